Context: an optimization exercise on an open-source flow, tuned for small area. The choices shown serve that exercise and are no tape-out recipe.
Only simulation tests tie the RTL to the original design; equivalence was not proved.
Order is by start time. A run may have started before the one above it ended, and the first run may already hold edits.
Some runs may be left out. An edit can pass the tests and still lose a function that they never use.
In runs 3 to 7 the design's own scripts or RTL, not TritonCTS, make the clock network.
The clock port is modelled as an ideal driver, which makes a skipped or thinned clock tree look cheaper than it is; a real chip needs a root buffer or a tree.

File: flow/config.mk
export PLATFORM = sky130hd
export DESIGN_NAME = ws2812_tx_up
export DESIGN_NICKNAME = ws2812_tx_up
export VERILOG_FILES = /design/flow/design.v
export SDC_FILE = /design/flow/constraint.sdc
export NUM_CORES = 4
export LEC_CHECK = 0
export CAP_MARGIN = 20
export CORE_MARGIN = 2
export CORE_UTILIZATION = 40
export SLEW_MARGIN = 20
File: flow/constraint.sdc
create_clock -name core_clock -period 12.0 [get_ports {clkn}]
set_input_delay 2.4000 -clock core_clock [delete_from_list [all_inputs] [get_ports {clkn}]]
set_output_delay 2.4000 -clock core_clock [all_outputs]
set_load 0.01 [all_outputs]
File: flow/design.v
package ambi_led_pkg;
    localparam int WS_TBIT    = 186;
    localparam int WS_T0H     = 59;
    localparam int WS_T1H     = 119;
    localparam int WS_TRST    = 41580;
    localparam int NUM_LED_UP = 78;
endpackage
module ws2812_tx_up (
    input  logic        clkn,
    input  logic        reset,
    input  logic        dv_RGB_in,
    input  logic [23:0] RGB_in,
    output logic        led_dout,
    output logic        busy,
    output logic        frame_done,
    output logic        drop
);
    localparam int NLED = ambi_led_pkg::NUM_LED_UP;    
    localparam int TBIT = ambi_led_pkg::WS_TBIT;       
    localparam int T0H  = ambi_led_pkg::WS_T0H;        
    localparam int T1H  = ambi_led_pkg::WS_T1H;        
    localparam int TRST = ambi_led_pkg::WS_TRST;       
    localparam int FRAME = NLED * 24 * TBIT + TRST;
    localparam int END_C = (FRAME - 1) % TBIT;
    localparam int END_N = (FRAME - 1 - T0H) / TBIT + 1;
    localparam int END_W = END_N / 24;
    localparam int END_J = END_N % 24;
    logic [NLED*24-1:0] ring;
    logic [23:0]        tail;
    logic               busy_q, drop_q, dout_q, bitv_q;
    logic [6:0]         p_q;         
    logic [7:0]         c_q;         
    logic [4:0]         j_q;         
    logic [6:0]         w_q;         
    logic               launch, last, c_end, c_t0, c_t1, sel_bit, dout_set;
    assign tail   = ring[NLED*24-1 -: 24];
    assign launch = !busy_q && dv_RGB_in && (p_q == 7'(NLED - 1));
    assign last   = busy_q && (w_q == 7'(END_W)) && (j_q == 5'(END_J)) && (c_q == 8'(END_C));
    assign c_end  = (c_q == 8'(TBIT - 1));
    assign c_t0   = (c_q == 8'(T0H - 1));
    assign c_t1   = (c_q == 8'(T1H - 1));
    always_comb begin
        if (j_q < 5'd8)       sel_bit = tail[5'd15 - j_q];
        else if (j_q < 5'd16) sel_bit = tail[5'd31 - j_q];
        else                  sel_bit = tail[5'd23 - j_q];
    end
    assign dout_set = launch || (busy_q && c_end && (w_q < 7'(NLED)));
    always_ff @(negedge clkn) begin
        ring <= {ring[NLED*24-25:0], busy_q ? tail : RGB_in};
    end
    always_ff @(negedge clkn) begin
        c_q <= (launch || c_end) ? 8'd0 : c_q + 8'd1;
        if (launch) begin
            j_q <= '0;
            w_q <= '0;
        end else if (c_t0) begin
            j_q <= (j_q == 5'd23) ? 5'd0 : j_q + 5'd1;
            if (j_q == 5'd23) w_q <= w_q + 7'd1;
        end
        if (busy_q && (p_q == w_q)) bitv_q <= sel_bit;
    end
    always_ff @(negedge clkn or posedge reset) begin
        if (reset) begin
            busy_q <= 1'b0;
            p_q    <= '0;
            drop_q <= 1'b0;
            dout_q <= 1'b0;
        end else begin
            busy_q <= launch || (busy_q && !last);
            p_q    <= ((p_q == 7'(NLED - 1)) || last || (!busy_q && !dv_RGB_in)) ? 7'd0 : p_q + 7'd1;
            drop_q <= busy_q ? dv_RGB_in : (!dv_RGB_in && (p_q != 7'd0));
            dout_q <= dout_set || (dout_q && !c_t1 && !(c_t0 && !bitv_q));
        end
    end
    assign led_dout   = dout_q;
    assign busy       = busy_q;
    assign frame_done = last;
    assign drop       = drop_q;
endmodule
File: flow/run.sh
#!/bin/bash
# synth_recipe.tcl (not shown) runs the flow's synth.tcl, then flattens the netlist and writes it again
# the make line also repeats each setting of config.mk as NAME=value (left out here)
make -C /OpenROAD-flow-scripts/flow DESIGN_CONFIG=/design/flow/config.mk WORK_HOME=/design/flow/orfs CLKGATE_MAP_FILE= SYNTH_SCRIPT=/design/flow/synth_recipe.tcl finish
==> results.json, run 1 <==
{
  "status": "timing/DRC/antenna clean",
  "synth_seq_area_share_pct": 96.12,
  "finalWirelength_mm": 59.49,
  "grt_overflow": 0,
  "htreeDepth": 4,
  "synth-simple-area-share_pct": 1.327,
  "holdWs_ns": 0.2851,
  "setup_viol": 0,
  "ys.warnings.count": 1,
  "rsz0062_at_grt": "false",
  "yosysUniqueCellTypes": 45,
  "cpPeakStageDelay_ns": 0.59,
  "die_x_um": 319.0,
  "grt_pass1_wl_mm": 104.3,
  "ant_nets": 0,
  "antenna_found_initial": 8,
  "met2_length_mm": 27.19,
  "finalHoldViolCount": 0,
  "crit_slowest_cell": "dfxtp_1",
  "netlist_area_um2": 39700,
  "critPathCaptureType": "primary output",
  "hp-class": "reg -> reg",
  "clock_sinks": 1903,
  "hold_end": "ring[345]$_DFF_N_",
  "dp.cells": 3418,
  "grt_pass1_vias": 26720,
  "hold_depth": 0,
  "clk_latency_ns": 0.75,
  "start_util_pct": 40.34,
  "cts_made_buffers": 174,
  "critical_path.top_delay_family": "simple AND/OR/NAND/NOR gates",
  "r2r_start": "j_q[0]$_SDFFE_NP0N_",
  "tns_ns": 0,
  "reg2reg_depth": 5,
  "drv_slew": 0,
  "viasPerCell": 3.742,
  "ctsResizeCount": 0,
  "start_kind": "register",
  "worst_slew_pin_slew_ns": 0.6277,
  "maxCapViolations": 0,
  "cts_root_buf": "clkbuf_16",
  "cts_tree": "built",
  "synth_xor_xnor_area_share_pct": 0.5074,
  "crit_type": "reg -> out",
  "final_util_pct": 55.49,
  "grt.total_usage_pct": 12.45,
  "hold_start": "ring[321]$_DFF_N_",
  "syn_inst": 2109,
  "muxShareOfSynthArea_pct": 1.087,
  "drt-initial-drc-count": 736,
  "wl_met3_mm": 2.444,
  "worstPathArrival_ns": 8.72,
  "drive_gt1_share_pct": 7.146,
  "synth-seq-cells": 1903,
  "vias": 21060,
  "synth_ff_type": "dfxtp_1",
  "die_y_um": 319.0,
  "worst-r2r-setup-slack_ns": 9.49,
  "drcViolationCount": 0,
  "areaGrowthSynthToFinish_pct": 37.57,
  "fin_cells": 5627,
  "cp.required_ns": 9.60,
  "cts_setup_buffers": 0,
  "synthAdderAreaFrac_pct": 0.3782,
  "layout.nets": 4238,
  "grt_max_degree": 32,
  "wl_met1_mm": 28.03,
  "dieArea_um2": 101800,
  "avgSynthCellArea_um2": 18.82,
  "top_layer": "met5",
  "hold_buffers": 0,
  "maxSlewHeadroom_pct": 58.16,
  "fin_skew_ns": 0.06467,
  "firstDrtPassIters": 5,
  "synth-edff-count": 1,
  "r2r-end": "w_q[5]$_SDFFE_NP0P_",
  "clk_pin_slew_worst_paths_ns": 0.04,
  "fill_cells": 7885,
  "synth_comb_area_leader": "simple AND/OR/NAND/NOR gates",
  "cts_max_path_buffers": 3,
  "critPathBufInv": 1,
  "path_cells": "nor4bb_1, nand3_1, nor2_1, clkdlybuf4s50_1",
  "boundaryPins": 31,
  "gp_congestion": 0.7721,
  "wl_per_cell_um": 10.57,
  "io_buffers": 30,
  "synth_compound_area_share_pct": 0.3656,
  "rows": 115,
  "dp_hpwl_mm": 22.91,
  "core_um2": 98420,
  "syn-num-nets": 2148,
  "cp_max_fo": 14,
  "async_flop_share_pct": 0.5255
}
## state kept, by name, summed over array words and instances (netlist names)
| name | cells |
|---|---|
| busy_q | 1 |
| bitv_q | 1 |
| c_q | 8 |
| p_q | 7 |
| w_q | 7 |
| dout_q | 1 |
| drop_q | 1 |
| ring | 1872 |
| j_q | 5 |
## routing by layer
metal  up-vias  global-route usage, %
met5         -                      0
met4         2                  11.50
met3       160                  9.049
met2       343                  16.65
met1      9700                  12.53
li1      10850                      -
## worst max path at each step
stage	startpoint	endpoint	cells past startpoint
floorplan	j_q[0]$_SDFFE_NP0N_	frame_done	6
global placement	c_q[2]$_SDFF_NP0_	frame_done	4
detailed placement	c_q[2]$_SDFF_NP0_	frame_done	4
CTS	c_q[2]$_SDFF_NP0_	frame_done	4
global route	c_q[2]$_SDFF_NP0_	frame_done	4
finish	c_q[2]$_SDFF_NP0_	frame_done	4
## layout make-up
cell class              count  area, um2  area share (%)
well taps                1287       1610           2.949
repair buffers             31      307.8          0.5636
multi-input cells         183       1455           2.664
clock buffers             175       4379           8.019
diodes                      2      5.005        0.009164
flip-flops and latches   1903      38160           69.87
clock inverters          2033       8651           15.84
inverters                  13      48.80         0.08935
## worst reg2reg max path, delay by kind of cell, from the launching register on
family / cells / cell delay [ns]
AO/OA/AOI/OAI: 1 / 0.20
adder cells (fa/ha/maj): 1 / 0.36
flip-flops: 1 / 0.69
AND/OR/NAND/NOR: 3 / 1.19
## cell usage after synthesis (all sizes together), types with 2 or more instances
library cell,count,area share (%)
a21o,2,0.038
a21oi,6,0.076
and2,3,0.047
and3,3,0.047
and4,2,0.044
and4b,3,0.076
clkbuf,8,0.076
dfrtn,10,0.63
dfxtp,1892,95
ha,12,0.38
inv,14,0.13
mux2,25,0.71
mux2i,6,0.15
mux4,4,0.23
nand2,8,0.076
nand2b,5,0.079
nand3,14,0.18
nand4,8,0.13
nor2,25,0.24
nor2b,2,0.032
nor3,2,0.025
nor4,4,0.079
nor4bb,2,0.050
o211ai,2,0.038
o21ai,5,0.063
or2,2,0.032
or3,3,0.047
or4,2,0.047
xnor2,16,0.35
xor2,7,0.15
## cell usage in the layout, fill, tap and decap left out, types with 8 or more instances in the layout
master           instances
nand3_1                 14
clkbuf_16              175
nor2_1                  25
mux2_2                  25
bufinv_16               24
dfxtp_1               1892
clkinvlp_2              47
nand2_1                  8
inv_1                 1947
xnor2_1                 16
ha_1                    12
nand4_1                  8
dfrtn_1                 10
clkdlybuf4s50_1         30
## cells by family after synthesis
family	count (synthesis)
XOR/XNOR	23
adder cells (fa/ha/maj)	12
multiplexers	35
AND/OR/NAND/NOR	91
buffers and inverters	23
flip-flops	1903
AO/OA/AOI/OAI	22
## stage by stage
stage / instance area (um2) / setup slack, ns
after floorplan: 39700 / 2.210
after global placement: 41580 / 1.734
after detailed placement: 41580 / 1.642
after CTS: 54610 / 0.8647
after global routing: 54610 / 0.7221
final: 54610 / 0.8820
Power of run 1 is not shown: the default activity estimate is doubtful for this run.
==> run 2: changes to the inputs <==
==> flow/design.v (replaced) <==
package ambi_led_pkg;
    localparam int WS_TBIT    = 186;
    localparam int WS_T0H     = 59;
    localparam int WS_T1H     = 119;
    localparam int WS_TRST    = 41580;
    localparam int NUM_LED_UP = 78;
endpackage
module ws2812_tx_up (
    input  logic        clkn,
    input  logic        reset,
    input  logic        dv_RGB_in,
    input  logic [23:0] RGB_in,
    output logic        led_dout,
    output logic        busy,
    output logic        frame_done,
    output logic        drop
);
    localparam int NLED = ambi_led_pkg::NUM_LED_UP;    
    localparam int TBIT = ambi_led_pkg::WS_TBIT;       
    localparam int T0H  = ambi_led_pkg::WS_T0H;        
    localparam int T1H  = ambi_led_pkg::WS_T1H;        
    localparam int TRST = ambi_led_pkg::WS_TRST;       
    logic [NLED*24-1:0] ring;
    logic [23:0]        tail;
    logic               busy_q, drop_q, dout_q, bitv_q;
    logic [6:0]         q_q;
    logic [7:0]         c_q;         
    logic [4:0]         j_q;         
    logic [6:0]         w_q;         
    logic               launch, last, c_end, c_t0, c_t1, q_end, q_zero, w_inc, in_bits;
    logic               sel_bit, dout_set;
    assign tail    = ring[NLED*24-1 -: 24];
    assign c_end   = c_q[7] & c_q[5] & c_q[4] & c_q[3] & c_q[0];                           
    assign c_t0    = c_q == 8'(T0H - 1);                                                   
    assign c_t1    = c_q == 8'(T1H - 1);                                                   
    assign q_end   = q_q[6] & q_q[3] & q_q[2] & q_q[0];                                    
    assign q_zero  = q_q == 7'd0;
    assign in_bits = !(w_q[6] & (w_q[4] | (w_q[3] & w_q[2] & w_q[1])));                    
    assign w_inc   = c_t0 & j_q[4] & j_q[2] & j_q[1] & j_q[0];                             
    assign launch  = !busy_q && dv_RGB_in && q_end;
    assign last    = busy_q && w_q[6] && w_q[4] && w_q[2] && w_q[1] && w_q[0] && j_q[3]    
                     && c_q[5] && !c_q[3] && c_q[2] && c_q[0];                             
    always_comb begin
        if (j_q < 5'd8)       sel_bit = tail[5'd15 - j_q];
        else if (j_q < 5'd16) sel_bit = tail[5'd31 - j_q];
        else                  sel_bit = tail[5'd23 - j_q];
    end
    assign dout_set = launch || (busy_q && c_end && in_bits);
    always_ff @(negedge clkn) begin
        ring <= {ring[NLED*24-25:0], busy_q ? tail : RGB_in};
    end
    always_ff @(negedge clkn) begin
        c_q <= (launch || c_end) ? 8'd0 : c_q + 8'd1;
        if (launch) begin
            j_q <= '0;
            w_q <= '0;
        end else if (w_inc) begin
            j_q <= '0;
            w_q <= w_q + 7'd1;
        end else if (c_t0) begin
            j_q <= j_q + 5'd1;
        end
        if (busy_q && q_zero) bitv_q <= sel_bit;
    end
    always_ff @(negedge clkn or posedge reset) begin
        if (reset) begin
            busy_q <= 1'b0;
            q_q    <= '0;
            drop_q <= 1'b0;
            dout_q <= 1'b0;
        end else begin
            busy_q <= launch || (busy_q && !last);
            if (last || (!busy_q && !dv_RGB_in)) q_q <= '0;
            else if (busy_q && w_inc)            q_q <= q_q;
            else if (q_end)                      q_q <= '0;
            else                                 q_q <= q_q + 7'd1;
            drop_q <= busy_q ? dv_RGB_in : (!dv_RGB_in && !q_zero);
            dout_q <= dout_set || (dout_q && !c_t1 && !(c_t0 && !bitv_q));
        end
    end
    assign led_dout   = dout_q;
    assign busy       = busy_q;
    assign frame_done = last;
    assign drop       = drop_q;
endmodule
==> flow/flow/run.sh (new file) <==
#!/bin/bash
# Own layout flow: the standard ORFS flow, with two clock-tree changes.
#  * The synthesised netlist clocks the non-reset flip-flops through one inverter
#    on clkn (there is no plain negative-edge flip-flop in sky130hd). ORFS's
#    repair_clock_inverters would clone that inverter next to every flip-flop;
#    here it is kept as a single inverter and CTS buffers its output net instead.
#  * CTS uses larger sink clusters and no dummy loads.
# Each tool's full output goes to the ORFS logs under orfs/logs and to the
# log files written here.
set -euo pipefail
here=$(pwd)
export PRE_CTS_TCL=$here/flow/pre_cts.tcl
export CTS_ARGS="-sink_clustering_enable -repair_clock_nets -dont_use_dummy_load -buf_list ${CTS_BUFS:-sky130_fd_sc_hd__clkbuf_16} -sink_clustering_size ${CTS_SIZE:-30} -sink_clustering_max_diameter ${CTS_DIAM:-150} ${CTS_EXTRA:-}"
export CLK_INV_CELL=${CLK_INV_CELL:-sky130_fd_sc_hd__clkinv_8}
export BUFFER_PORTS_ARGS="-buffer_cell sky130_fd_sc_hd__buf_1"
bash standard.sh "${@:-finish}" > "$here/standard_flow.log" 2>&1
==> flow/flow/pre_cts.tcl (new file) <==
# Keep the single clock inverter from synthesis: CTS buffers its output net.
# Give it the drive of a clock-tree root so the tree below sees a sharp edge.
proc repair_clock_inverters {args} {
  puts "pre_cts.tcl: repair_clock_inverters skipped"
}
set clk_net [get_nets clkn]
foreach pin [get_pins -of_objects $clk_net -filter "direction==input"] {
  set inst [get_cells -of_objects $pin]
  if {[string match "*inv*" [get_property $inst ref_name]]} {
    puts "pre_cts.tcl: clock inverter [get_full_name $inst] -> $::env(CLK_INV_CELL)"
    replace_cell $inst $::env(CLK_INV_CELL)
  }
}
==> flow/standard.sh (new file) <==
#!/bin/bash
# synth_recipe.tcl (not shown) runs the flow's synth.tcl, then flattens the netlist and writes it again
# the make line also repeats each setting of config.mk as NAME=value (left out here)
make -C /OpenROAD-flow-scripts/flow DESIGN_CONFIG=/design/flow/config.mk WORK_HOME=/design/flow/orfs CLKGATE_MAP_FILE= SYNTH_SCRIPT=/design/flow/synth_recipe.tcl "${@:-finish}"
removed: flow/run.sh
==> run 2 against run 1 <==
Net effect: routed wire length down 28%; sequential share of layout area up 18 points; final area down 20%; largest cell class unchanged.
==> results.json, run 2 <==
{
  "layout.nets": 2256,
  "start_util_pct": 40.29,
  "setup_viol": 0,
  "fill_cells": 8394,
  "top_usage_layer": "met1",
  "gr-usage-met3_pct": 1.342,
  "worstPathArrival_ns": 8.59,
  "synth-edff-count": 1,
  "rsz0062_at_grt": "false",
  "ys.warnings.count": 1,
  "wl_per_cell_um": 12.20,
  "layout_common_cells": "dfxtp_1 (1892), clkbuf_16 (88), buf_1 (30)",
  "syn_inst": 2112,
  "async_flop_share_pct": 0.5255,
  "ctsResizeCount": 0,
  "drt-initial-drc-count": 952,
  "drive_gt1_share_pct": 5.363,
  "finalHoldViolCount": 0,
  "dieArea_um2": 101500,
  "cp.required_ns": 9.60,
  "crit_slowest_cell": "nor3_1",
  "hp-class": "reg -> reg",
  "areaGrowthSynthToFinish_pct": 9.859,
  "gp_congestion": 0.7543,
  "synth_ff_type": "dfxtp_1",
  "cts_tree": "built",
  "grt_overflow": 0,
  "cts_setup_buffers": 0,
  "grt_pass1_vias": 13770,
  "viasPerCell": 3.821,
  "synth_seq_area_share_pct": 96.37,
  "synth-seq-cells": 1903,
  "netlist.area_leader.share_pct": 95.66,
  "vias": 13410,
  "largest_reg_flops": 1872,
  "io_buffers": 30,
  "rows": 115,
  "critPathCaptureType": "primary output",
  "grt_max_degree": 31,
  "maxCapViolations": 0,
  "grt_pass1_wl_mm": 71.54,
  "crit_type": "reg -> out",
  "fin_skew_ns": 0.1362,
  "cp_max_fo": 9,
  "grt.total_usage_pct": 8.388,
  "yosysTopAreaCell": "dfxtp_1",
  "hold_buffers": 0,
  "largest_register": "ring",
  "clk_pin_slew_worst_paths_ns": 0.11,
  "drv_slew": 0,
  "finalWirelength_mm": 42.80,
  "drcViolationCount": 0,
  "die_y_um": 318.6,
  "core_um2": 98280,
  "netlist_area_um2": 39590,
  "dp_hpwl_mm": 22.51,
  "clk_latency_ns": 1.08,
  "status": "timing/DRC/antenna clean",
  "syn-num-nets": 2147,
  "layout_commonest_cell": "dfxtp_1",
  "regArea_um2": 38160,
  "yosysUniqueCellTypes": 47,
  "antenna_found_initial": 4,
  "cpPeakStageDelay_ns": 0.78,
  "path_cells": "nand4b_1, nor3_1, buf_1",
  "ant_nets": 0,
  "yosysMostFrequentCell": "dfxtp_1",
  "use_met2_pct": 11.81,
  "start_kind": "register",
  "worst_slew_pin_slew_ns": 0.9329,
  "boundaryPins": 31,
  "maxSlewHeadroom_pct": 37.33,
  "avgSynthCellArea_um2": 18.75,
  "firstDrtPassIters": 7,
  "reg_top3": "ring x1872, c_q x8",
  "ys_top_cells_by_count": "dfxtp_1 (1892), mux2_2 (24), nor2_1 (21)",
  "multi_input_area_um2": 1344,
  "synthTopCellsByArea": "dfxtp_1 (96%), mux2_2 (0.68%), dfrtn_1 (0.63%)",
  "tns_ns": 0,
  "met1_usage_pct": 13.16,
  "die_x_um": 318.6
}
run 2: final timing paths:
check / from / end / slack (ns) / cells after the start
min in group asynchronous: reset / q_q[4]$_DFFE_NP0P_ / 7.17 / 2
max in group asynchronous: reset / q_q[6]$_DFFE_NP0P_ / 4.51 / 2
max: c_q[2]$_SDFF_NP0_ / frame_done / 1.01 / 3
min: ring[797]$_DFF_N_ / ring[821]$_DFF_N_ / 0.28 / 0
max reg2reg: busy_q$_DFF_NP0_ / q_q[6]$_DFFE_NP0P_ / 9.45 / 5
min reg2reg: ring[797]$_DFF_N_ / ring[821]$_DFF_N_ / 0.28 / 0
run 2: layout make-up:
cell class / count / area share, %
Clock buffer: 88 / 5.063
Sequential cell: 1903 / 87.72
Multi-Input combinational cell: 186 / 3.089
Tap cell: 1287 / 3.702
Inverter: 10 / 0.1151
Timing Repair Buffer: 32 / 0.2934
Antenna cell: 3 / 0.01726
run 2: logic make-up after synthesis:
logic type | share of synthesized area, %
multiplexers | 0.9860
buffers and inverters | 0.2496
adder cells (fa/ha/maj) | 0.2528
AO/OA/AOI/OAI | 0.5562
AND/OR/NAND/NOR | 1.321
flip-flops | 96.37
XOR/XNOR | 0.2654
run 2: critical path, delay by kind of cell, from the launching register on:
| family | cells | cell delay [ns] |
|---|---|---|
| buffers and inverters | 1 | 0.23 |
| flip-flops | 1 | 0.46 |
| AND/OR/NAND/NOR | 2 | 0.94 |
run 2: metrics by stage:
step / setup slack, ns / hold WS [ns] / utilization [%] / instance area, um2 / cells
CTS: 1.023 / 0.2828 / 44.25 / 43490 / 3506
finish: 1.013 / 0.2848 / 44.26 / 43500 / 3509
global placement: 2.147 / 0.3104 / 42.00 / 41270 / 3418
floorplan: 2.361 / 0.3096 / - / 39590 / 2112
global route: 0.7777 / 0.2777 / 44.25 / 43490 / 3506
detailed placement: 2.077 / 0.3121 / 42.00 / 41270 / 3418
run 2: layer usage:
| metal | routed length [um] | vias up |
|---|---|---|
| li1 | - | 6746 |
| met1 | 23640 | 6323 |
| met2 | 16150 | 224 |
| met3 | 1742 | 114 |
| met4 | 1266 | 0 |
| met5 | 0 | - |
Power of run 2 is not shown: the default activity estimate is doubtful for this run.
==> run 3: changes to the inputs <==
==> flow/flow/run.sh (replaced) <==
#!/bin/bash
# Own layout flow: the standard ORFS flow (standard.sh) with its own clock tree.
#  * The synthesised netlist clocks the non-reset flip-flops through one inverter
#    on clkn (sky130hd has no plain negative-edge flip-flop). ORFS's
#    repair_clock_inverters would clone that inverter next to every flip-flop;
#    here it stays a single inverter, sized up, at the root of the tree.
#  * flow/my_cts.tcl builds the clock tree in place of TritonCTS: one leaf
#    buffer per cluster of nearby flip-flops, driven by the inverter.
# Everything else (synthesis, floorplan, placement, timing repair, routing,
# finishing) is the standard flow. Each tool's full output goes to the ORFS
# logs under orfs/logs and to standard_flow.log here.
set -euo pipefail
here=$(pwd)
export PRE_CTS_TCL=$here/flow/pre_cts.tcl
export CLK_INV_CELL=${CLK_INV_CELL:-sky130_fd_sc_hd__clkinv_16}
export MY_CTS_LEAF=${MY_CTS_LEAF:-36}
export MY_CTS_MID=${MY_CTS_MID:-0}
export BUFFER_PORTS_ARGS="-buffer_cell sky130_fd_sc_hd__buf_1"
bash standard.sh "${@:-finish}" > "$here/standard_flow.log" 2>&1
==> flow/flow/my_cts.tcl (new file) <==
# A plain two- or three-level clock tree for this design, built in place of
# TritonCTS (clock_tree_synthesis is redefined below, before cts.tcl calls it).
#
# The design has two clock nets: clkn itself, which clocks the few flip-flops
# with an asynchronous reset and the one clock inverter synthesis made, and the
# inverter's output, which clocks every other flip-flop. The inverter's sinks
# are split by recursive bisection of their placed locations into clusters of
# at most MY_CTS_LEAF sinks; each cluster gets one leaf buffer at its centroid.
# With MY_CTS_MID > 0 the leaf buffers are grouped the same way under that many
# mid-level buffers. The clkn flip-flops get one buffer of their own, so the
# clock port drives only that buffer and the inverter.

proc my_cts_env {name default} {
  if {[info exists ::env($name)] && $::env($name) ne ""} { return $::env($name) }
  return $default
}

# items: list of {obj x y}; k clusters; returns list of clusters (lists of items)
proc my_cts_bisect {items k} {
  if {$k <= 1 || [llength $items] <= 1} { return [list $items] }
  set xs [lmap it $items {lindex $it 1}]
  set ys [lmap it $items {lindex $it 2}]
  set dx [expr {[tcl::mathfunc::max {*}$xs] - [tcl::mathfunc::min {*}$xs]}]
  set dy [expr {[tcl::mathfunc::max {*}$ys] - [tcl::mathfunc::min {*}$ys]}]
  set idx [expr {$dx >= $dy ? 1 : 2}]
  set sorted [lsort -integer -index $idx $items]
  set k1 [expr {$k / 2}]
  set n [llength $sorted]
  set n1 [expr {int(round(double($n) * $k1 / $k))}]
  return [concat [my_cts_bisect [lrange $sorted 0 [expr {$n1 - 1}]] $k1] \
                 [my_cts_bisect [lrange $sorted $n1 end] [expr {$k - $k1}]]]
}

proc my_cts_center {items} {
  set sx 0.0; set sy 0.0
  foreach it $items { set sx [expr {$sx + [lindex $it 1]}]; set sy [expr {$sy + [lindex $it 2]}] }
  set n [llength $items]
  return [list [expr {int($sx / $n)}] [expr {int($sy / $n)}]]
}

set ::my_cts_count 0
# Drive the items' pins (item obj = dbITerm) from a new buffer at their centroid,
# whose input joins net in_net. Returns the new buffer's input item {iterm x y}.
proc my_cts_buffer {items master in_net prefix} {
  set block [ord::get_db_block]
  set i [incr ::my_cts_count]
  set sta_inst [make_instance "${prefix}_$i" [$master getName]]
  set sta_net [make_net "${prefix}net_$i"]
  set name [get_full_name $sta_inst]
  set nname [get_full_name $sta_net]
  foreach it $items {
    set iterm [lindex $it 0]
    set pin "[[$iterm getInst] getName]/[[$iterm getMTerm] getName]"
    disconnect_pin [get_nets [[$iterm getNet] getName]] [get_pins $pin]
    connect_pin $sta_net [get_pins $pin]
  }
  connect_pin $sta_net [get_pins $name/X]
  connect_pin [get_nets [$in_net getName]] [get_pins $name/A]
  set inst [$block findInst $name]
  [$block findNet $nname] setSigType CLOCK
  lassign [my_cts_center $items] x y
  set w [$master getWidth]
  $inst setLocation [expr {$x - $w / 2}] $y
  $inst setPlacementStatus PLACED
  return [list [$inst findITerm A] $x $y]
}

proc my_cts_sinks {net} {
  set sinks {}
  foreach iterm [$net getITerms] {
    if {[$iterm isInputSignal] || [$iterm getIoType] eq "INPUT"} {
      set inst [$iterm getInst]
      set box [$inst getBBox]
      lappend sinks [list $iterm [expr {([$box xMin] + [$box xMax]) / 2}] [expr {([$box yMin] + [$box yMax]) / 2}]]
    }
  }
  return $sinks
}

proc clock_tree_synthesis {args} {
  set db [ord::get_db]
  set block [ord::get_db_block]
  set leaf_size [my_cts_env MY_CTS_LEAF 40]
  set mid [my_cts_env MY_CTS_MID 0]
  set leaf_m [$db findMaster [my_cts_env MY_CTS_LEAF_CELL sky130_fd_sc_hd__clkbuf_16]]
  set mid_m [$db findMaster [my_cts_env MY_CTS_MID_CELL sky130_fd_sc_hd__clkbuf_16]]
  set port_m [$db findMaster [my_cts_env MY_CTS_PORT_CELL sky130_fd_sc_hd__clkbuf_4]]
  set clk [$block findNet clkn]
  $clk setSigType CLOCK
  # The inverter on clkn and its output net.
  set inv ""
  foreach iterm [$clk getITerms] {
    set inst [$iterm getInst]
    if {[string match "*inv*" [[$inst getMaster] getName]]} { set inv $inst }
  }
  if {$inv eq ""} { error "my_cts: no clock inverter on clkn" }
  set inv_out [[$inv findITerm Y] getNet]
  $inv_out setSigType CLOCK
  # Leaves under the inverter.
  set sinks [my_cts_sinks $inv_out]
  set k [expr {([llength $sinks] + $leaf_size - 1) / $leaf_size}]
  set leaves {}
  foreach c [my_cts_bisect $sinks $k] {
    lappend leaves [my_cts_buffer $c $leaf_m $inv_out clkleaf]
  }
  if {$mid > 0} {
    foreach g [my_cts_bisect $leaves $mid] {
      my_cts_buffer $g $mid_m $inv_out clkmid
    }
  }
  # The flip-flops on clkn itself get one buffer, the inverter stays on the port.
  set ffs {}
  foreach s [my_cts_sinks $clk] {
    if {[[lindex $s 0] getInst] ne $inv} { lappend ffs $s }
  }
  if {[llength $ffs] > 0} { my_cts_buffer $ffs $port_m $clk clkport }
  # Put the inverter in the middle of what it drives.
  lassign [my_cts_center [my_cts_sinks $inv_out]] x y
  $inv setLocation $x $y
  puts "my_cts: [llength $sinks] sinks, $k leaf buffers, $mid mid buffers, [llength $ffs] flip-flops on clkn"
}
--- a/flow/flow/pre_cts.tcl
+++ b/flow/flow/pre_cts.tcl
@@ -1,4 +1,5 @@
-# Keep the single clock inverter from synthesis: CTS buffers its output net.
-# Give it the drive of a clock-tree root so the tree below sees a sharp edge.
+# Runs in ORFS's cts.tcl before its clock_tree_synthesis call.
+# Keep the single clock inverter from synthesis (no per-flip-flop clones), give
+# it the drive of a clock-tree root, and replace TritonCTS by my_cts.tcl's tree.
 proc repair_clock_inverters {args} {
   puts "pre_cts.tcl: repair_clock_inverters skipped"
@@ -12,2 +13,3 @@
   }
 }
+source [file join [file dirname [info script]] my_cts.tcl]
--- a/flow/config.mk
+++ b/flow/config.mk
@@ -8,4 +8,4 @@
 export CAP_MARGIN = 20
 export CORE_MARGIN = 2
-export CORE_UTILIZATION = 40
+export CORE_UTILIZATION = 65
 export SLEW_MARGIN = 20
==> run 3 against run 2 <==
Net effect: still clean; sequential cell count unchanged; core utilization increased by 25 points; die area decreased by 38%; hold slack improved by 0.047 ns; final area decreased by 3.4%; first-iteration DRC count decreased by 40%; sequential share of layout area increased by 3.1 points; critical path depth unchanged; register-to-register slack got worse by 0.15 ns; clock skew increased by 0.32 ns; routed wire length decreased by 9.0%.
==> results.json, run 3 <==
{
  "status": "timing/DRC/antenna clean",
  "clk_latency_ns": 0.61,
  "start_kind": "register",
  "start_util_pct": 65.72,
  "drcViolationCount": 0,
  "layout_commonest_cell": "dfxtp_1",
  "pre_cts_slack_ns": 2.029,
  "gp_congestion": 0.7385,
  "yosysTopAreaCell": "dfxtp_1",
  "layout.nets": 2222,
  "yosysUniqueCellTypes": 47,
  "fin_skew_ns": 0.4523,
  "layout_common_cells": "dfxtp_1 (1892), clkbuf_16 (53), buf_1 (30)",
  "yosysMostFrequentCell": "dfxtp_1",
  "avgSynthCellArea_um2": 18.75,
  "cp_max_fo": 9,
  "ctsResizeCount": 0,
  "netlist.area_leader.share_pct": 95.66,
  "grt_max_degree": 54,
  "viasPerCell": 4.347,
  "hp-class": "reg -> reg",
  "ys_top_cells_by_count": "dfxtp_1 (1892), mux2_2 (24), nor2_1 (21)",
  "placed_area_um2": 40640,
  "antenna_found_initial": 0,
  "rsz0062_at_grt": "false",
  "syn-num-nets": 2147,
  "die_y_um": 250.8,
  "synth-seq-cells": 1903,
  "holdWs_ns": 0.3314,
  "final_area_um2": 42010,
  "reg_top3": "ring x1872, c_q x8",
  "synth_seq_area_share_pct": 96.37,
  "ant_nets": 0,
  "synth-edff-count": 1,
  "drv_slew": 0,
  "drive_gt1_share_pct": 3.890,
  "io_buffers": 30,
  "grt_overflow": 0,
  "synthTopCellsByArea": "dfxtp_1 (96%), mux2_2 (0.68%), dfrtn_1 (0.63%)",
  "cts_setup_buffers": 0,
  "largest_register": "ring",
  "maxSlewHeadroom_pct": 35.00,
  "setup_ws_ns": 1.350,
  "largest_reg_flops": 1872,
  "areaGrowthSynthToFinish_pct": 6.105,
  "dieArea_um2": 62910,
  "vias": 12910,
  "clk_pin_slew_worst_paths_ns": 0.12,
  "finalWirelength_mm": 38.94,
  "rows": 90,
  "setup_viol": 0,
  "critPathCaptureType": "primary output",
  "finalHoldViolCount": 0,
  "grt_pass1_vias": 12640,
  "cp.required_ns": 9.60,
  "maxCapViolations": 0,
  "synth_ff_type": "dfxtp_1",
  "firstDrtPassIters": 4,
  "worst_slew_pin_slew_ns": 0.9676,
  "drt-initial-drc-count": 574,
  "async_flop_share_pct": 0.5255,
  "hold_buffers": 0,
  "grt_pass1_wl_mm": 64.27,
  "die_x_um": 250.8,
  "boundaryPins": 31,
  "worstPathArrival_ns": 8.25,
  "tns_ns": 0,
  "crit_type": "reg -> out",
  "netlist_area_um2": 39590,
  "dp_hpwl_mm": 20.68,
  "wl_per_cell_um": 13.11,
  "syn_inst": 2112,
  "ys.warnings.count": 1,
  "grt.total_usage_pct": 12.28,
  "core_um2": 60250
}
-- run 3: final timing paths --
| check | to | depth (start not counted) | slack (ns) | start |
|---|---|---|---|---|
| max reg2reg | q_q[6]$_DFFE_NP0P_ | 4 | 9.30 | w_q[0]$_SDFFE_NP0P_ |
| max in group asynchronous | busy_q$_DFF_NP0_ | 2 | 3.66 | reset |
| min | ring[163]$_DFF_N_ | 0 | 0.33 | ring[139]$_DFF_N_ |
| min in group asynchronous | q_q[0]$_DFFE_NP0P_ | 2 | 8.05 | reset |
| min reg2reg | ring[163]$_DFF_N_ | 0 | 0.33 | ring[139]$_DFF_N_ |
| max | frame_done | 3 | 1.35 | w_q[0]$_SDFFE_NP0P_ |
-- run 3: metrics by stage --
step,utilization [%],instances
after floorplan,-,2112
after global placement,67.46,2913
after detailed placement,67.46,2913
after CTS,69.72,2967
after global routing,69.72,2967
final,69.73,2970
-- run 3: logic make-up after synthesis --
family	Yosys count	share of synthesized area [%]
AO/OA/AOI/OAI	32	0.5562
XOR/XNOR	12	0.2654
adder cells (fa/ha/maj)	8	0.2528
buffers and inverters	23	0.2496
flip-flops	1903	96.37
multiplexers	36	0.9860
AND/OR/NAND/NOR	98	1.321
-- run 3: layer usage --
metal  wire length (um)  part of all wire [%]  GRT usage [%]  vias to the layer above
met1              21690                    56          19.96                     6052
li1                   -                     -              -                     6662
met2              15040                    39          17.71                      118
met4               1048                   2.7          2.908                        0
met5                  0                     0              0                        -
met3               1158                   3.0          1.512                       79
-- run 3: final cells by class --
class,instances,area [um2]
Sequential cell,1903,38160
Fill cell,3892,18230
Multi-Input combinational cell,186,1344
Buffer,54,1334
Tap cell,782,978.4
Timing Repair Buffer,32,127.6
Inverter,10,63.81
Antenna cell,3,7.507
-- run 3: worst max-delay path, cell delays in order (launching register included) --
cell and delay, ns:
dfxtp_1 0.44, nand4_1 0.17, nor3_1 0.82, buf_1 0.22
Power of run 3 is not shown: the default activity estimate is doubtful for this run.
==> run 4: changes to the inputs <==
--- a/flow/design.v
+++ b/flow/design.v
@@ -21,4 +21,16 @@
     localparam int T1H  = ambi_led_pkg::WS_T1H;        
     localparam int TRST = ambi_led_pkg::WS_TRST;       
+    localparam logic [7:0] C_START = 8'd229;
+    localparam logic [7:0] C_END_V = 8'd20,  C_END_M = 8'd95;
+    localparam logic [7:0] C_T0_V  = 8'd41,  C_T0_M  = 8'd175;
+    localparam logic [7:0] C_T1_V  = 8'd165, C_T1_M  = 8'd231;
+    localparam logic [7:0] C_FD_V  = 8'd0,   C_FD_M  = 8'd11;
+    localparam logic [6:0] Q_END_V = 7'd4,   Q_END_M = 7'd31;
+    localparam logic [6:0] Q_ZERO_M = 7'd43;
+    localparam logic [4:0] J_START = 5'd5;
+    localparam logic [4:0] J_END_M = 5'd11;                                       
+    localparam logic [4:0] J_FD_M  = 5'd9;                                        
+    localparam logic [6:0] W_START = 7'd26;
+    localparam logic [6:0] W_FD_M  = 7'd31;                                       
     logic [NLED*24-1:0] ring;
     logic [23:0]        tail;
@@ -31,18 +43,42 @@
     logic               sel_bit, dout_set;
     assign tail    = ring[NLED*24-1 -: 24];
-    assign c_end   = c_q[7] & c_q[5] & c_q[4] & c_q[3] & c_q[0];                           
-    assign c_t0    = c_q == 8'(T0H - 1);                                                   
-    assign c_t1    = c_q == 8'(T1H - 1);                                                   
-    assign q_end   = q_q[6] & q_q[3] & q_q[2] & q_q[0];                                    
-    assign q_zero  = q_q == 7'd0;
-    assign in_bits = !(w_q[6] & (w_q[4] | (w_q[3] & w_q[2] & w_q[1])));                    
-    assign w_inc   = c_t0 & j_q[4] & j_q[2] & j_q[1] & j_q[0];                             
+    assign c_end   = (c_q & C_END_M) == C_END_V;                                           
+    assign c_t0    = (c_q & C_T0_M) == C_T0_V;                                             
+    assign c_t1    = (c_q & C_T1_M) == C_T1_V;                                             
+    assign q_end   = (q_q & Q_END_M) == Q_END_V;                                           
+    assign q_zero  = (q_q & Q_ZERO_M) == 7'd0;                                             
+    assign in_bits = !(((w_q & 7'd77) == 7'd0) || ((w_q & 7'd23) == 7'd4) ||
+                       ((w_q & 7'd46) == 7'd8));                                           
+    assign w_inc   = c_t0 && ((j_q & J_END_M) == 5'd0);                                    
     assign launch  = !busy_q && dv_RGB_in && q_end;
-    assign last    = busy_q && w_q[6] && w_q[4] && w_q[2] && w_q[1] && w_q[0] && j_q[3]    
-                     && c_q[5] && !c_q[3] && c_q[2] && c_q[0];                             
+    assign last    = busy_q && ((w_q & W_FD_M) == 7'd0) && ((j_q & J_FD_M) == 5'd0)      
+                     && ((c_q & C_FD_M) == C_FD_V);                                        
     always_comb begin
-        if (j_q < 5'd8)       sel_bit = tail[5'd15 - j_q];
-        else if (j_q < 5'd16) sel_bit = tail[5'd31 - j_q];
-        else                  sel_bit = tail[5'd23 - j_q];
+        case (j_q)
+            5'd5:    sel_bit = tail[15];
+            5'd10:   sel_bit = tail[14];
+            5'd21:   sel_bit = tail[13];
+            5'd11:   sel_bit = tail[12];
+            5'd23:   sel_bit = tail[11];
+            5'd14:   sel_bit = tail[10];
+            5'd29:   sel_bit = tail[9];
+            5'd27:   sel_bit = tail[8];
+            5'd22:   sel_bit = tail[23];
+            5'd12:   sel_bit = tail[22];
+            5'd24:   sel_bit = tail[21];
+            5'd17:   sel_bit = tail[20];
+            5'd3:    sel_bit = tail[19];
+            5'd7:    sel_bit = tail[18];
+            5'd15:   sel_bit = tail[17];
+            5'd31:   sel_bit = tail[16];
+            5'd30:   sel_bit = tail[7];
+            5'd28:   sel_bit = tail[6];
+            5'd25:   sel_bit = tail[5];
+            5'd19:   sel_bit = tail[4];
+            5'd6:    sel_bit = tail[3];
+            5'd13:   sel_bit = tail[2];
+            5'd26:   sel_bit = tail[1];
+            default: sel_bit = tail[0];    
+        endcase
     end
     assign dout_set = launch || (busy_q && c_end && in_bits);
@@ -51,13 +87,13 @@
     end
     always_ff @(negedge clkn) begin
-        c_q <= (launch || c_end) ? 8'd0 : c_q + 8'd1;
+        c_q <= (launch || c_end) ? C_START : {c_q[6:0], c_q[7] ^ c_q[6] ^ c_q[1] ^ c_q[0]};
         if (launch) begin
-            j_q <= '0;
-            w_q <= '0;
+            j_q <= J_START;
+            w_q <= W_START;
         end else if (w_inc) begin
-            j_q <= '0;
-            w_q <= w_q + 7'd1;
+            j_q <= J_START;
+            w_q <= {w_q[5:0], w_q[6] ^ w_q[3]};
         end else if (c_t0) begin
-            j_q <= j_q + 5'd1;
+            j_q <= {j_q[3:0], j_q[4] ^ j_q[1]};
         end
         if (busy_q && q_zero) bitv_q <= sel_bit;
@@ -74,5 +110,5 @@
             else if (busy_q && w_inc)            q_q <= q_q;
             else if (q_end)                      q_q <= '0;
-            else                                 q_q <= q_q + 7'd1;
+            else                                 q_q <= {q_q[5:0], ~(q_q[6] ^ q_q[5])};
             drop_q <= busy_q ? dv_RGB_in : (!dv_RGB_in && !q_zero);
             dout_q <= dout_set || (dout_q && !c_t1 && !(c_t0 && !bitv_q));
==> run 4 against run 3 <==
Net effect: still clean on timing, DRC and antenna; hold slack got worse by 0.0038 ns; cell count shrank 1.2%; sequential share of layout area increased by 0.46 points; register-to-register slack gained 0.07 ns; via count shrank 2.2%; final area fell by 0.51%; routed wire length fell by 0.93%; area after synthesis shrank 0.54%; die area decreased by 0.53%; worst setup slack improved by 0.30 ns; first-iteration DRC count is 13% higher; global-route usage hardly changed; critical path type unchanged; critical endpoint unchanged; highest routed layer is now met5.
==> results.json, run 4 <==
{
  "ant_nets": 0,
  "yosysTopAreaCell": "dfxtp_1",
  "maxCapViolations": 0,
  "boundaryPins": 31,
  "syn-num-nets": 2106,
  "synth-seq-cells": 1903,
  "dieArea_um2": 62570,
  "grt_overflow": 0,
  "grt_max_degree": 54,
  "layout_commonest_cell": "dfxtp_1",
  "drt-initial-drc-count": 648,
  "clk_pin_slew_worst_paths_ns": 0.12,
  "placed_area_um2": 40440,
  "worstPathArrival_ns": 7.95,
  "setup_ws_ns": 1.652,
  "viasPerCell": 4.305,
  "pre_cts_slack_ns": 2.314,
  "drive_gt1_share_pct": 4.000,
  "final_area_um2": 41800,
  "crit_type": "reg -> out",
  "dp_hpwl_mm": 20.75,
  "layout.nets": 2181,
  "wl_per_cell_um": 13.15,
  "rsz0062_at_grt": "false",
  "ctsResizeCount": 0,
  "worst_slew_pin_slew_ns": 0.7641,
  "status": "timing/DRC/antenna clean",
  "grt.total_usage_pct": 12.33,
  "grt_pass1_vias": 12390,
  "final_util_pct": 69.51,
  "synthTopCellsByArea": "dfxtp_1 (96%), mux2_2 (0.71%), dfrtn_1 (0.64%)",
  "fin_skew_ns": 0.4668,
  "critPathCaptureType": "primary output",
  "largest_register": "ring",
  "start_util_pct": 65.49,
  "ys_top_cells_by_count": "dfxtp_1 (1892), mux2_2 (25), nor2_1 (20)",
  "grt_pass1_wl_mm": 63.97,
  "ys.warnings.count": 1,
  "firstDrtPassIters": 5,
  "netlist.area_leader.share_pct": 96.18,
  "antenna_found_initial": 3,
  "tns_ns": 0,
  "cp_max_fo": 14,
  "avgSynthCellArea_um2": 18.96,
  "fill_cells": 3919,
  "hp-class": "reg -> reg",
  "finalHoldViolCount": 0,
  "rows": 90,
  "async_flop_share_pct": 0.5255,
  "die_y_um": 250.1,
  "areaGrowthSynthToFinish_pct": 6.135,
  "drcViolationCount": 0,
  "clk_latency_ns": 0.62,
  "yosysMostFrequentCell": "dfxtp_1",
  "start_kind": "register",
  "cp.required_ns": 9.60,
  "setup_viol": 0,
  "largest_reg_flops": 1872,
  "synth_seq_area_share_pct": 96.89,
  "die_x_um": 250.1,
  "syn_inst": 2077,
  "layout_common_cells": "dfxtp_1 (1892), clkbuf_16 (53), buf_1 (30)",
  "hold_buffers": 0,
  "synth-edff-count": 1,
  "netlist_area_um2": 39380,
  "drv_slew": 0,
  "reg_top3": "ring x1872, c_q x8",
  "synth_ff_type": "dfxtp_1",
  "cts_setup_buffers": 0,
  "finalWirelength_mm": 38.57,
  "gp_congestion": 0.6789,
  "maxSlewHeadroom_pct": 48.99,
  "io_buffers": 30,
  "yosysUniqueCellTypes": 43,
  "core_um2": 60130,
  "worst-r2r-setup-slack_ns": 9.37,
  "vias": 12630
}
[run 4: changes by cell type after synthesis, sizes merged, moves of 5 or more]
cell   delta
ha        -6
nand3     -8
xnor2     -5
nand2     -5
a221o     -5
[run 4: path summary, 6_finish.rpt]
check,startpoint,to,cells after the start
max,j_q[0]$_SDFFE_NP1N_,frame_done,4
min,ring[42]$_DFF_N_,ring[66]$_DFF_N_,0
max reg2reg,j_q[1]$_SDFFE_NP0N_,q_q[0]$_DFFE_NP0P_,5
min reg2reg,ring[42]$_DFF_N_,ring[66]$_DFF_N_,0
max in group asynchronous,reset,dout_q$_DFF_NP0_,2
min in group asynchronous,reset,drop_q$_DFF_NP0_,2
[run 4: through the flow]
| stage | cells | hold WS [ns] |
|---|---|---|
| global route | 2932 | 0.3244 |
| floorplan | 2077 | 0.3096 |
| global placement | 2878 | 0.3096 |
| detailed placement | 2878 | 0.3121 |
| CTS | 2932 | 0.3121 |
| finish | 2933 | 0.3276 |
[run 4: area by class of cell]
type	instances	area (um2)	share of cell area [%]
repair buffers	31	120.1	0.2874
flip-flops and latches	1903	38160	91.29
well taps	782	978.4	2.341
multi-input cells	153	1146	2.742
plain buffers	54	1334	3.191
diodes	1	2.502	0.005987
inverters	9	60.06	0.1437
[run 4: cells by family (layout without fill, tap and decap cells)]
logic type	count (synthesis)	after routing	share of synthesized area, %
flops	1903	1903	96.89
simple gates	75	75	1.093
mux	41	41	1.122
compound gates	32	32	0.5655
buf+inv	21	94	0.2002
xor+xnor	3	3	0.06673
fa+ha+maj	2	2	0.06353
other cells	0	1	0
[run 4: routing by layer]
layer	vias up	wire (um)	GRT usage (%)
li1	6555	-	-
met1	5881	21310	20.42
met2	113	14870	17.62
met3	76	1509	1.413
met4	2	868	2.464
met5	-	12	0
[run 4: worst max-delay path, stage by stage, from the launching register on]
cell     delay (ns)
dfxtp_1        0.46
nor2_1         0.38
nand4_1        0.21
inv_1          0.13
buf_1          0.16
Power of run 4 is not shown: the default activity estimate is doubtful for this run.
==> run 5: changes to the inputs <==
--- a/flow/flow/run.sh
+++ b/flow/flow/run.sh
@@ -6,5 +6,6 @@
 #    here it stays a single inverter, sized up, at the root of the tree.
 #  * flow/my_cts.tcl builds the clock tree in place of TritonCTS: one leaf
-#    buffer per cluster of nearby flip-flops, driven by the inverter.
+#    buffer (buf_12) per cluster of up to 32 nearby flip-flops, driven by the
+#    inverter.
 # Everything else (synthesis, floorplan, placement, timing repair, routing,
 # finishing) is the standard flow. Each tool's full output goes to the ORFS
@@ -14,6 +15,7 @@
 export PRE_CTS_TCL=$here/flow/pre_cts.tcl
 export CLK_INV_CELL=${CLK_INV_CELL:-sky130_fd_sc_hd__clkinv_16}
-export MY_CTS_LEAF=${MY_CTS_LEAF:-36}
+export MY_CTS_LEAF=${MY_CTS_LEAF:-32}
 export MY_CTS_MID=${MY_CTS_MID:-0}
+export MY_CTS_LEAF_CELL=${MY_CTS_LEAF_CELL:-sky130_fd_sc_hd__buf_12}
 export BUFFER_PORTS_ARGS="-buffer_cell sky130_fd_sc_hd__buf_1"
 bash standard.sh "${@:-finish}" > "$here/standard_flow.log" 2>&1
--- a/flow/flow/my_cts.tcl
+++ b/flow/flow/my_cts.tcl
@@ -55,6 +55,12 @@
     connect_pin $sta_net [get_pins $pin]
   }
-  connect_pin $sta_net [get_pins $name/X]
-  connect_pin [get_nets [$in_net getName]] [get_pins $name/A]
+  set in_pin ""; set out_pin ""
+  foreach mterm [$master getMTerms] {
+    if {[$mterm getSigType] ne "SIGNAL"} continue
+    if {[$mterm getIoType] eq "INPUT"} { set in_pin [$mterm getName] }
+    if {[$mterm getIoType] eq "OUTPUT"} { set out_pin [$mterm getName] }
+  }
+  connect_pin $sta_net [get_pins $name/$out_pin]
+  connect_pin [get_nets [$in_net getName]] [get_pins $name/$in_pin]
   set inst [$block findInst $name]
   [$block findNet $nname] setSigType CLOCK
@@ -63,5 +69,5 @@
   $inst setLocation [expr {$x - $w / 2}] $y
   $inst setPlacementStatus PLACED
-  return [list [$inst findITerm A] $x $y]
+  return [list [$inst findITerm $in_pin] $x $y]
 }
 
==> run 5 against run 4 <==
Net effect: clock skew grew 0.017 ns; hold slack got worse by 0.011 ns; core utilization fell by 0.20 points; die area unchanged; worst setup slack got worse by 0.050 ns; sequential cell count did not move; via count down 0.18%; global-route usage shrank 0.059 points; register-to-register slack lost 0.04 ns; critical path depth did not move; routed wire length up 0.65%.
==> results.json, run 5 <==
{
  "hold_depth": 3,
  "crit_slowest_cell": "dfxtp_1",
  "async_flop_share_pct": 0.5255,
  "clk_pin_slew_worst_paths_ns": 0.12,
  "fin_skew_ns": 0.4834,
  "tns_ns": 0,
  "netlist.area_leader.share_pct": 96.18,
  "ctsResizeCount": 0,
  "layout.nets": 2188,
  "hold_start": "q_q[2]$_DFFE_NP0P_",
  "yosysTopAreaCell": "dfxtp_1",
  "layout_commonest_cell": "dfxtp_1",
  "syn-num-nets": 2106,
  "cpPeakStageDelay_ns": 0.47,
  "drive_gt1_share_pct": 4.312,
  "die_y_um": 250.1,
  "clk_latency_ns": 0.64,
  "finalHoldViolCount": 0,
  "cp.required_ns": 9.60,
  "areaGrowthSynthToFinish_pct": 5.824,
  "ys_top_cells_by_count": "dfxtp_1 (1892), mux2_2 (25), nor2_1 (20)",
  "drt-initial-drc-count": 613,
  "yosysMostFrequentCell": "dfxtp_1",
  "cts_setup_buffers": 0,
  "reg2reg_depth": 5,
  "grt_max_degree": 61,
  "hp-class": "reg -> reg",
  "hold_buffers": 0,
  "rows": 90,
  "die_x_um": 250.1,
  "wl_per_cell_um": 13.20,
  "drv_slew": 0,
  "synth_seq_area_share_pct": 96.89,
  "grt_overflow": 0,
  "hold_end": "w_q[2]$_SDFFE_NP0P_",
  "worst_slew_pin_slew_ns": 0.7588,
  "grt_pass1_vias": 12320,
  "core_um2": 60130,
  "crit_type": "reg -> out",
  "r2r-end": "q_q[0]$_DFFE_NP0P_",
  "vias": 12600,
  "cp_max_fo": 14,
  "grt.total_usage_pct": 12.27,
  "critPathCaptureType": "primary output",
  "start_util_pct": 65.49,
  "netlist_area_um2": 39380,
  "layout_common_cells": "dfxtp_1 (1892), buf_12 (60), buf_1 (30)",
  "syn_inst": 2077,
  "firstDrtPassIters": 4,
  "setup_viol": 0,
  "dieArea_um2": 62570,
  "worstPathArrival_ns": 8.00,
  "critPathBufInv": 2,
  "largest_reg_flops": 1872,
  "synth-seq-cells": 1903,
  "synth_ff_type": "dfxtp_1",
  "maxCapViolations": 0,
  "drcViolationCount": 0,
  "rsz0062_at_grt": "false",
  "yosysUniqueCellTypes": 43,
  "io_buffers": 30,
  "worst-r2r-setup-slack_ns": 9.33,
  "largest_register": "ring",
  "r2r_start": "j_q[1]$_SDFFE_NP0N_",
  "start_kind": "register",
  "boundaryPins": 31,
  "avgSynthCellArea_um2": 18.96,
  "viasPerCell": 4.286,
  "dp_hpwl_mm": 20.75,
  "ys.warnings.count": 1,
  "status": "timing/DRC/antenna clean",
  "path_cells": "nor2_1, nand4_1, inv_1, buf_1",
  "synth-edff-count": 1,
  "finalWirelength_mm": 38.82,
  "grt_pass1_wl_mm": 63.58,
  "synthTopCellsByArea": "dfxtp_1 (96%), mux2_2 (0.71%), dfrtn_1 (0.64%)",
  "maxSlewHeadroom_pct": 49.34,
  "critical_path.top_delay_family": "simple AND/OR/NAND/NOR gates",
  "antenna_found_initial": 3,
  "ant_nets": 0,
  "gp_congestion": 0.6789,
  "reg_top3": "ring x1872, c_q x8"
}
[run 5: cell families after synthesis]
family / synth area share (%)
adders and majority gates: 0.06353
AOI/OAI and AO/OA: 0.5655
and+or+nand+nor: 1.093
xor gates and xnor gates: 0.06673
DFF: 96.89
muxes: 1.122
buffers and inverters: 0.2002
[run 5: final cells by class]
| type | count | area [um2] |
|---|---|---|
| antenna | 2 | 5.005 |
| buffer | 61 | 1209 |
| fill | 3961 | 18460 |
| inverter | 9 | 60.06 |
| multi-input combinational | 153 | 1146 |
| sequential | 1903 | 38160 |
| tap | 782 | 978.4 |
| timing repair buffer | 31 | 120.1 |
[run 5: worst max path at each step]
stage                             start          to  slack, ns  cells past startpoint
CTS                 j_q[3]$_SDFFE_NP0N_  frame_done       2.30                      4
global route        j_q[3]$_SDFFE_NP0N_  frame_done       1.46                      4
floorplan              busy_q$_DFF_NP0_  frame_done       2.58                      3
global placement    j_q[3]$_SDFFE_NP0N_  frame_done       2.38                      4
finish              j_q[0]$_SDFFE_NP1N_  frame_done       1.60                      4
detailed placement  j_q[3]$_SDFFE_NP0N_  frame_done       2.31                      4
[run 5: per-stage QoR]
stage / std cells / utilization (%) / instance area, um2 / worst slack (ns) / hold slack [ns]
finish: 2941 / 69.31 / 41680 / 1.602 / 0.3163
global route: 2939 / 69.30 / 41670 / 1.455 / 0.3087
CTS: 2939 / 69.30 / 41670 / 2.301 / 0.3121
detailed placement: 2878 / 67.24 / 40440 / 2.314 / 0.3121
global placement: 2878 / 67.24 / 40440 / 2.383 / 0.3096
floorplan: 2077 / - / 39380 / 2.583 / 0.3096
[run 5: layer usage]
metal  global-route usage, %  vias up  part of all wire (%)
li1                        -     6564                     -
met1                   20.44     5855                    56
met2                   17.31      112                    38
met3                   1.455       71                   3.3
met4                   2.583        2                   2.4
met5                       0        -                 0.031
[run 5: tightest hold or removal path: cells and delay by family (launching register included)]
kind | cells | cell delay, ns
DFF | 1 | 0.37
and+or+nand+nor | 3 | 0.40
Power of run 5 is not shown: the default activity estimate is doubtful for this run.
==> run 6: changes to the inputs <==
--- a/flow/design.v
+++ b/flow/design.v
@@ -28,7 +28,4 @@
     localparam logic [6:0] Q_END_V = 7'd4,   Q_END_M = 7'd31;
     localparam logic [6:0] Q_ZERO_M = 7'd43;
-    localparam logic [4:0] J_START = 5'd5;
-    localparam logic [4:0] J_END_M = 5'd11;                                       
-    localparam logic [4:0] J_FD_M  = 5'd9;                                        
     localparam logic [6:0] W_START = 7'd26;
     localparam logic [6:0] W_FD_M  = 7'd31;                                       
@@ -38,5 +35,6 @@
     logic [6:0]         q_q;
     logic [7:0]         c_q;         
-    logic [4:0]         j_q;         
+    logic [1:0]         jb_q;        
+    logic [2:0]         jk_q;        
     logic [6:0]         w_q;         
     logic               launch, last, c_end, c_t0, c_t1, q_end, q_zero, w_inc, in_bits;
@@ -50,50 +48,39 @@
     assign in_bits = !(((w_q & 7'd77) == 7'd0) || ((w_q & 7'd23) == 7'd4) ||
                        ((w_q & 7'd46) == 7'd8));                                           
-    assign w_inc   = c_t0 && ((j_q & J_END_M) == 5'd0);                                    
+    assign w_inc   = c_t0 && jb_q[1] && (jk_q == 3'd7);                                    
     assign launch  = !busy_q && dv_RGB_in && q_end;
-    assign last    = busy_q && ((w_q & W_FD_M) == 7'd0) && ((j_q & J_FD_M) == 5'd0)      
+    assign last    = busy_q && ((w_q & W_FD_M) == 7'd0) && jb_q[0]                        
                      && ((c_q & C_FD_M) == C_FD_V);                                        
+    logic [7:0] sel_byte;
     always_comb begin
-        case (j_q)
-            5'd5:    sel_bit = tail[15];
-            5'd10:   sel_bit = tail[14];
-            5'd21:   sel_bit = tail[13];
-            5'd11:   sel_bit = tail[12];
-            5'd23:   sel_bit = tail[11];
-            5'd14:   sel_bit = tail[10];
-            5'd29:   sel_bit = tail[9];
-            5'd27:   sel_bit = tail[8];
-            5'd22:   sel_bit = tail[23];
-            5'd12:   sel_bit = tail[22];
-            5'd24:   sel_bit = tail[21];
-            5'd17:   sel_bit = tail[20];
-            5'd3:    sel_bit = tail[19];
-            5'd7:    sel_bit = tail[18];
-            5'd15:   sel_bit = tail[17];
-            5'd31:   sel_bit = tail[16];
-            5'd30:   sel_bit = tail[7];
-            5'd28:   sel_bit = tail[6];
-            5'd25:   sel_bit = tail[5];
-            5'd19:   sel_bit = tail[4];
-            5'd6:    sel_bit = tail[3];
-            5'd13:   sel_bit = tail[2];
-            5'd26:   sel_bit = tail[1];
-            default: sel_bit = tail[0];    
+        case (jb_q)
+            2'd0:    sel_byte = tail[15:8];
+            2'd1:    sel_byte = tail[23:16];
+            default: sel_byte = tail[7:0];
         endcase
+        sel_bit = sel_byte[3'd7 - jk_q];
     end
     assign dout_set = launch || (busy_q && c_end && in_bits);
+    logic        take;
+    logic [23:0] head;
+    assign take = !busy_q && dv_RGB_in;
+    assign head = ({24{busy_q}} & tail) | ({24{take}} & RGB_in);
     always_ff @(negedge clkn) begin
-        ring <= {ring[NLED*24-25:0], busy_q ? tail : RGB_in};
+        ring <= {ring[NLED*24-25:0], head};
     end
     always_ff @(negedge clkn) begin
         c_q <= (launch || c_end) ? C_START : {c_q[6:0], c_q[7] ^ c_q[6] ^ c_q[1] ^ c_q[0]};
         if (launch) begin
-            j_q <= J_START;
-            w_q <= W_START;
-        end else if (w_inc) begin
-            j_q <= J_START;
-            w_q <= {w_q[5:0], w_q[6] ^ w_q[3]};
+            jb_q <= '0;
+            jk_q <= '0;
+            w_q  <= W_START;
         end else if (c_t0) begin
-            j_q <= {j_q[3:0], j_q[4] ^ j_q[1]};
+            jk_q <= jk_q + 3'd1;
+            if (w_inc) begin
+                jb_q <= '0;
+                w_q  <= {w_q[5:0], w_q[6] ^ w_q[3]};
+            end else if (jk_q == 3'd7) begin
+                jb_q <= jb_q + 2'd1;
+            end
         end
         if (busy_q && q_zero) bitv_q <= sel_bit;
--- a/flow/flow/pre_cts.tcl
+++ b/flow/flow/pre_cts.tcl
@@ -14,2 +14,23 @@
 }
 source [file join [file dirname [info script]] my_cts.tcl]
+
+# Synthesis maps a few gates at drive 2 or 4 though the design has hours of
+# slack at this clock; use drive 1 (or 0) of the same function instead. The
+# timing repair that follows CTS and global routing sizes up again wherever
+# it is needed. Registers, buffers and clock cells are left alone.
+set n_down 0
+foreach inst [[ord::get_db_block] getInsts] {
+  set m [[$inst getMaster] getName]
+  if {![regexp {^(sky130_fd_sc_hd__([a-z0-9]+))_([0-9]+)$} $m -> base func drive]} continue
+  if {$drive < 2} continue
+  if {[regexp {^(df|edf|sdf|dl|buf|clk|inv|conb|tap|fill|decap|dly)} $func]} continue
+  foreach d {0 1} {
+    set small [[ord::get_db] findMaster "${base}_$d"]
+    if {$small ne "NULL" && [$small getWidth] < [[$inst getMaster] getWidth]} {
+      replace_cell [get_cells [$inst getName]] "${base}_$d"
+      incr n_down
+      break
+    }
+  }
+}
+puts "pre_cts.tcl: $n_down gates set to drive 0/1"
==> run 6 against run 5 <==
Net effect: sequential share of layout area grew 0.23 points; die area shrank 0.16%; synthesized cell count shrank 0.39%; via count grew 0.81%; worst setup slack gained 0.11 ns; core utilization shrank 0.17 points.
==> results.json, run 6 <==
{
  "wl_met1_mm": 22.40,
  "multi_input_area_um2": 1030,
  "hold_buffers": 0,
  "clk_pin_slew_worst_paths_ns": 0.11,
  "yosysMostFrequentCell": "dfxtp_1",
  "ctsResizeCount": 0,
  "drv_slew": 0,
  "dieArea_um2": 62470,
  "grt.total_usage_pct": 12.34,
  "hp-class": "reg -> reg",
  "crit_type": "reg -> out",
  "yosysUniqueCellTypes": 43,
  "fill_cells": 3978,
  "grt_max_degree": 61,
  "layout_commonest_cell": "dfxtp_1",
  "gp_congestion": 0.7681,
  "synth_seq_area_share_pct": 97.05,
  "cp.required_ns": 9.60,
  "synth-edff-count": 1,
  "reg_top3": "ring x1872, c_q x8",
  "grt_pass1_vias": 12220,
  "fin_skew_ns": 0.4718,
  "syn-num-nets": 2102,
  "met2_length_mm": 14.53,
  "layout_common_cells": "dfxtp_1 (1892), buf_12 (60), a22o_1 (32)",
  "grt_pass1_wl_mm": 63.61,
  "wl_per_cell_um": 13.28,
  "clk_latency_ns": 0.63,
  "firstDrtPassIters": 5,
  "tns_ns": 0,
  "cp_max_fo": 5,
  "netlist_area_um2": 39320,
  "ant_nets": 0,
  "ys.warnings.count": 1,
  "worst_slew_pin_slew_ns": 0.5372,
  "die_y_um": 249.9,
  "areaGrowthSynthToFinish_pct": 5.731,
  "synthTopCellsByArea": "dfxtp_1 (96%), dfrtn_1 (0.64%), a22o_1 (0.58%)",
  "core_um2": 60130,
  "maxSlewHeadroom_pct": 63.86,
  "io_buffers": 30,
  "largest_reg_flops": 1872,
  "start_util_pct": 65.38,
  "start_kind": "register",
  "dp_hpwl_mm": 20.91,
  "cts_setup_buffers": 0,
  "rsz0062_at_grt": "false",
  "drcViolationCount": 0,
  "wl_met3_mm": 1.160,
  "worstPathArrival_ns": 7.89,
  "drt-initial-drc-count": 541,
  "antenna_found_initial": 1,
  "vias": 12710,
  "netlist.area_leader.share_pct": 96.33,
  "yosysTopAreaCell": "dfxtp_1",
  "status": "timing/DRC/antenna clean",
  "syn_inst": 2069,
  "largest_register": "ring",
  "boundaryPins": 31,
  "grt_overflow": 0,
  "maxCapViolations": 0,
  "synth_ff_type": "dfxtp_1",
  "top_layer": "met4",
  "ys_top_cells_by_count": "dfxtp_1 (1892), a22o_1 (26), nor2_1 (15)",
  "synth-seq-cells": 1903,
  "drive_gt1_share_pct": 3.026,
  "regArea_um2": 38160,
  "rows": 90,
  "avgSynthCellArea_um2": 19.00,
  "finalHoldViolCount": 0,
  "finalWirelength_mm": 38.92,
  "die_x_um": 249.9,
  "viasPerCell": 4.335,
  "layout.nets": 2183,
  "async_flop_share_pct": 0.5255,
  "setup_viol": 0,
  "critPathCaptureType": "primary output"
}
## run 6: final timing paths
check	startpoint	endpoint	slack, ns	cells after the start
setup reg to reg	jk_q[0]$_SDFFE_NP0N_	q_q[2]$_DFFE_NP0P_	9.43	6
setup / recovery	w_q[1]$_SDFFE_NP1P_	frame_done	1.71	3
hold reg to reg	ring[933]$_DFF_N_	ring[957]$_DFF_N_	0.33	0
max in group asynchronous	reset	q_q[4]$_DFFE_NP0P_	3.64	2
hold / removal	ring[933]$_DFF_N_	ring[957]$_DFF_N_	0.33	0
min in group asynchronous	reset	drop_q$_DFF_NP0_	8.06	2
## run 6: worst max-delay path, cell delays in order (launching register included)
cell and delay, ns:
dfxtp_1 0.35, nor3_1 0.33, and4_1 0.40, buf_1 0.19
## run 6: logic make-up after synthesis
group                      Yosys count  synth area share (%)
AOI/OAI and AO/OA                   55                 1.181
and+or+nand+nor                     63                0.8752
DFF                               1903                 97.05
adders and majority gates            6                0.1909
xor gates and xnor gates             5                0.1114
buffers and inverters               25                0.2896
muxes                               12                0.3055
## run 6: layout make-up
| type | instances | share of cell area, % |
|---|---|---|
| timing repair buffer | 32 | 0.3070 |
| antenna | 1 | 0.006020 |
| sequential | 1903 | 91.79 |
| tap | 782 | 2.354 |
| buffer | 61 | 2.907 |
| multi-input combinational | 141 | 2.477 |
| inverter | 11 | 0.1625 |
## run 6: metal layers
layer,global-route usage [%],vias to the layer above
li1,-,6551
met5,0,-
met1,21.16,5982
met3,1.345,62
met2,16.91,111
met4,2.429,0
## run 6: metrics by stage
stage                     instance area, um2  std cells  utilization (%)  hold slack [ns]  setup slack, ns
after global routing                   41570       2930            69.13           0.3332            1.512
after detailed placement               40350       2869            67.11           0.3121            1.843
after global placement                 40350       2869            67.11           0.3097            1.897
after floorplan                        39320       2069                -           0.3096            2.565
final                                  41570       2931            69.13           0.3287            1.709
after CTS                              41570       2930            69.13           0.3121            1.685
Power of run 6 is not shown: the default activity estimate is doubtful for this run.
==> run 7: changes to the inputs <==
--- a/flow/flow/run.sh
+++ b/flow/flow/run.sh
@@ -6,6 +6,9 @@
 #    here it stays a single inverter, sized up, at the root of the tree.
 #  * flow/my_cts.tcl builds the clock tree in place of TritonCTS: one leaf
-#    buffer (buf_12) per cluster of up to 32 nearby flip-flops, driven by the
-#    inverter.
+#    inverter (inv_16) per cluster of up to 44 nearby flip-flops, the leaves
+#    grouped under 8 mid-level inverters (inv_12) driven by the root inverter.
+#    Three inversions from clkn to every such flip-flop, as the one inverter
+#    of the synthesised netlist gives.
+#  * Logic gates that synthesis mapped at drive 2 or 4 start at drive 1.
 # Everything else (synthesis, floorplan, placement, timing repair, routing,
 # finishing) is the standard flow. Each tool's full output goes to the ORFS
@@ -15,7 +18,8 @@
 export PRE_CTS_TCL=$here/flow/pre_cts.tcl
 export CLK_INV_CELL=${CLK_INV_CELL:-sky130_fd_sc_hd__clkinv_16}
-export MY_CTS_LEAF=${MY_CTS_LEAF:-32}
-export MY_CTS_MID=${MY_CTS_MID:-0}
-export MY_CTS_LEAF_CELL=${MY_CTS_LEAF_CELL:-sky130_fd_sc_hd__buf_12}
+export MY_CTS_LEAF=${MY_CTS_LEAF:-44}
+export MY_CTS_MID=${MY_CTS_MID:-8}
+export MY_CTS_MID_CELL=${MY_CTS_MID_CELL:-sky130_fd_sc_hd__inv_12}
+export MY_CTS_LEAF_CELL=${MY_CTS_LEAF_CELL:-sky130_fd_sc_hd__inv_16}
 export BUFFER_PORTS_ARGS="-buffer_cell sky130_fd_sc_hd__buf_1"
 bash standard.sh "${@:-finish}" > "$here/standard_flow.log" 2>&1
--- a/flow/flow/my_cts.tcl
+++ b/flow/flow/my_cts.tcl
@@ -6,8 +6,11 @@
 # inverter's output, which clocks every other flip-flop. The inverter's sinks
 # are split by recursive bisection of their placed locations into clusters of
-# at most MY_CTS_LEAF sinks; each cluster gets one leaf buffer at its centroid.
-# With MY_CTS_MID > 0 the leaf buffers are grouped the same way under that many
-# mid-level buffers. The clkn flip-flops get one buffer of their own, so the
-# clock port drives only that buffer and the inverter.
+# at most MY_CTS_LEAF sinks; each cluster gets one leaf cell (MY_CTS_LEAF_CELL)
+# at its centroid. With MY_CTS_MID > 0 the leaf cells are grouped the same way
+# under that many mid-level cells (MY_CTS_MID_CELL). Leaf and mid cells may be
+# buffers or inverters, as long as they add an even number of inversions, so
+# every flip-flop still sees the clock through the synthesised inverter's
+# polarity. The clkn flip-flops get one buffer of their own, so the clock port
+# drives only that buffer and the inverter.
 
 proc my_cts_env {name default} {
@@ -92,4 +95,6 @@
   set mid_m [$db findMaster [my_cts_env MY_CTS_MID_CELL sky130_fd_sc_hd__clkbuf_16]]
   set port_m [$db findMaster [my_cts_env MY_CTS_PORT_CELL sky130_fd_sc_hd__clkbuf_4]]
+  set n_inv [expr {[string match "*inv*" [$leaf_m getName]] + ($mid > 0 ? [string match "*inv*" [$mid_m getName]] : 0)}]
+  if {$n_inv % 2 != 0} { error "my_cts: leaf and mid cells would invert the clock" }
   set clk [$block findNet clkn]
   $clk setSigType CLOCK
@@ -124,4 +129,4 @@
   lassign [my_cts_center [my_cts_sinks $inv_out]] x y
   $inv setLocation $x $y
-  puts "my_cts: [llength $sinks] sinks, $k leaf buffers, $mid mid buffers, [llength $ffs] flip-flops on clkn"
+  puts "my_cts: [llength $sinks] sinks, $k [$leaf_m getName] leaves, $mid [$mid_m getName] mids, [llength $ffs] flip-flops on clkn"
 }
--- a/flow/flow/pre_cts.tcl
+++ b/flow/flow/pre_cts.tcl
@@ -15,6 +15,6 @@
 source [file join [file dirname [info script]] my_cts.tcl]
 
-# Synthesis maps a few gates at drive 2 or 4 though the design has hours of
-# slack at this clock; use drive 1 (or 0) of the same function instead. The
+# Synthesis maps a few gates at drive 2 or 4 though every path has over a
+# nanosecond of slack; use drive 1 (or 0) of the same function instead. The
 # timing repair that follows CTS and global routing sizes up again wherever
 # it is needed. Registers, buffers and clock cells are left alone.
==> run 7 against run 6 <==
Net effect: worst setup slack gained 0.17 ns; first-iteration DRC count increased by 1.7%; routed wire length shrank 0.43%; via count down 0.53%; critical path type unchanged; critical endpoint unchanged.
==> results.json, run 7 <==
{
  "ys.warnings.count": 1,
  "hold_depth": 0,
  "critical_path.top_delay_family": "simple AND/OR/NAND/NOR gates",
  "start_kind": "register",
  "hold_buffers": 0,
  "start_util_pct": 65.38,
  "die_x_um": 249.9,
  "synth_ff_type": "dfxtp_1",
  "drive_gt1_share_pct": 2.664,
  "synth_seq_area_share_pct": 97.05,
  "tns_ns": 0,
  "synthTopCellsByArea": "dfxtp_1 (96%), dfrtn_1 (0.64%), a22o_1 (0.58%)",
  "hold_end": "ring[176]$_DFF_N_",
  "crit_type": "reg -> out",
  "gp_congestion": 0.7681,
  "diodes": 0,
  "cp.required_ns": 9.60,
  "dieArea_um2": 62470,
  "startpoint": "w_q[1]$_SDFFE_NP1P_",
  "worst_slew_pin_slew_ns": 0.5081,
  "syn_inst": 2069,
  "drcViolationCount": 0,
  "die_y_um": 249.9,
  "layout_common_cells": "dfxtp_1 (1892), inv_16 (44), a22o_1 (32)",
  "use_met2_pct": 16.66,
  "reg_top3": "ring x1872, c_q x8",
  "rsz0062_at_grt": "false",
  "hold_start": "ring[152]$_DFF_N_",
  "worst-r2r-setup-slack_ns": 9.61,
  "viasPerCell": 4.325,
  "areaGrowthSynthToFinish_pct": 5.241,
  "syn-num-nets": 2102,
  "finalWirelength_mm": 38.75,
  "rows": 90,
  "ys_top_cells_by_count": "dfxtp_1 (1892), a22o_1 (26), nor2_1 (15)",
  "crit_slowest_cell": "and4_1",
  "path_cells": "nor3_1, and4_1, buf_1",
  "r2r_start": "jk_q[0]$_SDFFE_NP0N_",
  "grt_pass1_wl_mm": 63.52,
  "grt.total_usage_pct": 12.32,
  "hp-class": "reg -> reg",
  "maxCapViolations": 0,
  "largest_register": "ring",
  "gr-usage-met3_pct": 1.471,
  "grt_max_degree": 45,
  "vias": 12640,
  "synth-seq-cells": 1903,
  "ctsResizeCount": 0,
  "cpPeakStageDelay_ns": 0.40,
  "reg2reg_depth": 6,
  "io_buffers": 30,
  "cts_setup_buffers": 0,
  "layout.nets": 2175,
  "setup_viol": 0,
  "top_usage_layer": "met1",
  "drt-initial-drc-count": 550,
  "drv_slew": 0,
  "wl_per_cell_um": 13.26,
  "finalHoldViolCount": 0,
  "core_um2": 60130,
  "synth-edff-count": 1,
  "clk_pin_slew_worst_paths_ns": 0.12,
  "status": "timing/DRC/antenna clean",
  "worstPathArrival_ns": 7.72,
  "async_flop_share_pct": 0.5255,
  "grt_pass1_vias": 12050,
  "yosysTopAreaCell": "dfxtp_1",
  "firstDrtPassIters": 4,
  "layout_commonest_cell": "dfxtp_1",
  "antenna_found_initial": 1,
  "cp_max_fo": 5,
  "maxSlewHeadroom_pct": 65.81,
  "r2r-end": "q_q[0]$_DFFE_NP0P_",
  "fin_skew_ns": 0.2900,
  "dp_hpwl_mm": 20.91,
  "yosysMostFrequentCell": "dfxtp_1",
  "netlist.area_leader.share_pct": 96.33,
  "netlist_area_um2": 39320,
  "clk_latency_ns": 0.45,
  "grt_overflow": 0,
  "largest_reg_flops": 1872,
  "critPathCaptureType": "primary output",
  "boundaryPins": 31,
  "met1_usage_pct": 21.28,
  "avgSynthCellArea_um2": 19.00,
  "ant_nets": 0,
  "critPathBufInv": 1,
  "yosysUniqueCellTypes": 43
}
## run 7: cells by family after synthesis
kind of cell             Yosys count  share of synthesized area, %
AO/OA/AOI/OAI                     55                         1.181
XOR/XNOR                           5                        0.1114
adder cells (fa/ha/maj)            6                        0.1909
buffers and inverters             25                        0.2896
flip-flops                      1903                         97.05
multiplexers                      12                        0.3055
AND/OR/NAND/NOR                   63                        0.8752
## run 7: worst max-delay path by stage
stage | slack [ns] | to | depth (start not counted)
floorplan | 2.57 | frame_done | 3
finish | 1.88 | frame_done | 3
global route | 1.71 | frame_done | 4
global placement | 1.90 | c_q[3]$_SDFF_NP0_ | 5
detailed placement | 1.84 | c_q[3]$_SDFF_NP0_ | 5
CTS | 1.69 | c_q[3]$_SDFF_NP0_ | 5
## run 7: worst register-to-register path: cells and delay by family, from the launching register on
kind | cells | cell delay (ns)
simple gates | 3 | 1.05
flops | 1 | 0.54
fa+ha+maj | 2 | 0.38
compound gates | 1 | 0.16
## run 7: layout make-up
type,count,area [um2]
Sequential cell,1903,38160
Fill cell,3991,18750
Timing Repair Buffer,32,127.6
Buffer,1,7.507
Tap cell,782,978.4
Inverter,63,1079
Multi-Input combinational cell,141,1030
## run 7: per-layer routing
| metal | routed length (um) | vias up |
|---|---|---|
| li1 | - | 6538 |
| met1 | 22560 | 5941 |
| met2 | 14280 | 113 |
| met3 | 1122 | 47 |
| met4 | 783 | 0 |
| met5 | 0 | - |
## run 7: stage by stage
stage	utilization (%)	hold WS, ns	instances	worst slack (ns)	cell area (um2)
after floorplan	-	0.3096	2069	2.565	39320
after global placement	67.11	0.3097	2869	1.897	40350
after detailed placement	67.11	0.3121	2869	1.843	40350
after CTS	68.81	0.3121	2922	1.685	41380
after global routing	68.81	0.3189	2922	1.712	41380
final	68.81	0.3098	2922	1.878	41380
Power of run 7 is not shown: the default activity estimate is doubtful for this run.
